This design comes from an exercise in tuning for small area on the open sky130 flow, not from production work. Where RTL was checked, it was by simulation tests only, not by an equivalence proof against the original. Order is by start time. A run may have started before the one above it ended, and the first run may already hold edits. Not every run is shown, and edits may drop behaviour that the tests do not exercise. No functional check of the RTL was part of run 14. The clock port is modelled as an ideal driver; clocking choices that lean on that would not hold on a real chip.

[config.mk]
export PLATFORM = sky130hd
export DESIGN_NAME = binary_neighbor_count_filter
export DESIGN_NICKNAME = binary_neighbor_count_filter
export VERILOG_FILES = /design/flow/design.v
export SDC_FILE = /design/flow/constraint.sdc
export NUM_CORES = 4
export LEC_CHECK = 0
export CAP_MARGIN = 20
export CORE_MARGIN = 2
export CORE_UTILIZATION = 40
export SLEW_MARGIN = 20
[constraint.sdc]
create_clock -name core_clock -period 7.0 [get_ports {clk}]
set_input_delay 1.4000 -clock core_clock [delete_from_list [all_inputs] [get_ports {clk}]]
set_output_delay 1.4000 -clock core_clock [all_outputs]
set_load 0.01 [all_outputs]
[design.v]
`timescale 1ns / 1ps
package bncf_pkg;
  localparam int CFG_IDX_W  = 3;
  localparam int CFG_DATA_W = 11;
  localparam logic [CFG_IDX_W-1:0] CFG_IMAGE_WIDTH     = 3'd0;
  localparam logic [CFG_IDX_W-1:0] CFG_IMAGE_HEIGHT    = 3'd1;
  localparam logic [CFG_IDX_W-1:0] CFG_WHITE_THRESHOLD = 3'd2;
  localparam logic [CFG_IDX_W-1:0] CFG_MIN_NEIGHBORS   = 3'd3;
  localparam logic [CFG_IDX_W-1:0] CFG_BORDER_MARGIN   = 3'd4;
  localparam logic [CFG_DATA_W-1:0] RST_IMAGE_WIDTH  = 11'd640;
  localparam logic [CFG_DATA_W-1:0] RST_IMAGE_HEIGHT = 11'd480;
  localparam logic [7:0]            RST_THRESHOLD    = 8'd127;
  localparam logic [3:0]            RST_MIN_NB       = 4'd4;
  localparam logic [3:0]            RST_MARGIN       = 4'd5;
  localparam logic OP_PIXEL = 1'b0;
  localparam logic OP_FLUSH = 1'b1;
  localparam int   PIX_W    = 8;
  localparam logic [PIX_W-1:0] VALUE_WHITE = 8'd255;
  localparam logic [PIX_W-1:0] VALUE_BLACK = 8'd0;
  typedef struct packed {
    logic up;
    logic down;
    logic left;
    logic right;
  } nb_mask_t;
endpackage
`timescale 1ns / 1ps
import bncf_pkg::*;
module binary_neighbor_count_filter #(
  parameter int MAX_WIDTH  = 1024,
  parameter int MAX_HEIGHT = 1024
) (
  input  logic                          clk,
  input  logic                          rst_n,
  input  logic                          cfg_valid,
  output logic                          cfg_ready,
  input  logic [bncf_pkg::CFG_IDX_W-1:0]  cfg_index,
  input  logic [bncf_pkg::CFG_DATA_W-1:0] cfg_data,
  input  logic                          in_valid,
  output logic                          in_ready,
  input  logic                          in_op,
  input  logic [bncf_pkg::PIX_W-1:0]    in_pixel,
  output logic                          out_valid,
  input  logic                          out_ready,
  output logic [bncf_pkg::PIX_W-1:0]    out_value,
  output logic                          out_last
);
  localparam int CW  = $clog2(MAX_WIDTH);         
  localparam int WW  = $clog2(MAX_WIDTH + 1);     
  localparam int HW  = $clog2(MAX_HEIGHT + 1);    
  localparam int ORW = $clog2(MAX_HEIGHT);        
  localparam int RW  = $clog2(MAX_HEIGHT + 2);    
  localparam int RSW = ((RW > 4) ? RW : 4) + 1;   
  localparam int CSW = ((WW > 4) ? WW : 4) + 1;   
  function automatic logic [WW-1:0] clamp_w(input logic [CFG_DATA_W-1:0] v);
    logic [WW-1:0] res;
    if (v == '0) begin
      res = WW'(1);
    end else if (v > MAX_WIDTH) begin
      res = WW'(MAX_WIDTH);
    end else begin
      res = WW'(v);
    end
    clamp_w = res;
  endfunction
  function automatic logic [HW-1:0] clamp_h(input logic [CFG_DATA_W-1:0] v);
    logic [HW-1:0] res;
    if (v == '0) begin
      res = HW'(1);
    end else if (v > MAX_HEIGHT) begin
      res = HW'(MAX_HEIGHT);
    end else begin
      res = HW'(v);
    end
    clamp_h = res;
  endfunction
  logic [WW-1:0] width_r;
  logic [HW-1:0] height_r;
  logic [7:0]    thresh_r;
  logic [3:0]    min_nb_r;
  logic [3:0]    margin_r;
  logic [RW-1:0]  in_row_r,  in_row_nxt;
  logic [CW-1:0]  in_col_r,  in_col_nxt;
  logic [ORW-1:0] out_row_r, out_row_nxt;
  logic [CW-1:0]  out_col_r, out_col_nxt;
  logic           s1_vld_r;
  logic [CW-1:0]  s1_addr_r;
  logic           s1_bit_r;
  logic           s1_emit_r;
  logic           s1_last_r;
  bncf_pkg::nb_mask_t       s1_nb_r;
  logic           fwd_r;
  logic [1:0]     fwd_data_r;
  logic [1:0]     rd_r;
  logic [5:0]     win_r, win_nxt;
  logic             out_valid_r;
  logic [PIX_W-1:0] out_value_r;
  logic             out_last_r;
  logic [1:0] line_mem [MAX_WIDTH];
  logic cfg_fire, restart;
  logic in_fire, early_flush, load;
  logic s1_adv;
  logic [RSW-1:0] row_x, height_x, margin_rx, orow_p1;
  logic [CSW-1:0] col_x, width_x, margin_cx, ocol_p1;
  logic           in_image, in_margin, pix_bit;
  logic           emit, last;
  bncf_pkg::nb_mask_t       nb;
  logic       top, mid;
  logic [1:0] src;
  logic [8:0] win9;
  logic [3:0] nb_count;
  assign cfg_ready = 1'b1;
  assign cfg_fire  = cfg_valid && cfg_ready;
  assign restart   = cfg_fire && (cfg_index == CFG_IMAGE_WIDTH ||
                                  cfg_index == CFG_IMAGE_HEIGHT);
  assign s1_adv   = s1_vld_r && (!s1_emit_r || !out_valid_r || out_ready);
  assign in_ready = !s1_vld_r || s1_adv;
  assign in_fire  = in_valid && in_ready;
  always_comb begin
    row_x     = RSW'(in_row_r);
    height_x  = RSW'(height_r);
    margin_rx = RSW'(margin_r);
    col_x     = CSW'(in_col_r);
    width_x   = CSW'(width_r);
    margin_cx = CSW'(margin_r);
    orow_p1   = RSW'(out_row_r) + RSW'(1);
    ocol_p1   = CSW'(out_col_r) + CSW'(1);
    in_image    = row_x < height_x;
    early_flush = in_image && (in_op == OP_FLUSH);
    load        = in_fire && !early_flush;
    in_margin = (row_x < margin_rx) || ((row_x + margin_rx) > height_x) ||
                (col_x < margin_cx) || ((col_x + margin_cx) > width_x);
    pix_bit   = in_image && !in_margin && (in_pixel >= thresh_r);
    emit = (row_x >= RSW'(2)) || (row_x == RSW'(1) && in_col_r != '0);
    last = (orow_p1 >= height_x) && (ocol_p1 >= width_x);
    nb.up    = out_row_r != '0;
    nb.down  = orow_p1 < height_x;
    nb.left  = out_col_r != '0;
    nb.right = ocol_p1 < width_x;
  end
  always_comb begin
    in_row_nxt  = in_row_r;
    in_col_nxt  = in_col_r;
    out_row_nxt = out_row_r;
    out_col_nxt = out_col_r;
    if (emit && last) begin
      in_row_nxt  = '0;
      in_col_nxt  = '0;
      out_row_nxt = '0;
      out_col_nxt = '0;
    end else begin
      if (emit) begin
        if (ocol_p1 >= width_x) begin
          out_col_nxt = '0;
          out_row_nxt = out_row_r + ORW'(1);
        end else begin
          out_col_nxt = out_col_r + CW'(1);
        end
      end
      if ((col_x + CSW'(1)) >= width_x) begin
        in_col_nxt = '0;
        in_row_nxt = in_row_r + RW'(1);
      end else begin
        in_col_nxt = in_col_r + CW'(1);
      end
    end
  end
  always_ff @(posedge clk) begin
    if (!rst_n) begin
      width_r   <= clamp_w(RST_IMAGE_WIDTH);
      height_r  <= clamp_h(RST_IMAGE_HEIGHT);
      thresh_r  <= RST_THRESHOLD;
      min_nb_r  <= RST_MIN_NB;
      margin_r  <= RST_MARGIN;
      in_row_r  <= '0;
      in_col_r  <= '0;
      out_row_r <= '0;
      out_col_r <= '0;
    end else begin
      if (cfg_fire) begin
        unique case (cfg_index)
          CFG_IMAGE_WIDTH:     width_r  <= clamp_w(cfg_data);
          CFG_IMAGE_HEIGHT:    height_r <= clamp_h(cfg_data);
          CFG_WHITE_THRESHOLD: thresh_r <= cfg_data[7:0];
          CFG_MIN_NEIGHBORS:   min_nb_r <= cfg_data[3:0];
          CFG_BORDER_MARGIN:   margin_r <= cfg_data[3:0];
          default: ;
        endcase
      end
      if (restart) begin
        in_row_r  <= '0;
        in_col_r  <= '0;
        out_row_r <= '0;
        out_col_r <= '0;
      end else if (load) begin
        in_row_r  <= in_row_nxt;
        in_col_r  <= in_col_nxt;
        out_row_r <= out_row_nxt;
        out_col_r <= out_col_nxt;
      end
    end
  end
  always_ff @(posedge clk) begin
    if (load) begin
      rd_r <= line_mem[in_col_r];
    end
    if (s1_adv) begin
      line_mem[s1_addr_r] <= {mid, s1_bit_r};
    end
  end
  always_ff @(posedge clk) begin
    if (!rst_n) begin
      s1_vld_r <= 1'b0;
      fwd_r    <= 1'b0;
    end else begin
      if (load) begin
        s1_vld_r <= 1'b1;
        fwd_r    <= s1_vld_r && (s1_addr_r == in_col_r);
      end else if (s1_adv) begin
        s1_vld_r <= 1'b0;
      end
    end
  end
  always_ff @(posedge clk) begin
    if (load) begin
      s1_addr_r <= in_col_r;
      s1_bit_r  <= pix_bit;
      s1_emit_r <= emit;
      s1_last_r <= emit && last;
      s1_nb_r   <= nb;
    end
    if (s1_adv) begin
      fwd_data_r <= {mid, s1_bit_r};
    end
  end
  always_comb begin
    src  = fwd_r ? fwd_data_r : rd_r;
    top  = src[1];
    mid  = src[0];
    win9 = {win_r, top, mid, s1_bit_r};
    nb_count = 4'(win9[8] & s1_nb_r.left & s1_nb_r.up)
             + 4'(win9[7] & s1_nb_r.left)
             + 4'(win9[6] & s1_nb_r.left & s1_nb_r.down)
             + 4'(win9[5] & s1_nb_r.up)
             + 4'(win9[3] & s1_nb_r.down)
             + 4'(win9[2] & s1_nb_r.right & s1_nb_r.up)
             + 4'(win9[1] & s1_nb_r.right)
             + 4'(win9[0] & s1_nb_r.right & s1_nb_r.down);
    win_nxt = s1_last_r ? 6'd0 : win9[5:0];
  end
  always_ff @(posedge clk) begin
    if (!rst_n) begin
      win_r <= '0;
    end else if (restart) begin
      win_r <= '0;
    end else if (s1_adv) begin
      win_r <= win_nxt;
    end
  end
  always_ff @(posedge clk) begin
    if (!rst_n) begin
      out_valid_r <= 1'b0;
    end else if (s1_adv && s1_emit_r) begin
      out_valid_r <= 1'b1;
    end else if (out_ready) begin
      out_valid_r <= 1'b0;
    end
  end
  always_ff @(posedge clk) begin
    if (s1_adv && s1_emit_r) begin
      out_value_r <= (nb_count >= min_nb_r) ? VALUE_WHITE : VALUE_BLACK;
      out_last_r  <= s1_last_r;
    end
  end
  assign out_valid = out_valid_r;
  assign out_value = out_value_r;
  assign out_last  = out_last_r;
endmodule
[run.sh]
#!/bin/bash
# synth_recipe.tcl (not shown) runs the flow's synth.tcl, then flattens the netlist and writes it again
# the make line also repeats each setting of config.mk as NAME=value (left out here)
make -C /OpenROAD-flow-scripts/flow DESIGN_CONFIG=/design/flow/config.mk WORK_HOME=/design/flow/orfs CLKGATE_MAP_FILE= SYNTH_SCRIPT=/design/flow/synth_recipe.tcl finish
==> results of run 1 <==
## layout by cell type, fill, tap and decap left out, types with 40 or more instances in the layout
master,synthesis,routed
a21oi_1,99,98
a22oi_1,91,91
buf_4,33,144
clkbuf_1,287,47
clkbuf_16,0,223
clkinv_1,0,49
clkinv_2,0,41
dfxtp_1,88,81
edfxtp_1,2071,2071
ha_1,105,103
inv_1,64,64
mux2i_1,86,86
mux4_2,482,482
nand2_1,195,156
nand3_1,60,60
nor2_1,1128,1126
nor2b_1,50,48
nor3_1,41,40
o21ai_0,60,59
## critical path, delay by kind of cell, from the launching register on
| kind | cells | cell delay (ns) |
|---|---|---|
| AND/OR/NAND/NOR | 8 | 2.13 |
| adder cells (fa/ha/maj) | 1 | 0.27 |
| flip-flops | 1 | 0.87 |
| AO/OA/AOI/OAI | 3 | 0.63 |
| buffers and inverters | 2 | 0.72 |
## cell families (layout without fill, tap and decap cells)
| family | Yosys count | count (layout) |
|---|---|---|
| and+or+nand+nor | 1648 | 1648 |
| adders and majority gates | 111 | 111 |
| other | 1 | 3 |
| buffers and inverters | 495 | 665 |
| xor gates and xnor gates | 59 | 59 |
| DFF | 2159 | 2159 |
| AOI/OAI and AO/OA | 509 | 509 |
| muxes | 592 | 592 |
## state kept, by name, summed over array words and instances (netlist names), 6 cells and up
name       flops
line_mem    2048
out_row_r     10
s1_addr_r     10
in_col_r      10
win_r          6
thresh_r       8
height_r      11
out_col_r     10
in_row_r      11
width_r       11
## synthesized netlist by cell type (15+ instances only)
| master | instances |
|---|---|
| and3_1 | 29 |
| edfxtp_1 | 2071 |
| xor2_1 | 23 |
| nor3b_1 | 16 |
| mux2_2 | 19 |
| o21ai_0 | 60 |
| nand3b_1 | 17 |
| nor3_1 | 41 |
| a22o_1 | 27 |
| a21oi_1 | 99 |
| ha_1 | 105 |
| clkbuf_1 | 287 |
| a211oi_1 | 20 |
| o211ai_1 | 30 |
| nand3_1 | 60 |
| nand2b_1 | 24 |
| buf_6 | 27 |
| a31oi_1 | 19 |
| mux2i_1 | 86 |
| buf_2 | 66 |
| a21o_1 | 15 |
| o22ai_1 | 36 |
| dfxtp_1 | 88 |
| xnor2_1 | 36 |
| a22oi_1 | 91 |
| nand2_1 | 195 |
| buf_4 | 33 |
| a221oi_1 | 29 |
| nor2b_1 | 50 |
| nor2_1 | 1128 |
| nand4_1 | 29 |
| inv_1 | 64 |
| and2_1 | 16 |
| mux4_2 | 482 |
## how the worst min path moves through the flow
stage | start | slack [ns] | endpoint
2_1_floorplan | in_col_r[9]$_SDFFE_PP0P_ | 0.40 | s1_addr_r[9]$_DFFE_PP_
3_3_place_gp | width_r[1]$_SDFFE_PN0P_ | 0.45 | width_r[1]$_SDFFE_PN0P_
3_5_place_dp | width_r[10]$_SDFFE_PN0P_ | 0.46 | width_r[10]$_SDFFE_PN0P_
4_1_cts | width_r[1]$_SDFFE_PN0P_ | 0.47 | width_r[1]$_SDFFE_PN0P_
5_1_grt | width_r[1]$_SDFFE_PN0P_ | 0.48 | width_r[1]$_SDFFE_PN0P_
6_report | width_r[1]$_SDFFE_PN0P_ | 0.47 | width_r[1]$_SDFFE_PN0P_
## stage by stage
step / hold slack (ns) / util
after floorplan: 0.403 / -
after global placement: 0.453 / 0.419
after detailed placement: 0.462 / 0.419
after CTS: 0.471 / 0.450
after global routing: 0.481 / 0.450
final: 0.473 / 0.450
## layout make-up
| cell class | count | area (um2) |
|---|---|---|
| inverter | 65 | 244 |
| fill | 19604 | 124000 |
| tap | 2992 | 3740 |
| antenna | 2 | 5.00 |
| multi-input combinational | 2920 | 24700 |
| clock buffer | 272 | 5780 |
| clock inverter | 130 | 1140 |
| sequential | 2159 | 64000 |
| timing repair buffer | 198 | 1790 |
## per-layer routing
layer | track usage | part of all wire | up-vias
li1 | - | - | 21588
met1 | 0.302 | 0.40 | 27083
met2 | 0.345 | 0.47 | 2467
met3 | 0.0442 | 0.091 | 454
met4 | 0.0728 | 0.034 | 4
met5 | 0 | 0.00013 | -
==> impl_metrics.tcl, run 1 <==
set metrics [dict create \
    status "complete, no violations" \
    clk_latency_ns 0.87 \
    synth_top_area_cell "edfxtp_1" \
    path_clk_slew_ns 0.07 \
    path_cells "and2_4 > buf_4 > nand3_1 > nor2_1 > ha_1 > nand4_1 > nor3_1 > a41oi_1 > nand2_1 > a21oi_1 > buf_4 > and2_1 > nand3_1 > a21oi_1" \
    viasPerCell 5.90 \
    grt_pass1_wl_um 367000 \
    cts_root_buf "clkbuf_16" \
    post_dp_cell_area_mm2 0.0944 \
    crit_path_end "in_col_r[0]$_SDFFE_PP0P_" \
    synth_edf_count 2071 \
    synth_fa_ha_area_frac 0.0158 \
    place_ws_ns 1.83 \
    cp.arrival_ns 5.53 \
    coreArea_mm2 0.225 \
    fin_area_mm2 0.101 \
    rr_startpoint "in_col_r[3]$_SDFFE_PP0P_" \
    ys_seq_elements 2159 \
    cp-startpoint "in_col_r[3]$_SDFFE_PP0P_" \
    drt_iter0_drc 6669 \
    cts_tree "done" \
    setup_viol 0 \
    hold_buffers 0 \
    synth_comb_area_leader "multiplexers" \
    fp.dieH_um 480 \
    synthSimpleGateAreaFrac 0.0767 \
    yosysWarningCount 1 \
    synth_fp_nets 5713 \
    worstSetupEndpointType "flip-flop" \
    fp.dieArea_mm2 0.231 \
    holdPathStages 2 \
    period_share 0.682 \
    crit_path_max_incr_delay_ns 0.87 \
    wirelength_um 254000 \
    worst_pin_slew_ns 1.21 \
    worstSetupStartpointType "flip-flop" \
    synth.cell_area_mm2 0.0908 \
    clock-sinks 2159 \
    reg2reg_depth 14 \
    htreeDepth 4 \
    max-slew-margin-rel 0.194 \
    regToRegEndpoint "in_col_r[0]$_SDFFE_PP0P_" \
    timing.final.ws_setup_ns 2.23 \
    finalWeightedCongestion 0.836 \
    grt_max_degree 232 \
    vias 51596 \
    path_class "reg2reg" \
    grt-ovfl-total 0 \
    synthesis.instances 5574 \
    synth_cell_types 78 \
    post-cts-setup-buffers 0 \
    final_max_slew_viol_count 0 \
    hold_path.class "reg2reg" \
    yosys_most_used_dff "edfxtp_1" \
    synth_mux_area_frac 0.133 \
    area_delta_synth_final_pct 11.7 \
    start_util 0.403 \
    post_drt_wl_per_cell_um 29.1 \
    drv_cap 0 \
    synth.area.top_cells "edfxtp_1, mux4_2, nor2_1" \
    place_inst 8332 \
    io_pins 40 \
    route.detailed.drc 0 \
    required_ns 7.76 \
    first_global_vias 51613 \
    synth_top_area_share 0.685 \
    num_rows 174 \
    rsz0062_at_grt "false" \
    max_freq_mhz 210 \
    yosys.area_share.xor_xnor 0.00569 \
    numCtsBuffers 218 \
    fin_setup_tns_ns 0 \
    place_hpwl_um 149000 \
    yosysSeqAreaShare 0.705 \
    first_pass_iters 6 \
    die_x_um 480 \
    clock_path_buffers 3 \
    report.final.hold_viol_count 0 \
    skew_ns 0.0681 \
    nNetsFinal 5701 \
    fin_crit_ns 4.77 \
    final_layout_size_suffix_gt1_frac 0.181 \
    grt_antenna_before_repair 12 \
    synth.avg_cell_area_um2 16.3 \
    crit_fanout 35 \
    grtUsageTotal 0.218 \
    ys_async_sr_fraction 0 \
    fin_cells 8738 \
    synth_compound_area_frac 0.0388 \
    portBuffers 38 \
    rrSetupSlack_ns 2.23 \
    cts_resized 0 \
    crit_slowest_cell "dfxtp_4" \
    postRouteAntennaNets 0 \
]
Power of run 1 is not shown: the default activity estimate is doubtful for this run.
==> run 2: changes to the inputs <==
==> design.v (replaced) <==
`timescale 1ns / 1ps
package bncf_pkg;
  localparam int CFG_IDX_W  = 3;
  localparam int CFG_DATA_W = 11;
  localparam logic [CFG_IDX_W-1:0] CFG_IMAGE_WIDTH     = 3'd0;
  localparam logic [CFG_IDX_W-1:0] CFG_IMAGE_HEIGHT    = 3'd1;
  localparam logic [CFG_IDX_W-1:0] CFG_WHITE_THRESHOLD = 3'd2;
  localparam logic [CFG_IDX_W-1:0] CFG_MIN_NEIGHBORS   = 3'd3;
  localparam logic [CFG_IDX_W-1:0] CFG_BORDER_MARGIN   = 3'd4;
  localparam logic [CFG_DATA_W-1:0] RST_IMAGE_WIDTH  = 11'd640;
  localparam logic [CFG_DATA_W-1:0] RST_IMAGE_HEIGHT = 11'd480;
  localparam logic [7:0]            RST_THRESHOLD    = 8'd127;
  localparam logic [3:0]            RST_MIN_NB       = 4'd4;
  localparam logic [3:0]            RST_MARGIN       = 4'd5;
  localparam logic OP_PIXEL = 1'b0;
  localparam logic OP_FLUSH = 1'b1;
  localparam int   PIX_W    = 8;
  localparam logic [PIX_W-1:0] VALUE_WHITE = 8'd255;
  localparam logic [PIX_W-1:0] VALUE_BLACK = 8'd0;
  typedef struct packed {
    logic up;
    logic down;
    logic left;
    logic right;
  } nb_mask_t;
endpackage
`timescale 1ns / 1ps
import bncf_pkg::*;
module binary_neighbor_count_filter #(
  parameter int MAX_WIDTH  = 1024,
  parameter int MAX_HEIGHT = 1024
) (
  input  logic                          clk,
  input  logic                          rst_n,
  input  logic                          cfg_valid,
  output logic                          cfg_ready,
  input  logic [bncf_pkg::CFG_IDX_W-1:0]  cfg_index,
  input  logic [bncf_pkg::CFG_DATA_W-1:0] cfg_data,
  input  logic                          in_valid,
  output logic                          in_ready,
  input  logic                          in_op,
  input  logic [bncf_pkg::PIX_W-1:0]    in_pixel,
  output logic                          out_valid,
  input  logic                          out_ready,
  output logic [bncf_pkg::PIX_W-1:0]    out_value,
  output logic                          out_last
);
  localparam int CW   = $clog2(MAX_WIDTH);    
  localparam int HW   = $clog2(MAX_HEIGHT);   
  localparam int RDW  = HW + 1;               
  localparam int NSEG = CW;                   
  localparam int SRL  = (1 << NSEG) - 1;      
  function automatic logic [CW-1:0] clamp_w(input logic [CFG_DATA_W-1:0] v);
    logic [CFG_DATA_W-1:0] m;
    m = v - CFG_DATA_W'(1);
    if (v == '0) clamp_w = '0;
    else if (v > CFG_DATA_W'(MAX_WIDTH)) clamp_w = CW'(MAX_WIDTH - 1);
    else clamp_w = m[CW-1:0];
  endfunction
  function automatic logic [HW-1:0] clamp_h(input logic [CFG_DATA_W-1:0] v);
    logic [CFG_DATA_W-1:0] m;
    m = v - CFG_DATA_W'(1);
    if (v == '0) clamp_h = '0;
    else if (v > CFG_DATA_W'(MAX_HEIGHT)) clamp_h = HW'(MAX_HEIGHT - 1);
    else clamp_h = m[HW-1:0];
  endfunction
  logic [CW-1:0] wm1_r, wm1_d;    
  logic [HW-1:0] hm1_r, hm1_d;    
  logic [7:0]    thresh_r;
  logic [3:0]    min_nb_r;
  logic [3:0]    margin_r;
  logic [3:0]     cs_r;    
  logic [CW-1:0]  cd_r;    
  logic [3:0]     rs_r;    
  logic [RDW-1:0] rd_r;    
  logic cfg_fire, restart;
  logic in_fire, in_image, early_flush, load;
  logic col0, col1, wrap, at_end;
  logic in_band, pix_bit;
  logic en_r, en_n_r;
  logic s1_bit_r, s1_emit_r, s1_last_r;
  logic s1_up_r, s1_down_r, s1_left_r, s1_right_r;
  logic ph_r;
  logic           fa_r, fb_r;
  logic [SRL-1:0] sa_r, sb_r, sa_in, sb_in;
  logic [NSEG:0]  ta, tb;
  logic lt_r, lm_r, lb_r, ct_r;
  logic top, mid, cm, cb;
  logic [3:0] nb_count;
  logic       res, push;
  logic out_valid_r, out_val_r, out_last_r;
  logic sk_valid_r, sk_val_r, sk_last_r;
  logic pop;
  assign cfg_ready = 1'b1;
  assign cfg_fire  = cfg_valid;
  assign restart   = cfg_fire && (cfg_index == CFG_IMAGE_WIDTH ||
                                  cfg_index == CFG_IMAGE_HEIGHT);
  assign wm1_d = (cfg_fire && cfg_index == CFG_IMAGE_WIDTH)  ? clamp_w(cfg_data) : wm1_r;
  assign hm1_d = (cfg_fire && cfg_index == CFG_IMAGE_HEIGHT) ? clamp_h(cfg_data) : hm1_r;
  always_ff @(posedge clk) begin
    if (!rst_n) begin
      wm1_r    <= clamp_w(RST_IMAGE_WIDTH);
      hm1_r    <= clamp_h(RST_IMAGE_HEIGHT);
      thresh_r <= RST_THRESHOLD;
      min_nb_r <= RST_MIN_NB;
      margin_r <= RST_MARGIN;
    end else begin
      wm1_r <= wm1_d;
      hm1_r <= hm1_d;
      if (cfg_fire && cfg_index == CFG_WHITE_THRESHOLD) thresh_r <= cfg_data[7:0];
      if (cfg_fire && cfg_index == CFG_MIN_NEIGHBORS)   min_nb_r <= cfg_data[3:0];
      if (cfg_fire && cfg_index == CFG_BORDER_MARGIN)   margin_r <= cfg_data[3:0];
    end
  end
  assign pop      = out_valid_r && out_ready;
  assign push     = en_r && s1_emit_r;
  assign in_ready = out_ready || (32'(out_valid_r) + 32'(sk_valid_r) + 32'(push) <= 1);
  assign in_fire  = in_valid && in_ready;
  assign col0        = cs_r == 4'd0;
  assign col1        = cs_r == 4'd1;
  assign wrap        = cd_r == '0;
  assign in_image    = !rd_r[RDW-1];
  assign early_flush = in_image && (in_op == OP_FLUSH);
  assign load        = in_fire && !early_flush;
  assign at_end      = col0 && (rd_r == RDW'(-2));
  assign in_band = (rs_r < margin_r) || ((5'(rd_r[3:0]) + 5'd1 < 5'(margin_r)) && rd_r[RDW-1:4] == '0) ||
                   (cs_r < margin_r) || ((5'(cd_r[3:0]) + 5'd1 < 5'(margin_r)) && cd_r[CW-1:4] == '0);
  assign pix_bit = in_image && !in_band && (in_pixel >= thresh_r);
  always_ff @(posedge clk) begin
    if (!rst_n) begin
      cs_r <= '0;
      cd_r <= clamp_w(RST_IMAGE_WIDTH);
      rs_r <= '0;
      rd_r <= RDW'(clamp_h(RST_IMAGE_HEIGHT));
    end else if (restart || (load && at_end)) begin
      cs_r <= '0;
      cd_r <= wm1_d;
      rs_r <= '0;
      rd_r <= RDW'(hm1_d);
    end else if (load) begin
      if (wrap) begin
        cs_r <= '0;
        cd_r <= wm1_r;
        rs_r <= (rs_r == 4'd15) ? rs_r : rs_r + 4'd1;
        rd_r <= rd_r - RDW'(1);
      end else begin
        cs_r <= (cs_r == 4'd15) ? cs_r : cs_r + 4'd1;
        cd_r <= cd_r - CW'(1);
      end
    end
  end
  always_ff @(posedge clk) begin
    if (!rst_n) begin
      en_r   <= 1'b0;
      en_n_r <= 1'b1;
      ph_r   <= 1'b0;
    end else begin
      en_r   <= load;
      en_n_r <= !load;
      ph_r   <= !ph_r;
    end
  end
  always_ff @(posedge clk) begin
    s1_bit_r   <= pix_bit;
    s1_emit_r  <= col0 ? (rs_r >= 4'd2) : (rs_r >= 4'd1);
    s1_last_r  <= at_end;
    s1_up_r    <= col0 ? (rs_r >= 4'd3) : (rs_r >= 4'd2);
    s1_down_r  <= !rd_r[RDW-1] || (col0 && rd_r == RDW'(-1));
    s1_left_r  <= !col1 && (wm1_r != '0);
    s1_right_r <= !col0;
  end
  assign ta[0] = fa_r;
  assign tb[0] = fb_r;
  for (genvar i = 0; i < NSEG; i++) begin : g_seg
    localparam int B = (1 << i) - 1;
    localparam int L = 1 << i;
    assign sa_in[B] = ta[i];
    assign sb_in[B] = tb[i];
    if (L > 1) begin : g_shift
      assign sa_in[B+L-1:B+1] = sa_r[B+L-2:B];
      assign sb_in[B+L-1:B+1] = sb_r[B+L-2:B];
    end
    assign ta[i+1] = wm1_r[i] ? sa_r[B+L-1] : ta[i];
    assign tb[i+1] = wm1_r[i] ? sb_r[B+L-1] : tb[i];
  end
  always_ff @(posedge clk) begin
    fa_r <= ~(((s1_bit_r ^ ph_r) | en_n_r) & (fa_r | en_r));
    fb_r <= ~((ta[NSEG] | en_n_r) & (fb_r | en_r));
    sa_r <= ~((sa_in | {SRL{en_n_r}}) & (sa_r | {SRL{en_r}}));
    sb_r <= ~((sb_in | {SRL{en_n_r}}) & (sb_r | {SRL{en_r}}));
  end
  assign mid = ta[NSEG] ^ ph_r;
  assign top = tb[NSEG] ^ ph_r;
  assign cb  = fa_r ^ ph_r;
  assign cm  = fb_r ^ ph_r;
  always_ff @(posedge clk) begin
    if (en_r) begin
      lt_r <= ct_r;
      lm_r <= cm;
      lb_r <= cb;
      ct_r <= top;
    end
  end
  always_comb begin
    nb_count = 4'(lt_r & s1_left_r & s1_up_r)
             + 4'(lm_r & s1_left_r)
             + 4'(lb_r & s1_left_r & s1_down_r)
             + 4'(ct_r & s1_up_r)
             + 4'(cb & s1_down_r)
             + 4'(top & s1_right_r & s1_up_r)
             + 4'(mid & s1_right_r)
             + 4'(s1_bit_r & s1_right_r & s1_down_r);
    res = nb_count >= min_nb_r;
  end
  always_ff @(posedge clk) begin
    if (!rst_n) begin
      out_valid_r <= 1'b0;
      sk_valid_r  <= 1'b0;
    end else if (!out_valid_r || pop) begin
      out_valid_r <= sk_valid_r || push;
      sk_valid_r  <= sk_valid_r && push;
    end else if (push) begin
      sk_valid_r  <= 1'b1;
    end
  end
  always_ff @(posedge clk) begin
    if (!out_valid_r || pop) begin
      if (sk_valid_r) begin
        out_val_r  <= sk_val_r;
        out_last_r <= sk_last_r;
      end else begin
        out_val_r  <= res;
        out_last_r <= s1_last_r;
      end
    end
    if (push && (sk_valid_r || (out_valid_r && !pop))) begin
      sk_val_r  <= res;
      sk_last_r <= s1_last_r;
    end
  end
  assign out_valid = out_valid_r;
  assign out_value = out_val_r ? VALUE_WHITE : VALUE_BLACK;
  assign out_last  = out_last_r;
endmodule
==> run 2 against run 1 <==
Register-to-register slack lost 0.42 ns. Critical path depth grew 3. Setup slack lost 0.42 ns. Cell count shrank 18%. Highest routed layer is now met4. Critical path type unchanged.
==> impl_metrics.tcl, run 2 <==
set metrics [dict create \
    status "complete, no violations" \
    cts_resized 0 \
    first_global_vias 36494 \
    synthesis.instances 5242 \
    finalWeightedCongestion 0.797 \
    grt_antenna_before_repair 0 \
    wirelength_um 97600 \
    report.final.hold_viol_count 0 \
    io_pins 40 \
    synth.area.top_cells "dfxtp_1, o22ai_1, clkbuf_1" \
    synth_top_area_share 0.695 \
    vias 38442 \
    synth_top_area_cell "dfxtp_1" \
    drv_cap 0 \
    path_class "reg2reg" \
    holdPathStages 1 \
    grtUsageTotal 0.122 \
    start_util 0.403 \
    fp.dieH_um 395 \
    viasPerCell 5.33 \
    route.detailed.drc 0 \
    layout_commonest_cell "dfxtp_1" \
    yosys_most_used_dff "dfxtp_1" \
    post_dp_cell_area_mm2 0.0625 \
    rsz0062_at_grt "false" \
    clk_latency_ns 0.80 \
    area_delta_synth_final_pct 13.4 \
    period_share 0.742 \
    postRouteAntennaNets 0 \
    worst_pin_slew_ns 1.12 \
    nNetsFinal 5078 \
    skew_ns 0.0162 \
    cp.arrival_ns 5.74 \
    post_drt_wl_per_cell_um 13.5 \
    synth_edf_count 8 \
    yosysWarningCount 1 \
    mostFrequentLayoutCells "dfxtp_1, o22ai_1, clkbuf_16" \
    clock_path_buffers 3 \
    worstSetupEndpointType "flip-flop" \
    grt_pass1_wl_um 170000 \
    place_hpwl_um 49600 \
    synth.avg_cell_area_um2 11.7 \
    htreeDepth 4 \
    cts_root_buf "clkbuf_16" \
    grt_max_degree 258 \
    max-slew-margin-rel 0.251 \
    n_antenna_cell 0 \
    yosysSeqAreaShare 0.699 \
    reg2reg_depth 17 \
    portBuffers 38 \
    final_layout_size_suffix_gt1_frac 0.0778 \
    ys_async_sr_fraction 0 \
    setup_viol 0 \
    coreArea_mm2 0.152 \
    synth_fp_nets 5315 \
    fin_crit_ns 5.19 \
    drt_iter0_drc 2359 \
    place_inst 6832 \
    max_freq_mhz 193 \
    hold_path.class "reg2reg" \
    post-cts-setup-buffers 0 \
    ys_seq_elements 2133 \
    numCtsBuffers 199 \
    yosysMostFrequentCell "dfxtp_1" \
    grt-ovfl-total 0 \
    fin_cells 7208 \
    whs_ns 0.431 \
    largest_registers "sa_r x1023, sb_r x1023, rd_r x11" \
    synth_cell_types 80 \
    rrSetupSlack_ns 1.81 \
    first_pass_iters 8 \
    clock-sinks 2133 \
    cts_tree "done" \
    num_rows 143 \
    final_max_slew_viol_count 0 \
    fin_setup_tns_ns 0 \
    fin_area_mm2 0.0694 \
    hold_buffers 0 \
    path_clk_slew_ns 0.06 \
    synth.cell_area_mm2 0.0612 \
    crit_fanout 9 \
    required_ns 7.55 \
    nFillCells 13776 \
    synthTopCellsByCount "dfxtp_1, o22ai_1, clkbuf_1" \
    fp.dieArea_mm2 0.156 \
    worstSetupStartpointType "flip-flop" \
    die_x_um 395 \
]
## run 2: cell types whose count changed after synthesis, moves of 39 or more
cell      previous run  this run
edfxtp_1          2071         8
dfxtp_1             88      2125
o22ai_1             36      2045
nor2_1            1128        49
mux4_2             482         0
clkbuf_1           287       434
nand2_1            195        75
a22oi_1             91         1
mux2i_1             86        12
ha_1               105        41
buf_2               66         5
a21oi_1             99        48
buf_1               13        52
## run 2: cells by family after synthesis
group	Yosys count	synth area share
adder cells (fa/ha/maj)	47	0.0100
AO/OA/AOI/OAI	2221	0.229
other	1	0.0000613
AND/OR/NAND/NOR	257	0.0218
multiplexers	21	0.00362
flip-flops	2133	0.699
XOR/XNOR	17	0.00243
buffers and inverters	545	0.0347
## run 2: metal layers
layer / track usage / part of all wire / up-vias
met2: 0.190 / 0.43 / 407
li1: - / - / 19855
met1: 0.166 / 0.51 / 18018
met5: 0 / 0 / -
met4: 0.0425 / 0.021 / 0
met3: 0.0290 / 0.038 / 162
## run 2: metrics by stage
stage          setup slack (ns)   util
2_1_floorplan              2.33      -
3_3_place_gp               2.01  0.412
3_5_place_dp               1.88  0.412
4_1_cts                    1.87  0.457
5_1_grt                    1.56  0.457
6_report                   1.81  0.457
## run 2: worst paths after layout
check,from,end
max,wm1_r[3]$_SDFF_PN1_,out_val_r$_DFFE_PN_
min,sa_r[386]$_DFF_P_,sa_r[387]$_DFF_P_
min reg2reg,sa_r[386]$_DFF_P_,sa_r[387]$_DFF_P_
max reg2reg,wm1_r[3]$_SDFF_PN1_,out_val_r$_DFFE_PN_
## run 2: final cells by class
type	instances	area (um2)	share of cell area
inverters	40	150	0.00216
clock buffers	289	5920	0.0853
well taps	2030	2540	0.0366
flip-flops and latches	2133	42800	0.616
repair buffers	67	777	0.0112
multi-input cells	2564	16300	0.235
clock inverters	85	937	0.0135
## run 2: critical path, cell delays in order, from the launching register on
cell and delay, ns:
dfxtp_1 0.40, nor3_1 0.59, a221oi_1 0.21, a211oi_1 0.51
o41ai_2 0.16, xor2_1 0.21, nand2_1 0.10, fa_1 0.51
inv_1 0.05, fa_1 0.44, ha_1 0.23, fa_1 0.44
xor2_1 0.17, ha_1 0.26, nor2b_1 0.12, o21ai_0 0.14
nand2b_1 0.11, mux2_2 0.27
Power of run 2 is not shown: the default activity estimate is doubtful for this run.
==> run 3: changes to the inputs <==
--- a/config.mk
+++ b/config.mk
@@ -8,4 +8,8 @@
 export CAP_MARGIN = 20
 export CORE_MARGIN = 2
-export CORE_UTILIZATION = 40
+export CORE_UTILIZATION = 70
+export CTS_BUF_LIST = sky130_fd_sc_hd__clkbuf_8
+export CTS_CLUSTER_DIAMETER = 50
+export CTS_CLUSTER_SIZE = 20
+export PLACE_DENSITY = 0.8
 export SLEW_MARGIN = 20
==> run 3 against run 2 <==
Still clean. Fmax down 0.65%. Critical path depth unchanged. Sequential cell count unchanged.
==> impl_metrics.tcl, run 3 <==
set metrics [dict create \
    status "complete, no violations" \
    first_global_vias 35054 \
    place_hpwl_um 51900 \
    cp-startpoint "wm1_r[3]$_SDFF_PN1_" \
    yosysMostFrequentCell "dfxtp_1" \
    path_clk_slew_ns 0.11 \
    crit_path_frequent_cell "fa_1" \
    path_cells "nor3_1 > a221oi_1 > a211oi_1 > o41ai_2 > xor2_1 > nand2_1 > fa_1 > inv_1 > fa_1 > ha_1 > fa_1 > xor2_1 > ha_1 > nor2b_1 > o21ai_0 > nand2b_1 > mux2_2" \
    hold_path.class "reg2reg" \
    synthesis.instances 5242 \
    portBuffers 38 \
    post_dp_cell_area_mm2 0.0614 \
    grt_pass1_wl_um 163000 \
    crit_path_max_incr_delay_ns 0.61 \
    synth.avg_cell_area_um2 11.7 \
    largest_registers "sa_r x1023, sb_r x1023, rd_r x11" \
    vias 37987 \
    grt_antenna_before_repair 1 \
    drt_iter0_drc 2362 \
    htreeDepth 4 \
    die_x_um 300 \
    required_ns 7.56 \
    coreArea_mm2 0.0868 \
    cp.arrival_ns 5.79 \
    post_drt_wl_per_cell_um 15.3 \
    ys_async_sr_fraction 0 \
    worstSetupStartpointType "flip-flop" \
    critPathBufInv 1 \
    synth.area.top_cells "dfxtp_1, o22ai_1, clkbuf_1" \
    max_freq_mhz 191 \
    mostFrequentLayoutCells "dfxtp_1, o22ai_1, clkbuf_8" \
    nFillCells 5982 \
    first_pass_iters 5 \
    nNetsFinal 5017 \
    rrSetupSlack_ns 1.77 \
    drv_cap 0 \
    clk_latency_ns 0.84 \
    cts_root_buf "clkbuf_8" \
    report.final.hold_viol_count 0 \
    layout_commonest_cell "dfxtp_1" \
    crit_slowest_cell "nor3_1" \
    hold_buffers 0 \
    viasPerCell 6.15 \
    route.detailed.drc 0 \
    final_max_slew_viol_count 0 \
    wirelength_um 94800 \
    skew_ns 0.0605 \
    synthTopCellsByCount "dfxtp_1, o22ai_1, clkbuf_1" \
    fp.dieH_um 300 \
    cts_resized 0 \
    hold_start "sb_r[507]$_DFF_P_" \
    grt_max_degree 288 \
    cts_tree "done" \
    synth_top_area_share 0.695 \
    rsz0062_at_grt "false" \
    period_share 0.747 \
    worst_pin_slew_ns 1.13 \
    clock_path_buffers 3 \
    max-slew-margin-rel 0.249 \
    fin_crit_ns 5.23 \
    num_rows 108 \
    clock-sinks 2133 \
    ys_seq_elements 2133 \
    synth_fp_nets 5315 \
    path_class "reg2reg" \
    yosysSeqAreaShare 0.699 \
    grt-ovfl-total 0 \
    finalWeightedCongestion 0.864 \
    numCtsBuffers 139 \
    synth_edf_count 8 \
    reg2reg_depth 17 \
    synth_top_area_cell "dfxtp_1" \
    fin_setup_tns_ns 0 \
    fin_area_mm2 0.0643 \
    cp_top_family "adder cells" \
    final_layout_size_suffix_gt1_frac 0.0534 \
    regToRegEndpoint "out_val_r$_DFFE_PN_" \
    postRouteAntennaNets 0 \
    post-cts-setup-buffers 0 \
    worstSetupEndpointType "flip-flop" \
    yosysWarningCount 1 \
    rr_startpoint "wm1_r[3]$_SDFF_PN1_" \
    synth_cell_types 80 \
    holdPathStages 1 \
    area_delta_synth_final_pct 4.99 \
    io_pins 40 \
    setup_viol 0 \
    yosys_most_used_dff "dfxtp_1" \
    start_util 0.706 \
    grtUsageTotal 0.205 \
    crit_fanout 9 \
    fp.dieArea_mm2 0.0898 \
    synth.cell_area_mm2 0.0612 \
    holdPathEnd "sb_r[508]$_DFF_P_" \
]
-- run 3: cell counts after synthesis --
Identical to the previous run, type by type.
-- run 3: routing by layer --
layer / track usage / vias to the layer above / wire length [um]
li1: - / 19577 / -
met1: 0.297 / 17838 / 47500
met2: 0.321 / 430 / 42300
met3: 0.0345 / 142 / 3110
met4: 0.0611 / 0 / 1790
met5: 0 / - / 0
-- run 3: logic make-up after synthesis --
logic type               after synthesis  share of synthesized area
adder cells (fa/ha/maj)               47                     0.0100
buffers and inverters                545                     0.0347
AO/OA/AOI/OAI                       2221                      0.229
XOR/XNOR                              17                    0.00243
flip-flops                          2133                      0.699
AND/OR/NAND/NOR                      257                     0.0218
multiplexers                          21                    0.00362
other                                  1                  0.0000613
-- run 3: final cells by class --
| cell class | count | area, um2 | share of cell area |
|---|---|---|---|
| tap | 1155 | 1450 | 0.0225 |
| antenna | 1 | 2.50 | 0.0000389 |
| timing repair buffer | 66 | 797 | 0.0124 |
| clock inverter | 60 | 612 | 0.00952 |
| inverter | 40 | 150 | 0.00234 |
| clock buffer | 157 | 2160 | 0.0336 |
| multi-input combinational | 2564 | 16300 | 0.254 |
| sequential | 2133 | 42800 | 0.666 |
-- run 3: worst max path at each step --
stage | slack [ns] | cells after the start | endpoint
2_1_floorplan | 2.33 | 18 | out_val_r$_DFFE_PN_
3_3_place_gp | 2.05 | 17 | out_val_r$_DFFE_PN_
3_5_place_dp | 1.88 | 17 | out_val_r$_DFFE_PN_
4_1_cts | 1.80 | 17 | out_val_r$_DFFE_PN_
5_1_grt | 1.56 | 17 | out_val_r$_DFFE_PN_
6_report | 1.77 | 17 | out_val_r$_DFFE_PN_
-- run 3: through the flow --
step,setup WS [ns],cells,hold WS [ns],util
global route,1.56,6176,0.415,0.741
floorplan,2.33,5242,0.404,-
detailed placement,1.88,5956,0.421,0.708
CTS,1.80,6173,0.420,0.740
finish,1.77,6176,0.426,0.741
global placement,2.05,5956,0.424,0.708
Power of run 3 is not shown: the default activity estimate is doubtful for this run.
==> run 4: changes to the inputs <==
--- a/config.mk
+++ b/config.mk
@@ -10,6 +10,6 @@
 export CORE_UTILIZATION = 70
 export CTS_BUF_LIST = sky130_fd_sc_hd__clkbuf_8
-export CTS_CLUSTER_DIAMETER = 50
-export CTS_CLUSTER_SIZE = 20
+export CTS_CLUSTER_DIAMETER = 40
+export CTS_CLUSTER_SIZE = 14
 export PLACE_DENSITY = 0.8
 export SLEW_MARGIN = 20
==> run 4 against run 3 <==
Non-clock buffer count fell by 1. Global-route usage rose by 0.34 points. Still clean. Sequential cell count did not move. Via count rose by 0.85%. Critical path depth did not move. Setup slack improved by 0.12 ns. Register-to-register slack improved by 0.12 ns. Cell count rose by 1.0%. Fmax rose by 2.3%. Worst hold slack got worse by 0.0070 ns. Synthesized cell count did not move.
==> impl_metrics.tcl, run 4 <==
set metrics [dict create \
    status "complete, no violations" \
    die_x_um 300 \
    place_hpwl_um 51900 \
    ys_seq_elements 2133 \
    final-seq-area_mm2 0.0428 \
    post_drt_wl_per_cell_um 15.4 \
    layout_commonest_cell "dfxtp_1" \
    coreArea_mm2 0.0868 \
    multi_input_area_mm2 0.0163 \
    grt_pass1_wl_um 165000 \
    num_rows 108 \
    crit_slowest_cell "nor3_1" \
    clock-sinks 2133 \
    crit_path_max_incr_delay_ns 0.57 \
    wirelength_um 96000 \
    synth_top_area_share 0.695 \
    grt_max_degree 288 \
    io_pins 40 \
    rsz0062_at_grt "false" \
    path_clk_slew_ns 0.08 \
    fin_crit_ns 5.11 \
    numCtsBuffers 190 \
    hold_path.class "reg2reg" \
    whs_ns 0.419 \
    crit_path_frequent_cell "fa_1" \
    crit_fanout 9 \
    start_util 0.706 \
    fin_setup_tns_ns 0 \
    post-cts-setup-buffers 0 \
    synth_mux_area_frac 0.00362 \
    drv_cap 0 \
    synth_fa_ha_area_frac 0.0100 \
    clock_path_buffers 3 \
    grt-ovfl-total 0 \
    hold_buffers 0 \
    nFillCells 5865 \
    cts_root_buf "clkbuf_8" \
    yosys_most_used_dff "dfxtp_1" \
    cts_tree "done" \
    yosys.area_share.xor_xnor 0.00243 \
    cts_resized 0 \
    first_global_vias 36173 \
    synthesis.instances 5242 \
    synth_cell_types 80 \
    yosysMostFrequentCell "dfxtp_1" \
    skew_ns 0.0339 \
    yosysWarningCount 1 \
    final_max_slew_viol_count 0 \
    max_freq_mhz 196 \
    synth_fp_nets 5315 \
    required_ns 7.61 \
    period_share 0.730 \
    nNetsFinal 5067 \
    grt_antenna_before_repair 1 \
    rr_startpoint "wm1_r[3]$_SDFF_PN1_" \
    viasPerCell 6.14 \
    portBuffers 38 \
    vias 38310 \
    rrSetupSlack_ns 1.89 \
    finalWeightedCongestion 0.864 \
    report.final.hold_viol_count 0 \
    synth_comb_area_leader "compound AO/OA/AOI/OAI gates" \
    max-slew-margin-rel 0.164 \
    area_delta_synth_final_pct 6.24 \
    cp.arrival_ns 5.72 \
    setup_viol 0 \
    crit_path_end "out_val_r$_DFFE_PN_" \
    route.detailed.drc 0 \
    synth.avg_cell_area_um2 11.7 \
    synthSimpleGateAreaFrac 0.0218 \
    clk_latency_ns 0.87 \
    synth.area.top_cells "dfxtp_1, o22ai_1, clkbuf_1" \
    ys_async_sr_fraction 0 \
    postRouteAntennaNets 0 \
    largest_registers "sa_r x1023, sb_r x1023, rd_r x11" \
    mostFrequentLayoutCells "dfxtp_1, o22ai_1, clkbuf_8" \
    grtUsageTotal 0.209 \
    first_pass_iters 5 \
    worst_pin_slew_ns 1.25 \
    fin_util 0.750 \
    reg2reg_depth 17 \
    fp.dieArea_mm2 0.0898 \
    regToRegEndpoint "out_val_r$_DFFE_PN_" \
    synth_compound_area_frac 0.229 \
    synth.cell_area_mm2 0.0612 \
    fp.dieH_um 300 \
    path_class "reg2reg" \
    worstSetupEndpointType "flip-flop" \
    drt_iter0_drc 2459 \
    final_layout_size_suffix_gt1_frac 0.0637 \
    worstSetupStartpointType "flip-flop" \
    synthTopCellsByCount "dfxtp_1, o22ai_1, clkbuf_1" \
    synth_edf_count 8 \
    cp-startpoint "wm1_r[3]$_SDFF_PN1_" \
    path_cells "nor3_1 > a221oi_1 > a211oi_1 > o41ai_2 > xor2_1 > nand2_1 > fa_1 > inv_1 > fa_1 > ha_1 > fa_1 > xor2_1 > ha_1 > nor2b_1 > o21ai_0 > nand2b_1 > mux2_2" \
    synth_top_area_cell "dfxtp_1" \
    yosysSeqAreaShare 0.699 \
    htreeDepth 4 \
]
[run 4: cell count changes in the layout (fill, tap and decap cells not counted), moves of 3 or more]
| cell | change |
|---|---|
| clkinv_4 | +3 |
| bufinv_16 | +3 |
| inv_8 | -3 |
| clkinvlp_4 | +8 |
| clkbuf_8 | +52 |
| clkinv_8 | -4 |
| inv_1 | +7 |
[run 4: critical path: cells and delay by family, from the launching register on]
family | cells | cell delay, ns
AND/OR/NAND/NOR | 4 | 0.87
adder cells (fa/ha/maj) | 5 | 1.86
XOR/XNOR | 2 | 0.35
buffers and inverters | 1 | 0.05
flip-flops | 1 | 0.41
AO/OA/AOI/OAI | 4 | 1.05
multiplexers | 1 | 0.25
[run 4: metal layers]
metal | track usage | vias up | share of wire
li1 | - | 19679 | -
met2 | 0.337 | 445 | 0.45
met5 | 0 | - | 0
met3 | 0.0402 | 132 | 0.035
met1 | 0.288 | 18054 | 0.50
met4 | 0.0648 | 0 | 0.017
[run 4: metrics by stage]
stage	setup WS (ns)	std cells	area (um2)
finish	1.89	6239	65000
global route	1.63	6239	65000
CTS	1.90	6237	65000
detailed placement	1.88	5956	61400
global placement	2.05	5956	61400
floorplan	2.33	5242	61200
[run 4: cell type report]
class                           count  area share
Timing Repair Buffer               65      0.0118
Inverter                           40     0.00231
Clock buffer                      209      0.0442
Clock inverter                     72      0.0107
Sequential cell                  2133       0.658
Antenna cell                        1   0.0000385
Multi-Input combinational cell   2564       0.251
Tap cell                         1155      0.0222
[run 4: worst min path at each step]
stage | depth (start not counted) | slack (ns) | startpoint | to
floorplan | 0 | 0.40 | s1_last_r$_DFF_P_ | sk_last_r$_DFFE_PP_
global placement | 1 | 0.42 | sb_r[3]$_DFF_P_ | sb_r[4]$_DFF_P_
detailed placement | 0 | 0.42 | s1_last_r$_DFF_P_ | sk_last_r$_DFFE_PP_
CTS | 1 | 0.41 | sa_r[452]$_DFF_P_ | sa_r[453]$_DFF_P_
global route | 1 | 0.43 | sa_r[425]$_DFF_P_ | sa_r[426]$_DFF_P_
finish | 1 | 0.42 | sb_r[952]$_DFF_P_ | sb_r[953]$_DFF_P_
[run 4: cell families (layout without fill, tap and decap cells)]
| group | after synthesis | after routing |
|---|---|---|
| xor+xnor | 17 | 17 |
| mux | 21 | 21 |
| flops | 2133 | 2133 |
| buf+inv | 545 | 386 |
| other cells | 1 | 2 |
| fa+ha+maj | 47 | 47 |
| simple gates | 257 | 257 |
| compound gates | 2221 | 2221 |
Power of run 4 is not shown: the default activity estimate is doubtful for this run.
==> run 5: changes to the inputs <==
--- a/config.mk
+++ b/config.mk
@@ -8,8 +8,8 @@
 export CAP_MARGIN = 20
 export CORE_MARGIN = 2
-export CORE_UTILIZATION = 70
+export CORE_UTILIZATION = 85
 export CTS_BUF_LIST = sky130_fd_sc_hd__clkbuf_8
-export CTS_CLUSTER_DIAMETER = 40
-export CTS_CLUSTER_SIZE = 14
-export PLACE_DENSITY = 0.8
+export CTS_CLUSTER_DIAMETER = 45
+export CTS_CLUSTER_SIZE = 18
+export PLACE_DENSITY = 0.92
 export SLEW_MARGIN = 20
==> run 5 against run 4 <==
Non-clock buffer count increased by 10. Core utilization increased by 15 points. Critical endpoint unchanged. Design area decreased by 1.5%. First-iteration DRC count increased by 84%.
==> impl_metrics.tcl, run 5 <==
set metrics [dict create \
    numCtsBuffers 148 \
    cp_top_family "adder cells" \
    required_ns 7.60 \
    multi_input_area_mm2 0.0163 \
    final_max_slew_viol_count 0 \
    holdPathEnd "sa_r[245]$_DFF_P_" \
    synthesis.instances 5242 \
    vias 42478 \
    yosysSeqAreaShare 0.699 \
    fp.dieH_um 272 \
    final-seq-area_mm2 0.0428 \
    cts_resized 0 \
    viasPerCell 7.12 \
    die_x_um 272 \
    yosysMostFrequentCell "dfxtp_1" \
    path_cells "nor3_1 > a221oi_2 > a211oi_1 > o41ai_2 > xor2_1 > nand3_1 > fa_1 > inv_1 > fa_1 > ha_1 > fa_1 > xor2_1 > ha_1 > nor2b_1 > o21ai_0 > nand2b_1 > mux2_2" \
    cts_tree "done" \
    io_pins 40 \
    report.final.hold_viol_count 0 \
    yosys_most_used_dff "dfxtp_1" \
    area_delta_synth_final_pct 4.64 \
    yosysWarningCount 1 \
    synth_fp_nets 5315 \
    cp.arrival_ns 5.81 \
    max_freq_mhz 192 \
    max-slew-margin-rel 0.246 \
    period_share 0.745 \
    finalWeightedCongestion 0.876 \
    post_drt_wl_per_cell_um 22.9 \
    ys_seq_elements 2133 \
    nFillCells 2801 \
    postRouteAntennaNets 0 \
    synth_edf_count 8 \
    fin_setup_tns_ns 0 \
    first_global_vias 40370 \
    clock_path_buffers 3 \
    wirelength_um 137000 \
    post-cts-setup-buffers 0 \
    critPathBufInv 1 \
    grtUsageTotal 0.341 \
    final_layout_size_suffix_gt1_frac 0.0544 \
    grt-ovfl-total 0 \
    mostFrequentLayoutCells "dfxtp_1, o22ai_1, clkbuf_8" \
    layout_commonest_cell "dfxtp_1" \
    hold_start "sa_r[244]$_DFF_P_" \
    setup_viol 0 \
    crit_path_frequent_cell "fa_1" \
    drv_cap 0 \
    route.detailed.drc 0 \
    clock-sinks 2133 \
    cts_root_buf "clkbuf_8" \
    crit_slowest_cell "nor3_1" \
    reg2reg_depth 17 \
    grt_antenna_before_repair 1 \
    htreeDepth 4 \
    synth_top_area_share 0.695 \
    hold_buffers 0 \
    path_class "reg2reg" \
    portBuffers 38 \
    synth.avg_cell_area_um2 11.7 \
    place_hpwl_um 63400 \
    rr_startpoint "wm1_r[3]$_SDFF_PN1_" \
    grt_max_degree 289 \
    crit_path_max_incr_delay_ns 0.64 \
    first_pass_iters 8 \
    synth.cell_area_mm2 0.0612 \
    synth_top_area_cell "dfxtp_1" \
    nNetsFinal 5035 \
    skew_ns 0.0478 \
    grt_pass1_wl_um 209000 \
    worst_pin_slew_ns 1.13 \
    synth.area.top_cells "dfxtp_1, o22ai_1, clkbuf_1" \
    status "complete, no violations" \
    synthTopCellsByCount "dfxtp_1, o22ai_1, clkbuf_1" \
    worstSetupEndpointType "flip-flop" \
    largest_registers "sa_r x1023, sb_r x1023, rd_r x11" \
    crit_fanout 9 \
    worstSetupStartpointType "flip-flop" \
    start_util 0.858 \
    fp.dieArea_mm2 0.0742 \
    regToRegEndpoint "out_val_r$_DFFE_PN_" \
    clk_latency_ns 0.86 \
    drt_iter0_drc 4527 \
    holdPathStages 1 \
    coreArea_mm2 0.0714 \
    ys_async_sr_fraction 0 \
    num_rows 98 \
    fin_crit_ns 5.21 \
    rsz0062_at_grt "false" \
    synth_cell_types 80 \
    rrSetupSlack_ns 1.79 \
    path_clk_slew_ns 0.10 \
    hold_path.class "reg2reg" \
]
==> run 5: cell counts after synthesis <==
No cell type changed its count.
==> run 5: worst max path at each step <==
stage | start | end | slack [ns] | depth (start not counted)
final | wm1_r[3]$_SDFF_PN1_ | out_val_r$_DFFE_PN_ | 1.79 | 17
after detailed placement | wm1_r[3]$_SDFF_PN1_ | out_val_r$_DFFE_PN_ | 1.85 | 17
after CTS | wm1_r[3]$_SDFF_PN1_ | out_val_r$_DFFE_PN_ | 1.82 | 17
after global routing | wm1_r[3]$_SDFF_PN1_ | out_val_r$_DFFE_PN_ | 1.48 | 17
after global placement | wm1_r[3]$_SDFF_PN1_ | out_val_r$_DFFE_PN_ | 1.97 | 17
after floorplan | wm1_r[5]$_SDFF_PN1_ | out_val_r$_DFFE_PN_ | 2.33 | 18
==> run 5: logic make-up after synthesis <==
logic type	after synthesis	share of synthesized area
AO/OA/AOI/OAI	2221	0.229
buffers and inverters	545	0.0347
other	1	0.0000613
multiplexers	21	0.00362
AND/OR/NAND/NOR	257	0.0218
XOR/XNOR	17	0.00243
flip-flops	2133	0.699
adder cells (fa/ha/maj)	47	0.0100
==> run 5: through the flow <==
| step | cell area [um2] | utilization | hold slack, ns | setup WS (ns) | std cells |
|---|---|---|---|---|---|
| after floorplan | 61200 | - | 0.404 | 2.33 | 5242 |
| after global placement | 61300 | 0.858 | 0.421 | 1.97 | 5760 |
| after detailed placement | 61300 | 0.858 | 0.425 | 1.85 | 5760 |
| after CTS | 64000 | 0.897 | 0.424 | 1.82 | 5966 |
| after global routing | 64100 | 0.898 | 0.450 | 1.48 | 5969 |
| final | 64100 | 0.898 | 0.431 | 1.79 | 5969 |
==> run 5: per-layer routing <==
metal / up-vias / wire, um / global-route usage
li1: 19482 / - / -
met2: 1962 / 69100 / 0.581
met3: 462 / 7440 / 0.0465
met1: 20572 / 55500 / 0.443
met4: 0 / 4840 / 0.139
met5: - / 0 / 0
==> run 5: worst register-to-register path, cell delays in order, from the launching register on <==
cell and delay, ns:
dfxtp_1 0.41, nor3_1 0.64, a221oi_2 0.13, a211oi_1 0.54
o41ai_2 0.15, xor2_1 0.19, nand3_1 0.13, fa_1 0.55
inv_1 0.05, fa_1 0.43, ha_1 0.23, fa_1 0.44
xor2_1 0.17, ha_1 0.26, nor2b_1 0.12, o21ai_0 0.16
nand2b_1 0.09, mux2_2 0.26
==> run 5: cell type report <==
class                   instances  share of cell area
diodes                          1           0.0000391
clock buffers                 160              0.0344
clock inverters                46             0.00844
inverters                      40             0.00234
multi-input cells            2564               0.255
flip-flops and latches       2133               0.668
well taps                     950              0.0186
repair buffers                 75              0.0136
Power of run 5 is not shown: the default activity estimate is doubtful for this run.
==> run 6: changes to the inputs <==
==> flow/run.sh (new file) <==
#!/bin/bash
# The standard layout (standard.sh) with two changes: clock tree synthesis
# without dummy loads, using clkbuf_8 in small sink clusters, and port
# buffers of the smallest buffer cell. Every step's output is kept in
# flow_make.log here and ORFS's own per-step logs under orfs/logs.
set -euo pipefail
export CTS_ARGS="-sink_clustering_enable -repair_clock_nets -dont_use_dummy_load -buf_list sky130_fd_sc_hd__clkbuf_8 -sink_clustering_size 18 -sink_clustering_max_diameter 45"
export BUFFER_PORTS_ARGS="-buffer_cell sky130_fd_sc_hd__buf_1"
bash standard.sh finish > flow_make.log 2>&1
==> standard.sh (new file) <==
#!/bin/bash
# synth_recipe.tcl (not shown) runs the flow's synth.tcl, then flattens the netlist and writes it again
# the make line also repeats each setting of config.mk as NAME=value (left out here)
make -C /OpenROAD-flow-scripts/flow DESIGN_CONFIG=/design/flow/config.mk WORK_HOME=/design/flow/orfs CLKGATE_MAP_FILE= SYNTH_SCRIPT=/design/flow/synth_recipe.tcl "${@:-finish}"
--- a/config.mk
+++ b/config.mk
@@ -8,8 +8,5 @@
 export CAP_MARGIN = 20
 export CORE_MARGIN = 2
-export CORE_UTILIZATION = 85
-export CTS_BUF_LIST = sky130_fd_sc_hd__clkbuf_8
-export CTS_CLUSTER_DIAMETER = 45
-export CTS_CLUSTER_SIZE = 18
-export PLACE_DENSITY = 0.92
+export CORE_UTILIZATION = 70
+export PLACE_DENSITY = 0.8
 export SLEW_MARGIN = 20
removed: run.sh
==> run 6 against run 5 <==
Synthesized cell count stayed put. Sequential cell count is the same. Die area grew 21%. Critical path type unchanged. Design area shrank 1.2%. Global-route usage down 14 points. Highest routed layer unchanged. Via count decreased by 11%. Setup slack better by 0.20 ns. Core utilization shrank 17 points. Critical path depth did not move. Count of clock-buffer cells in the layout down 7.
==> impl_metrics.tcl, run 6 <==
set metrics [dict create \
    place_hpwl_um 52300 \
    grt_pass1_wl_um 163000 \
    max_freq_mhz 199 \
    coreArea_mm2 0.0868 \
    synth_top_area_cell "dfxtp_1" \
    fin_area_mm2 0.0633 \
    drv_cap 0 \
    fp.dieArea_mm2 0.0898 \
    cp-startpoint "wm1_r[3]$_SDFF_PN1_" \
    grt_max_degree 253 \
    synth_comb_area_leader "compound AO/OA/AOI/OAI gates" \
    whs_ns 0.384 \
    post_drt_wl_per_cell_um 15.4 \
    io_pins 40 \
    first_global_vias 35753 \
    synth_fp_nets 5315 \
    fin_setup_tns_ns 0 \
    final_layout_size_suffix_gt1_frac 0.0444 \
    hold_buffers 0 \
    crit_fanout 9 \
    portBuffers 38 \
    clock_path_buffers 3 \
    worstSetupEndpointType "flip-flop" \
    nNetsFinal 5034 \
    worst_pin_slew_ns 1.09 \
    synth_edf_count 8 \
    postRouteAntennaNets 0 \
    report.final.hold_viol_count 0 \
    cts_tree "done" \
    yosysWarningCount 1 \
    ys_async_sr_fraction 0 \
    worstSetupStartpointType "flip-flop" \
    fin_cells 6115 \
    largest_registers "sa_r x1023, sb_r x1023, rd_r x11" \
    synth.area.top_cells "dfxtp_1, o22ai_1, clkbuf_1" \
    clk_latency_ns 0.83 \
    cts_resized 0 \
    layout_commonest_cell "dfxtp_1" \
    post_dp_cell_area_mm2 0.0612 \
    die_x_um 300 \
    synthesis.instances 5242 \
    period_share 0.716 \
    reg2reg_depth 17 \
    path_clk_slew_ns 0.10 \
    start_util 0.706 \
    path_class "reg2reg" \
    finalWeightedCongestion 0.817 \
    post-cts-setup-buffers 0 \
    synth.cell_area_mm2 0.0612 \
    rr_startpoint "wm1_r[3]$_SDFF_PN1_" \
    synth_top_area_share 0.695 \
    wirelength_um 94200 \
    grt-ovfl-total 0 \
    rsz0062_at_grt "false" \
    htreeDepth 4 \
    numCtsBuffers 153 \
    synth_cell_types 80 \
    grt_antenna_before_repair 1 \
    regToRegEndpoint "out_val_r$_DFFE_PN_" \
    route.detailed.drc 0 \
    viasPerCell 6.16 \
    fin_crit_ns 5.01 \
    synth.avg_cell_area_um2 11.7 \
    hold_path.class "reg2reg" \
    mostFrequentLayoutCells "dfxtp_1, o22ai_1, clkbuf_8" \
    area_delta_synth_final_pct 3.43 \
    synth_compound_area_frac 0.229 \
    drt_iter0_drc 2288 \
    vias 37679 \
    place_inst 5961 \
    cp.arrival_ns 5.60 \
    synth_fa_ha_area_frac 0.0100 \
    cts_root_buf "clkbuf_8" \
    crit_path_end "out_val_r$_DFFE_PN_" \
    setup_viol 0 \
    num_rows 108 \
    ys_seq_elements 2133 \
    max-slew-margin-rel 0.276 \
    clock-sinks 2133 \
    yosys_most_used_dff "dfxtp_1" \
    required_ns 7.59 \
    fp.dieH_um 300 \
    first_pass_iters 5 \
    rrSetupSlack_ns 1.99 \
    status "complete, no violations" \
    synthTopCellsByCount "dfxtp_1, o22ai_1, clkbuf_1" \
    yosysSeqAreaShare 0.699 \
    synthSimpleGateAreaFrac 0.0218 \
    yosysMostFrequentCell "dfxtp_1" \
    yosys.area_share.xor_xnor 0.00243 \
    grtUsageTotal 0.206 \
    synth_mux_area_frac 0.00362 \
    final_max_slew_viol_count 0 \
    skew_ns 0.0590 \
]
[run 6: cell counts after synthesis]
No cell type changed its count.
[run 6: how the worst min path moves through the flow]
stage / start / cells past startpoint / endpoint
floorplan: s1_last_r$_DFF_P_ / 0 / sk_last_r$_DFFE_PP_
global placement: s1_last_r$_DFF_P_ / 0 / sk_last_r$_DFFE_PP_
detailed placement: s1_last_r$_DFF_P_ / 0 / sk_last_r$_DFFE_PP_
CTS: sb_r[208]$_DFF_P_ / 1 / sb_r[209]$_DFF_P_
global route: sb_r[208]$_DFF_P_ / 1 / sb_r[209]$_DFF_P_
finish: sb_r[208]$_DFF_P_ / 1 / sb_r[209]$_DFF_P_
[run 6: layout make-up]
| type | count | area, um2 |
|---|---|---|
| Timing Repair Buffer | 69 | 509 |
| Multi-Input combinational cell | 2564 | 16300 |
| Antenna cell | 1 | 2.50 |
| Tap cell | 1155 | 1450 |
| Sequential cell | 2133 | 42800 |
| Clock buffer | 153 | 2110 |
| Fill cell | 6103 | 23400 |
| Inverter | 40 | 150 |
[run 6: through the flow]
stage	utilization	setup WS (ns)
after floorplan	-	2.33
after global placement	0.705	2.03
after detailed placement	0.705	1.98
after CTS	0.730	2.00
after global routing	0.730	1.63
final	0.730	1.99
[run 6: layer usage]
metal / track usage / part of all wire
met1: 0.282 / 0.50
met2: 0.339 / 0.45
met3: 0.0335 / 0.030
met4: 0.0614 / 0.020
met5: 0 / 0
[run 6: critical path, stage by stage, from the launching register on]
cell      delay (ns)
dfxtp_1         0.41
nor3_1          0.53
a221oi_2        0.12
a211oi_1        0.52
o41ai_2         0.15
xor2_1          0.19
nand3_1         0.13
fa_1            0.54
inv_1           0.05
fa_1            0.43
ha_1            0.23
fa_1            0.44
xor2_1          0.17
ha_1            0.26
nor2b_1         0.13
o21ai_0         0.15
nand2b_1        0.09
mux2_2          0.26
[run 6: cell families after synthesis]
group                      after synthesis
buffers and inverters                  545
and+or+nand+nor                        257
muxes                                   21
xor gates and xnor gates                17
AOI/OAI and AO/OA                     2221
adders and majority gates               47
DFF                                   2133
other                                    1
Power of run 6 is not shown: the default activity estimate is doubtful for this run.
==> run 7: changes to the inputs <==
==> flow/run.sh (replaced) <==
#!/bin/bash
# The standard layout (standard.sh) with two changes: clock tree synthesis
# without dummy loads, using clkbuf_8 in small sink clusters, and port
# buffers of the smallest buffer cell. Every step's output is kept in
# flow_make.log here and ORFS's own per-step logs under orfs/logs.
set -euo pipefail
export CTS_ARGS="-sink_clustering_enable -repair_clock_nets -dont_use_dummy_load -buf_list sky130_fd_sc_hd__clkbuf_16 -sink_clustering_size 36 -sink_clustering_max_diameter 50"
export BUFFER_PORTS_ARGS="-buffer_cell sky130_fd_sc_hd__buf_1"
bash standard.sh finish > flow_make.log 2>&1
==> run 7 against run 6 <==
Routed wire length is 2.1% higher. Sequential share of layout area is 1.4 points lower. Register-to-register slack worse by 0.04 ns. Sequential cell count stayed put. Synthesized cell count stayed put. Worst hold slack better by 0.018 ns. Setup slack worse by 0.043 ns. Area after synthesis stayed put. Global-route usage is 0.31 points higher. Clock skew is 0.040 ns higher. Highest routed layer unchanged.
==> impl_metrics.tcl, run 7 <==
set metrics [dict create \
    cp-startpoint "wm1_r[3]$_SDFF_PN1_" \
    vias 37842 \
    post-cts-setup-buffers 0 \
    hold_start "sb_r[640]$_DFF_P_" \
    numCtsBuffers 137 \
    place_hpwl_um 52300 \
    worstSetupStartpointType "flip-flop" \
    final_max_slew_viol_count 0 \
    grt_max_degree 253 \
    synth.cell_area_mm2 0.0612 \
    worstSetupEndpointType "flip-flop" \
    largest_registers "sa_r x1023, sb_r x1023, rd_r x11" \
    synth.avg_cell_area_um2 11.7 \
    grtUsageTotal 0.209 \
    period_share 0.723 \
    wirelength_um 96200 \
    yosysSeqAreaShare 0.699 \
    synth.area.top_cells "dfxtp_1, o22ai_1, clkbuf_1" \
    clk_latency_ns 0.75 \
    yosysWarningCount 1 \
    skew_ns 0.0994 \
    hold_buffers 0 \
    synth_edf_count 8 \
    wl_met2_um 43400 \
    whs_ns 0.403 \
    fin_area_mm2 0.0646 \
    max-slew-margin-rel 0.279 \
    final-seq-area_mm2 0.0428 \
    area_delta_synth_final_pct 5.58 \
    viasPerCell 6.21 \
    start_util 0.706 \
    post_dp_cell_area_mm2 0.0612 \
    path_cells "nor3_1 > a221oi_2 > a211oi_1 > o41ai_2 > xor2_1 > nand3_1 > fa_1 > inv_1 > fa_1 > ha_1 > fa_1 > xor2_1 > ha_1 > nor2b_1 > o21ai_0 > nand2b_1 > mux2_2" \
    path_clk_slew_ns 0.10 \
    report.final.hold_viol_count 0 \
    first_global_vias 35173 \
    fin_setup_tns_ns 0 \
    fp.dieArea_mm2 0.0898 \
    synth_cell_types 80 \
    fp.dieH_um 300 \
    clock-sinks 2133 \
    path_class "reg2reg" \
    cp.arrival_ns 5.50 \
    io_pins 40 \
    yosysMostFrequentCell "dfxtp_1" \
    postRouteAntennaNets 0 \
    cts_root_buf "clkbuf_16" \
    drv_cap 0 \
    rr_startpoint "wm1_r[3]$_SDFF_PN1_" \
    fin_cells 6098 \
    layout_commonest_cell "dfxtp_1" \
    route.detailed.drc 0 \
    post_drt_wl_per_cell_um 15.8 \
    mostFrequentLayoutCells "dfxtp_1, o22ai_1, clkbuf_16" \
    synth_top_area_share 0.695 \
    num_rows 108 \
    grt_antenna_before_repair 0 \
    cts_tree "done" \
    synth_top_area_cell "dfxtp_1" \
    cp_top_family "adder cells" \
    crit_path_max_incr_delay_ns 0.54 \
    grt-ovfl-total 0 \
    coreArea_mm2 0.0868 \
    synthesis.instances 5242 \
    clock_path_buffers 3 \
    worst_pin_slew_ns 1.08 \
    synth_fp_nets 5315 \
    synthTopCellsByCount "dfxtp_1, o22ai_1, clkbuf_1" \
    place_inst 5961 \
    n_antenna_cell 0 \
    fin_crit_ns 5.06 \
    final_layout_size_suffix_gt1_frac 0.0413 \
    dr_wl_met3_um 2650 \
    ys_async_sr_fraction 0 \
    required_ns 7.44 \
    topRoutingLayerUsed "met4" \
    ys_seq_elements 2133 \
    crit_slowest_cell "fa_1" \
    status "complete, no violations" \
    hold_path.class "reg2reg" \
    nNetsFinal 5018 \
    rsz0062_at_grt "false" \
    cts_resized 0 \
    crit_fanout 9 \
    max_freq_mhz 198 \
    grt_pass1_wl_um 165000 \
    wl_met1_um 48200 \
    nFillCells 5857 \
    finalWeightedCongestion 0.817 \
    setup_viol 0 \
    drt_iter0_drc 2471 \
    portBuffers 38 \
    critPathBufInv 1 \
    yosys_most_used_dff "dfxtp_1" \
    die_x_um 300 \
    crit_path_frequent_cell "fa_1" \
    first_pass_iters 5 \
    multi_input_area_mm2 0.0163 \
    htreeDepth 4 \
]
## run 7: cell counts after synthesis
No cell type changed its count.
## run 7: worst paths after layout
| check | cells after the start | slack [ns] | end |
|---|---|---|---|
| max | 17 | 1.94 | out_val_r$_DFFE_PN_ |
| max reg2reg | 17 | 1.94 | out_val_r$_DFFE_PN_ |
| min reg2reg | 1 | 0.40 | sb_r[641]$_DFF_P_ |
| min | 1 | 0.40 | sb_r[641]$_DFF_P_ |
## run 7: final cells by class
cell class,count,share of cell area
well taps,1155,0.0224
clock buffers,137,0.0530
repair buffers,69,0.00788
inverters,40,0.00232
multi-input cells,2564,0.252
flip-flops and latches,2133,0.662
## run 7: cell families (layout without fill, tap and decap cells)
family	count (synthesis)	after routing	synth area share
and+or+nand+nor	257	257	0.0218
muxes	21	21	0.00362
other	1	1	0.0000613
AOI/OAI and AO/OA	2221	2221	0.229
xor gates and xnor gates	17	17	0.00243
adders and majority gates	47	47	0.0100
buffers and inverters	545	246	0.0347
DFF	2133	2133	0.699
## run 7: through the flow
stage,util,setup slack (ns)
after floorplan,-,2.33
after global placement,0.705,2.03
after detailed placement,0.705,1.98
after CTS,0.745,1.92
after global routing,0.745,1.56
final,0.745,1.94
## run 7: per-layer routing
layer / GRT usage / vias to the layer above
met2: 0.328 / 381
met5: 0 / -
met4: 0.0607 / 0
li1: - / 19517
met1: 0.304 / 17796
met3: 0.0306 / 148
## run 7: worst register-to-register path, cell delays in order, from the launching register on
cell and delay (ns):
dfxtp_1 0.40, nor3_1 0.51, a221oi_2 0.12, a211oi_1 0.52
o41ai_2 0.15, xor2_1 0.19, nand3_1 0.13, fa_1 0.54
inv_1 0.05, fa_1 0.43, ha_1 0.23, fa_1 0.44
xor2_1 0.17, ha_1 0.26, nor2b_1 0.13, o21ai_0 0.15
nand2b_1 0.09, mux2_2 0.26
Power of run 7 is not shown: the default activity estimate is doubtful for this run.
==> run 8: changes to the inputs <==
--- a/design.v
+++ b/design.v
@@ -47,6 +47,5 @@
 );
   localparam int CW   = $clog2(MAX_WIDTH);    
-  localparam int HW   = $clog2(MAX_HEIGHT);   
-  localparam int RDW  = HW + 1;               
+  localparam int RDW  = $clog2(MAX_HEIGHT + 2);  
   localparam int NSEG = CW;                   
   localparam int SRL  = (1 << NSEG) - 1;      
@@ -58,13 +57,11 @@
     else clamp_w = m[CW-1:0];
   endfunction
-  function automatic logic [HW-1:0] clamp_h(input logic [CFG_DATA_W-1:0] v);
-    logic [CFG_DATA_W-1:0] m;
-    m = v - CFG_DATA_W'(1);
-    if (v == '0) clamp_h = '0;
-    else if (v > CFG_DATA_W'(MAX_HEIGHT)) clamp_h = HW'(MAX_HEIGHT - 1);
-    else clamp_h = m[HW-1:0];
+  function automatic logic [RDW-1:0] clamp_h(input logic [CFG_DATA_W-1:0] v);
+    if (v == '0) clamp_h = RDW'(1);
+    else if (v > CFG_DATA_W'(MAX_HEIGHT)) clamp_h = RDW'(MAX_HEIGHT);
+    else clamp_h = RDW'(v);
   endfunction
   logic [CW-1:0] wm1_r, wm1_d;    
-  logic [HW-1:0] hm1_r, hm1_d;    
+  logic [RDW-1:0] h_r, h_d;      
   logic [7:0]    thresh_r;
   logic [3:0]    min_nb_r;
@@ -76,5 +73,5 @@
   logic cfg_fire, restart;
   logic in_fire, in_image, early_flush, load;
-  logic col0, col1, wrap, at_end;
+  logic col0, col1, wrap, at_end, rd_neg, rd_zero;
   logic in_band, pix_bit;
   logic en_r, en_n_r;
@@ -97,9 +94,9 @@
                                   cfg_index == CFG_IMAGE_HEIGHT);
   assign wm1_d = (cfg_fire && cfg_index == CFG_IMAGE_WIDTH)  ? clamp_w(cfg_data) : wm1_r;
-  assign hm1_d = (cfg_fire && cfg_index == CFG_IMAGE_HEIGHT) ? clamp_h(cfg_data) : hm1_r;
+  assign h_d   = (cfg_fire && cfg_index == CFG_IMAGE_HEIGHT) ? clamp_h(cfg_data) : h_r;
   always_ff @(posedge clk) begin
     if (!rst_n) begin
       wm1_r    <= clamp_w(RST_IMAGE_WIDTH);
-      hm1_r    <= clamp_h(RST_IMAGE_HEIGHT);
+      h_r      <= clamp_h(RST_IMAGE_HEIGHT);
       thresh_r <= RST_THRESHOLD;
       min_nb_r <= RST_MIN_NB;
@@ -107,5 +104,5 @@
     end else begin
       wm1_r <= wm1_d;
-      hm1_r <= hm1_d;
+      h_r   <= h_d;
       if (cfg_fire && cfg_index == CFG_WHITE_THRESHOLD) thresh_r <= cfg_data[7:0];
       if (cfg_fire && cfg_index == CFG_MIN_NEIGHBORS)   min_nb_r <= cfg_data[3:0];
@@ -120,32 +117,39 @@
   assign col1        = cs_r == 4'd1;
   assign wrap        = cd_r == '0;
-  assign in_image    = !rd_r[RDW-1];
+  assign rd_neg      = &rd_r;        
+  assign rd_zero     = rd_r == '0;   
+  assign in_image    = !rd_neg && !rd_zero;
   assign early_flush = in_image && (in_op == OP_FLUSH);
   assign load        = in_fire && !early_flush;
-  assign at_end      = col0 && (rd_r == RDW'(-2));
-  assign in_band = (rs_r < margin_r) || ((5'(rd_r[3:0]) + 5'd1 < 5'(margin_r)) && rd_r[RDW-1:4] == '0) ||
+  assign at_end      = col0 && rd_neg;
+  assign in_band = (rs_r < margin_r) || ((rd_r[3:0] < margin_r) && rd_r[RDW-1:4] == '0) ||
                    (cs_r < margin_r) || ((5'(cd_r[3:0]) + 5'd1 < 5'(margin_r)) && cd_r[CW-1:4] == '0);
   assign pix_bit = in_image && !in_band && (in_pixel >= thresh_r);
+  logic col_reload, row_reload, row_step;
+  assign col_reload = restart || (load && (wrap || at_end));
+  assign row_reload = restart || (load && at_end);
+  assign row_step   = load && wrap;
   always_ff @(posedge clk) begin
     if (!rst_n) begin
       cs_r <= '0;
       cd_r <= clamp_w(RST_IMAGE_WIDTH);
-      rs_r <= '0;
-      rd_r <= RDW'(clamp_h(RST_IMAGE_HEIGHT));
-    end else if (restart || (load && at_end)) begin
+    end else if (col_reload) begin
       cs_r <= '0;
       cd_r <= wm1_d;
+    end else if (load) begin
+      cs_r <= cs_r + 4'(cs_r != 4'd15);
+      cd_r <= cd_r - CW'(1);
+    end
+  end
+  always_ff @(posedge clk) begin
+    if (!rst_n) begin
       rs_r <= '0;
-      rd_r <= RDW'(hm1_d);
-    end else if (load) begin
-      if (wrap) begin
-        cs_r <= '0;
-        cd_r <= wm1_r;
-        rs_r <= (rs_r == 4'd15) ? rs_r : rs_r + 4'd1;
-        rd_r <= rd_r - RDW'(1);
-      end else begin
-        cs_r <= (cs_r == 4'd15) ? cs_r : cs_r + 4'd1;
-        cd_r <= cd_r - CW'(1);
-      end
+      rd_r <= clamp_h(RST_IMAGE_HEIGHT);
+    end else if (row_reload) begin
+      rs_r <= '0;
+      rd_r <= h_d;
+    end else if (row_step) begin
+      rs_r <= rs_r + 4'(rs_r != 4'd15);
+      rd_r <= rd_r - RDW'(1);
     end
   end
@@ -166,5 +170,5 @@
     s1_last_r  <= at_end;
     s1_up_r    <= col0 ? (rs_r >= 4'd3) : (rs_r >= 4'd2);
-    s1_down_r  <= !rd_r[RDW-1] || (col0 && rd_r == RDW'(-1));
+    s1_down_r  <= in_image || (col0 && rd_zero);
     s1_left_r  <= !col1 && (wm1_r != '0);
     s1_right_r <= !col0;
@@ -202,13 +206,22 @@
     end
   end
+  logic [7:0] nb;
+  logic s0, k0, s1, k1, s2, k2, s3, k3, s4, k4, s5, k5;
   always_comb begin
-    nb_count = 4'(lt_r & s1_left_r & s1_up_r)
-             + 4'(lm_r & s1_left_r)
-             + 4'(lb_r & s1_left_r & s1_down_r)
-             + 4'(ct_r & s1_up_r)
-             + 4'(cb & s1_down_r)
-             + 4'(top & s1_right_r & s1_up_r)
-             + 4'(mid & s1_right_r)
-             + 4'(s1_bit_r & s1_right_r & s1_down_r);
+    nb[0] = lt_r & s1_left_r & s1_up_r;
+    nb[1] = lm_r & s1_left_r;
+    nb[2] = lb_r & s1_left_r & s1_down_r;
+    nb[3] = ct_r & s1_up_r;
+    nb[4] = cb & s1_down_r;
+    nb[5] = top & s1_right_r & s1_up_r;
+    nb[6] = mid & s1_right_r;
+    nb[7] = s1_bit_r & s1_right_r & s1_down_r;
+    s0 = nb[0] ^ nb[1] ^ nb[2];  k0 = (nb[0] & nb[1]) | (nb[2] & (nb[0] | nb[1]));
+    s1 = nb[3] ^ nb[4] ^ nb[5];  k1 = (nb[3] & nb[4]) | (nb[5] & (nb[3] | nb[4]));
+    s2 = nb[6] ^ nb[7];          k2 = nb[6] & nb[7];
+    s3 = s0 ^ s1 ^ s2;           k3 = (s0 & s1) | (s2 & (s0 | s1));
+    s4 = k0 ^ k1 ^ k2;           k4 = (k0 & k1) | (k2 & (k0 | k1));
+    s5 = s4 ^ k3;                k5 = s4 & k3;
+    nb_count = {k4 & k5, k4 ^ k5, s5, s3};
     res = nb_count >= min_nb_r;
   end
==> flow/run.sh (replaced) <==
#!/bin/bash
# The standard layout (standard.sh) with two changes: clock tree synthesis
# without dummy loads, using clkbuf_8 in small sink clusters, and port
# buffers of the smallest buffer cell. Every step's output is kept in
# flow_make.log here and ORFS's own per-step logs under orfs/logs.
set -euo pipefail
export CTS_ARGS="-sink_clustering_enable -repair_clock_nets -dont_use_dummy_load -buf_list sky130_fd_sc_hd__clkbuf_8 -sink_clustering_size 18 -sink_clustering_max_diameter 45"
export BUFFER_PORTS_ARGS="-buffer_cell sky130_fd_sc_hd__buf_1"
bash standard.sh finish > flow_make.log 2>&1
==> run 8 against run 7 <==
Count of clock-buffer cells in the layout increased by 19. Sequential cell count increased by 1. Cell count decreased by 0.33%. Design area decreased by 2.3%. Global-route usage decreased by 0.82 points. Die area decreased by 0.51%. First-iteration DRC count decreased by 8.1%. Sequential share of layout area increased by 1.6 points. Routed wire length decreased by 4.6%. Still clean on timing, DRC and antenna. Setup slack improved by 0.55 ns. Register-to-register slack improved by 0.55 ns.
==> impl_metrics.tcl, run 8 <==
set metrics [dict create \
    cp.arrival_ns 5.06 \
    synth_cell_types 69 \
    synth.avg_cell_area_um2 11.7 \
    yosysWarningCount 1 \
    route.detailed.drc 0 \
    synth.cell_area_mm2 0.0609 \
    place_hpwl_um 49900 \
    rrSetupSlack_ns 2.49 \
    grtUsageTotal 0.201 \
    synthesis.instances 5197 \
    reg2reg_depth 16 \
    synth.area.top_cells "dfxtp_1, o22ai_1, clkbuf_1" \
    largest_registers "sa_r x1023, sb_r x1023" \
    cts_root_buf "clkbuf_8" \
    io_pins 40 \
    max-slew-margin-rel 0.311 \
    synth_edf_count 8 \
    htreeDepth 4 \
    yosysMostFrequentCell "dfxtp_1" \
    setup_viol 0 \
    final_max_slew_viol_count 0 \
    nNetsFinal 4993 \
    num_rows 108 \
    post-cts-setup-buffers 0 \
    hold_path.class "reg2reg" \
    cts_tree "done" \
    holdPathEnd "sb_r[38]$_DFF_P_" \
    post_drt_wl_per_cell_um 15.1 \
    first_pass_iters 5 \
    ys_async_sr_fraction 0 \
    required_ns 7.55 \
    drt_iter0_drc 2271 \
    grt_pass1_wl_um 158000 \
    timing.final.ws_setup_ns 2.49 \
    fp.dieArea_mm2 0.0894 \
    fp.dieH_um 299 \
    clock_path_buffers 3 \
    worstSetupEndpointType "flip-flop" \
    first_global_vias 34911 \
    portBuffers 38 \
    vias 37379 \
    clock-sinks 2134 \
    path_clk_slew_ns 0.10 \
    hold_buffers 0 \
    wirelength_um 91800 \
    area_delta_synth_final_pct 3.75 \
    finalWeightedCongestion 0.884 \
    die_x_um 299 \
    period_share 0.644 \
    final_layout_size_suffix_gt1_frac 0.0416 \
    start_util 0.704 \
    hold_start "sb_r[37]$_DFF_P_" \
    worstSetupStartpointType "flip-flop" \
    yosys_most_used_dff "dfxtp_1" \
    clk_latency_ns 0.85 \
    crit_fanout 8 \
    rsz0062_at_grt "false" \
    numCtsBuffers 156 \
    synth_fp_nets 5266 \
    report.final.hold_viol_count 0 \
    postRouteAntennaNets 0 \
    ys_seq_elements 2134 \
    place_ws_ns 2.46 \
    synth_top_area_share 0.699 \
    grt-ovfl-total 0 \
    synth_top_area_cell "dfxtp_1" \
    drv_cap 0 \
    rr_startpoint "wm1_r[2]$_SDFF_PN1_" \
    skew_ns 0.0891 \
    yosysSeqAreaShare 0.703 \
    holdPathStages 1 \
    grt_max_degree 291 \
    max_freq_mhz 222 \
    path_class "reg2reg" \
    regToRegEndpoint "out_val_r$_DFFE_PN_" \
    grt_antenna_before_repair 1 \
    status "complete, no violations" \
    fin_crit_ns 4.51 \
    layout_commonest_cell "dfxtp_1" \
    cts_resized 0 \
    viasPerCell 6.15 \
    worst_pin_slew_ns 1.03 \
    mostFrequentLayoutCells "dfxtp_1, o22ai_1, clkbuf_8" \
    coreArea_mm2 0.0865 \
    fin_setup_tns_ns 0 \
    synthTopCellsByCount "dfxtp_1, o22ai_1, clkbuf_1" \
]
## run 8: logic make-up (layout without fill, tap and decap cells)
logic type | Yosys count | count (layout) | synth area share
AO/OA/AOI/OAI | 2208 | 2208 | 0.228
flip-flops | 2134 | 2134 | 0.703
buffers and inverters | 535 | 260 | 0.0339
AND/OR/NAND/NOR | 238 | 238 | 0.0205
adder cells (fa/ha/maj) | 43 | 43 | 0.00925
XOR/XNOR | 22 | 22 | 0.00316
multiplexers | 16 | 16 | 0.00275
other | 1 | 2 | 0.0000616
## run 8: area by class of cell
class                   instances  area (um2)
diodes                          1        2.50
clock buffers                 156        2150
fillers                      5894       23300
inverters                      38         143
multi-input cells            2528       16000
flip-flops and latches       2134       42800
well taps                    1155        1450
repair buffers                 66         599
## run 8: critical path, stage by stage (launching register included)
cell      delay, ns
dfxtp_1        0.38
nor2b_1        0.18
o31a_1         0.29
o31ai_1        0.45
a21oi_1        0.19
xnor2_1        0.24
nand3_1        0.15
fa_1           0.47
fa_1           0.53
inv_1          0.05
ha_1           0.17
ha_1           0.29
ha_1           0.27
nor2b_1        0.12
o21ai_0        0.14
nand2b_1       0.08
mux2_2         0.26
## run 8: stage by stage
stage / hold slack (ns) / utilization / instances / cell area [um2]
finish: 0.372 / 0.730 / 6078 / 63200
global route: 0.392 / 0.730 / 6078 / 63200
CTS: 0.378 / 0.729 / 6073 / 63100
detailed placement: 0.420 / 0.704 / 5917 / 60900
global placement: 0.418 / 0.704 / 5917 / 60900
floorplan: 0.404 / - / 5197 / 60900
## run 8: worst max-delay path by stage
| stage | slack (ns) | startpoint | endpoint | depth (start not counted) |
|---|---|---|---|---|
| after detailed placement | 2.46 | wm1_r[2]$_SDFF_PN1_ | out_val_r$_DFFE_PN_ | 16 |
| final | 2.49 | wm1_r[2]$_SDFF_PN1_ | out_val_r$_DFFE_PN_ | 16 |
| after CTS | 2.44 | wm1_r[2]$_SDFF_PN1_ | out_val_r$_DFFE_PN_ | 16 |
| after global routing | 2.21 | wm1_r[2]$_SDFF_PN1_ | out_val_r$_DFFE_PN_ | 16 |
| after global placement | 2.67 | wm1_r[2]$_SDFF_PN1_ | out_val_r$_DFFE_PN_ | 16 |
| after floorplan | 2.92 | wm1_r[1]$_SDFF_PN1_ | out_val_r$_DFFE_PN_ | 17 |
## run 8: per-layer routing
| metal | vias up | global-route usage | wire length (um) |
|---|---|---|---|
| met5 | - | 0 | 0 |
| met4 | 0 | 0.0629 | 1870 |
| met3 | 149 | 0.0364 | 2890 |
| met2 | 362 | 0.319 | 40000 |
| met1 | 17502 | 0.282 | 47000 |
| li1 | 19366 | - | - |
Power of run 8 is not shown: the default activity estimate is doubtful for this run.
==> run 9: changes to the inputs <==
==> flow/run.sh (replaced) <==
#!/bin/bash
# The standard layout (standard.sh) with two changes: clock tree synthesis
# without dummy loads, using clkbuf_8 in small sink clusters, and port
# buffers of the smallest buffer cell. Every step's output is kept in
# flow_make.log here and ORFS's own per-step logs under orfs/logs.
set -euo pipefail
export CTS_ARGS="-sink_clustering_enable -repair_clock_nets -dont_use_dummy_load -buf_list sky130_fd_sc_hd__clkbuf_16 -sink_clustering_size 30 -sink_clustering_max_diameter 70"
export BUFFER_PORTS_ARGS="-buffer_cell sky130_fd_sc_hd__buf_1"
bash standard.sh finish > flow_make.log 2>&1
==> run 9 against run 8 <==
Still clean on timing, DRC and antenna. Critical path depth unchanged. Global-route usage shrank 0.38 points. Non-clock buffer count stayed put. Cell count shrank 1.2%. Die area unchanged. Sequential cell count stayed put. Fmax decreased by 0.97%.
==> impl_metrics.tcl, run 9 <==
set metrics [dict create \
    skew_ns 0.0510 \
    synth.area.top_cells "dfxtp_1, o22ai_1, clkbuf_1" \
    ys_async_sr_fraction 0 \
    fin_util 0.730 \
    holdPathEnd "sb_r[923]$_DFF_P_" \
    synth_edf_count 8 \
    synthTopCellsByCount "dfxtp_1, o22ai_1, clkbuf_1" \
    post-cts-setup-buffers 0 \
    path_class "reg2reg" \
    synth_top_area_share 0.699 \
    wirelength_um 91700 \
    cts_root_buf "clkbuf_16" \
    drt_iter0_drc 2259 \
    synth.cell_area_mm2 0.0609 \
    mostFrequentLayoutCells "dfxtp_1, o22ai_1, clkbuf_16" \
    layout_commonest_cell "dfxtp_1" \
    nNetsFinal 4921 \
    place_hpwl_um 49900 \
    viasPerCell 6.19 \
    io_pins 40 \
    route.detailed.drc 0 \
    grt_util_met1 0.279 \
    fin_setup_tns_ns 0 \
    grt_antenna_before_repair 0 \
    first_global_vias 34726 \
    finalWeightedCongestion 0.884 \
    period_share 0.650 \
    die_x_um 299 \
    hold_path.class "reg2reg" \
    grtUsageTotal 0.197 \
    fin_crit_ns 4.55 \
    start_util 0.704 \
    hold_buffers 0 \
    cp.arrival_ns 4.93 \
    fp.dieArea_mm2 0.0894 \
    portBuffers 38 \
    postRouteAntennaNets 0 \
    report.final.hold_viol_count 0 \
    numCtsBuffers 84 \
    max_freq_mhz 220 \
    final_layout_size_suffix_gt1_frac 0.0274 \
    grt.met2_usage 0.326 \
    rr_startpoint "wm1_r[2]$_SDFF_PN1_" \
    clk_latency_ns 0.66 \
    grt_pass1_wl_um 157000 \
    first_pass_iters 5 \
    num_rows 108 \
    hold_start "sb_r[922]$_DFF_P_" \
    synth_top_area_cell "dfxtp_1" \
    reg2reg_depth 16 \
    drv_cap 0 \
    final_max_slew_viol_count 0 \
    rrSetupSlack_ns 2.45 \
    n_antenna_cell 0 \
    largest_registers "sa_r x1023, sb_r x1023" \
    regToRegEndpoint "out_val_r$_DFFE_PN_" \
    fp.dieH_um 299 \
    vias 37141 \
    yosysSeqAreaShare 0.703 \
    holdPathStages 1 \
    setup_viol 0 \
    post_drt_wl_per_cell_um 15.3 \
    area_delta_synth_final_pct 3.67 \
    worstSetupStartpointType "flip-flop" \
    path_clk_slew_ns 0.10 \
    yosysMostFrequentCell "dfxtp_1" \
    htreeDepth 3 \
    yosys_most_used_dff "dfxtp_1" \
    top_usage_layer "met2" \
    cts_resized 0 \
    yosysWarningCount 1 \
    rsz0062_at_grt "false" \
    crit_fanout 8 \
    synth_fp_nets 5266 \
    worstSetupEndpointType "flip-flop" \
    ys_seq_elements 2134 \
    max-slew-margin-rel 0.299 \
    met3_usage 0.0239 \
    grt_max_degree 291 \
    grt-ovfl-total 0 \
    synth.avg_cell_area_um2 11.7 \
    synthesis.instances 5197 \
    worst_pin_slew_ns 1.05 \
    clock_path_buffers 3 \
    cts_tree "done" \
    required_ns 7.38 \
    status "complete, no violations" \
    clock-sinks 2134 \
    synth_cell_types 69 \
    coreArea_mm2 0.0865 \
]
run 9: layout make-up:
type                    instances  area [um2]
clock buffers                  84        2100
fillers                      5842       23400
inverters                      38         143
multi-input cells            2528       16000
flip-flops and latches       2134       42800
well taps                    1155        1450
repair buffers                 66         599
run 9: stage by stage:
stage          instances  instance area (um2)  worst slack, ns  hold slack, ns
2_1_floorplan       5197                60900             2.92           0.404
3_3_place_gp        5917                60900             2.67           0.418
3_5_place_dp        5917                60900             2.46           0.420
4_1_cts             6001                63000             2.44           0.401
5_1_grt             6005                63100             2.21           0.414
6_report            6005                63100             2.45           0.399
run 9: worst max path at each step:
stage / to / slack, ns / cells past startpoint / start
6_report: out_val_r$_DFFE_PN_ / 2.45 / 16 / wm1_r[2]$_SDFF_PN1_
5_1_grt: out_val_r$_DFFE_PN_ / 2.21 / 16 / wm1_r[2]$_SDFF_PN1_
4_1_cts: out_val_r$_DFFE_PN_ / 2.44 / 16 / wm1_r[2]$_SDFF_PN1_
3_5_place_dp: out_val_r$_DFFE_PN_ / 2.46 / 16 / wm1_r[2]$_SDFF_PN1_
3_3_place_gp: out_val_r$_DFFE_PN_ / 2.67 / 16 / wm1_r[2]$_SDFF_PN1_
2_1_floorplan: out_val_r$_DFFE_PN_ / 2.92 / 17 / wm1_r[1]$_SDFF_PN1_
run 9: critical path, stage by stage (launching register included):
cell	delay, ns
dfxtp_1	0.39
nor2b_1	0.18
o31a_1	0.29
o31ai_1	0.47
a21oi_1	0.19
xnor2_1	0.25
nand3_1	0.15
fa_1	0.48
fa_1	0.53
inv_1	0.05
ha_1	0.17
ha_1	0.30
ha_1	0.27
nor2b_1	0.12
o21ai_0	0.14
nand2b_1	0.08
mux2_2	0.26
run 9: cells by family (layout without fill, tap and decap cells):
| family | after synthesis | after routing | share of synthesized area |
|---|---|---|---|
| adders and majority gates | 43 | 43 | 0.00925 |
| xor gates and xnor gates | 22 | 22 | 0.00316 |
| DFF | 2134 | 2134 | 0.703 |
| buffers and inverters | 535 | 188 | 0.0339 |
| AOI/OAI and AO/OA | 2208 | 2208 | 0.228 |
| and+or+nand+nor | 238 | 238 | 0.0205 |
| other | 1 | 1 | 0.0000616 |
| muxes | 16 | 16 | 0.00275 |
run 9: metal layers:
layer	part of all wire	routed length, um
met1	0.51	47100
met2	0.44	40600
met3	0.027	2440
met4	0.016	1510
met5	0	0
Power of run 9 is not shown: the default activity estimate is doubtful for this run.
==> run 10: changes to the inputs <==
==> flow/run.sh (replaced) <==
#!/bin/bash
# The standard layout (standard.sh) with two changes: clock tree synthesis
# without dummy loads, using clkbuf_8 in small sink clusters, and port
# buffers of the smallest buffer cell. Every step's output is kept in
# flow_make.log here and ORFS's own per-step logs under orfs/logs.
set -euo pipefail
export CTS_ARGS="-sink_clustering_enable -repair_clock_nets -dont_use_dummy_load -buf_list sky130_fd_sc_hd__clkbuf_16 -sink_clustering_size 34 -sink_clustering_max_diameter 90"
export BUFFER_PORTS_ARGS="-buffer_cell sky130_fd_sc_hd__buf_1"
bash standard.sh finish > flow_make.log 2>&1
==> run 10 against run 9 <==
Setup slack got worse by 0.011 ns. Sequential cell count stayed put. Highest routed layer unchanged. Critical path depth stayed put. Synthesized cell count is the same. Still clean on timing, DRC and antenna. Clock skew increased by 0.022 ns. First-iteration DRC count increased by 8.8%. Cell count shrank 0.20%. Non-clock buffer count fell by 1. Area after synthesis unchanged. Register-to-register slack about the same.
==> impl_metrics.tcl, run 10 <==
set metrics [dict create \
    final_max_slew_viol_count 0 \
    cts_tree "done" \
    start_util 0.704 \
    largest_registers "sa_r x1023, sb_r x1023" \
    synthesis.instances 5197 \
    mostFrequentLayoutCells "dfxtp_1, o22ai_1, clkbuf_16" \
    grtUsageTotal 0.197 \
    cts_resized 0 \
    clk_latency_ns 0.66 \
    synth_cell_types 69 \
    drt_iter0_drc 2458 \
    rsz0062_at_grt "false" \
    post_drt_wl_per_cell_um 15.2 \
    synthTopCellsByCount "dfxtp_1, o22ai_1, clkbuf_1" \
    worstSetupEndpointType "flip-flop" \
    route.detailed.drc 0 \
    yosysSeqAreaShare 0.703 \
    die_x_um 299 \
    hold_buffers 0 \
    layout_commonest_cell "dfxtp_1" \
    status "complete, no violations" \
    synth.cell_area_mm2 0.0609 \
    numCtsBuffers 73 \
    synth.area.top_cells "dfxtp_1, o22ai_1, clkbuf_1" \
    synth_top_area_cell "dfxtp_1" \
    grt_pass1_wl_um 157000 \
    ys_seq_elements 2134 \
    final_layout_size_suffix_gt1_frac 0.0250 \
    report.final.hold_viol_count 0 \
    hold_start "sb_r[37]$_DFF_P_" \
    regToRegEndpoint "out_val_r$_DFFE_PN_" \
    grt_antenna_before_repair 0 \
    holdPathStages 1 \
    max-slew-margin-rel 0.299 \
    postRouteAntennaNets 0 \
    synth_edf_count 8 \
    required_ns 7.37 \
    n_antenna_cell 0 \
    first_pass_iters 5 \
    path_clk_slew_ns 0.12 \
    reg2reg_depth 16 \
    portBuffers 38 \
    synth.avg_cell_area_um2 11.7 \
    holdPathEnd "sb_r[38]$_DFF_P_" \
    wirelength_um 91300 \
    grt-ovfl-total 0 \
    path_class "reg2reg" \
    num_rows 108 \
    fp.dieH_um 299 \
    skew_ns 0.0731 \
    post-cts-setup-buffers 0 \
    rrSetupSlack_ns 2.44 \
    io_pins 40 \
    viasPerCell 6.19 \
    area_delta_synth_final_pct 3.18 \
    fin_setup_tns_ns 0 \
    htreeDepth 3 \
    fin_crit_ns 4.56 \
    setup_viol 0 \
    fp.dieArea_mm2 0.0894 \
    cp.arrival_ns 4.93 \
    yosysMostFrequentCell "dfxtp_1" \
    clock-sinks 2134 \
    cts_root_buf "clkbuf_16" \
    yosysWarningCount 1 \
    period_share 0.652 \
    coreArea_mm2 0.0865 \
    hold_path.class "reg2reg" \
    max_freq_mhz 219 \
    finalWeightedCongestion 0.884 \
    worstSetupStartpointType "flip-flop" \
    place_hpwl_um 49900 \
    synth_top_area_share 0.699 \
    clock_path_buffers 3 \
    grt_max_degree 291 \
    worst_pin_slew_ns 1.05 \
    rr_startpoint "wm1_r[2]$_SDFF_PN1_" \
    yosys_most_used_dff "dfxtp_1" \
    drv_cap 0 \
    nNetsFinal 4909 \
    first_global_vias 34653 \
    ys_async_sr_fraction 0 \
    crit_fanout 8 \
    synth_fp_nets 5266 \
    vias 37123 \
]
run 10: cell counts after synthesis:
Identical to the previous run, type by type.
run 10: critical path, cell delays in order, from the launching register on:
cell,delay (ns)
dfxtp_1,0.40
nor2b_1,0.17
o31a_1,0.29
o31ai_1,0.45
a21oi_1,0.19
xnor2_1,0.25
nand3_1,0.15
fa_1,0.47
fa_1,0.54
inv_1,0.05
ha_1,0.17
ha_1,0.29
ha_1,0.27
nor2b_1,0.12
o21ai_0,0.14
nand2b_1,0.08
mux2_2,0.26
run 10: layout make-up:
type / instances / area [um2]
Timing Repair Buffer: 65 / 576
Sequential cell: 2134 / 42800
Clock buffer: 73 / 1830
Tap cell: 1155 / 1450
Inverter: 38 / 143
Multi-Input combinational cell: 2528 / 16000
Fill cell: 5896 / 23700
run 10: logic make-up (layout without fill, tap and decap cells):
kind of cell    after synthesis  count (layout)  synth area share
simple gates                238             238            0.0205
fa+ha+maj                    43              43           0.00925
other cells                   1               1         0.0000616
flops                      2134            2134             0.703
compound gates             2208            2208             0.228
buf+inv                     535             176            0.0339
mux                          16              16           0.00275
xor+xnor                     22              22           0.00316
run 10: through the flow:
step / area, um2 / util / setup WS [ns] / hold slack (ns) / std cells
global route: 62800 / 0.726 / 2.17 / 0.385 / 5993
detailed placement: 60900 / 0.704 / 2.46 / 0.420 / 5917
floorplan: 60900 / - / 2.92 / 0.404 / 5197
CTS: 62700 / 0.725 / 2.41 / 0.374 / 5990
global placement: 60900 / 0.704 / 2.67 / 0.418 / 5917
finish: 62800 / 0.726 / 2.44 / 0.371 / 5993
run 10: metal layers:
layer | up-vias | global-route usage | share of wire
met5 | - | 0 | 0
met4 | 0 | 0.0494 | 0.020
met3 | 116 | 0.0217 | 0.023
met2 | 282 | 0.325 | 0.44
met1 | 17487 | 0.280 | 0.51
li1 | 19238 | - | -
run 10: worst max-delay path by stage:
stage | from | to | slack, ns | cells after the start
2_1_floorplan | wm1_r[1]$_SDFF_PN1_ | out_val_r$_DFFE_PN_ | 2.92 | 17
3_3_place_gp | wm1_r[2]$_SDFF_PN1_ | out_val_r$_DFFE_PN_ | 2.67 | 16
3_5_place_dp | wm1_r[2]$_SDFF_PN1_ | out_val_r$_DFFE_PN_ | 2.46 | 16
4_1_cts | wm1_r[2]$_SDFF_PN1_ | out_val_r$_DFFE_PN_ | 2.41 | 16
5_1_grt | wm1_r[2]$_SDFF_PN1_ | out_val_r$_DFFE_PN_ | 2.17 | 16
6_report | wm1_r[2]$_SDFF_PN1_ | out_val_r$_DFFE_PN_ | 2.44 | 16
Power of run 10 is not shown: the default activity estimate is doubtful for this run.
==> run 11: changes to the inputs <==
==> flow/run.sh (replaced) <==
#!/bin/bash
# The standard layout (standard.sh) with two changes: clock tree synthesis
# without dummy loads, using clkbuf_8 in small sink clusters, and port
# buffers of the smallest buffer cell. Every step's output is kept in
# flow_make.log here and ORFS's own per-step logs under orfs/logs.
set -euo pipefail
export CTS_ARGS="-sink_clustering_enable -repair_clock_nets -dont_use_dummy_load -buf_list sky130_fd_sc_hd__clkbuf_16 -sink_clustering_size 30 -sink_clustering_max_diameter 70"
export BUFFER_PORTS_ARGS="-buffer_cell sky130_fd_sc_hd__buf_1"
bash standard.sh finish > flow_make.log 2>&1
--- a/config.mk
+++ b/config.mk
@@ -6,7 +6,7 @@
 export NUM_CORES = 4
 export LEC_CHECK = 0
-export CAP_MARGIN = 20
+export CAP_MARGIN = 5
 export CORE_MARGIN = 2
 export CORE_UTILIZATION = 70
 export PLACE_DENSITY = 0.8
-export SLEW_MARGIN = 20
+export SLEW_MARGIN = 5
==> run 11 against run 10 <==
First-iteration DRC count down 7.5%. Critical path type unchanged. Cell count up 0.13%. Highest routed layer unchanged. Global-route usage about the same. Non-clock buffer count down 3.
==> impl_metrics.tcl, run 11 <==
set metrics [dict create \
    grt_util_met1 0.279 \
    synth_top_area_share 0.699 \
    clock_path_buffers 3 \
    grt_pass1_wl_um 157000 \
    io_pins 40 \
    grt_antenna_before_repair 0 \
    layout_commonest_cell "dfxtp_1" \
    portBuffers 38 \
    max_freq_mhz 219 \
    path_class "reg2reg" \
    first_pass_iters 5 \
    ys_seq_elements 2134 \
    synth_mux_area_frac 0.00275 \
    mostFrequentLayoutCells "dfxtp_1, o22ai_1, clkbuf_16" \
    yosys_most_used_dff "dfxtp_1" \
    synthSimpleGateAreaFrac 0.0205 \
    ys_async_sr_fraction 0 \
    synth_comb_area_leader "compound AO/OA/AOI/OAI gates" \
    htreeDepth 3 \
    synthTopCellsByCount "dfxtp_1, o22ai_1, clkbuf_1" \
    vias 37040 \
    grt.met2_usage 0.326 \
    period_share 0.651 \
    synth_compound_area_frac 0.228 \
    final_max_slew_viol_count 0 \
    synth.avg_cell_area_um2 11.7 \
    path_clk_slew_ns 0.11 \
    fp.dieArea_mm2 0.0894 \
    top_usage_layer "met2" \
    postRouteAntennaNets 0 \
    clk_latency_ns 0.67 \
    fin_crit_ns 4.56 \
    timing.final.ws_setup_ns 2.44 \
    num_rows 108 \
    cp.arrival_ns 4.94 \
    max-slew-margin-rel 0.208 \
    finalWeightedCongestion 0.884 \
    n_antenna_cell 0 \
    hold_path.class "reg2reg" \
    synth_fp_nets 5266 \
    nNetsFinal 4917 \
    clock-sinks 2134 \
    place_hpwl_um 49900 \
    start_util 0.704 \
    synth_top_area_cell "dfxtp_1" \
    cts_tree "done" \
    final-seq-area_mm2 0.0428 \
    post_dp_cell_area_mm2 0.0609 \
    area_delta_synth_final_pct 3.48 \
    setup_viol 0 \
    status "complete, no violations" \
    skew_ns 0.0540 \
    drv_cap 0 \
    post-cts-setup-buffers 0 \
    grtUsageTotal 0.197 \
    yosysSeqAreaShare 0.703 \
    yosysMostFrequentCell "dfxtp_1" \
    report.final.hold_viol_count 0 \
    post_drt_wl_per_cell_um 15.2 \
    worstSetupEndpointType "flip-flop" \
    yosys.area_share.xor_xnor 0.00316 \
    wirelength_um 91200 \
    route.detailed.drc 0 \
    rsz0062_at_grt "false" \
    synth.cell_area_mm2 0.0609 \
    drt_iter0_drc 2274 \
    nFillCells 5854 \
    place_ws_ns 2.46 \
    grt_max_degree 291 \
    synth_cell_types 69 \
    yosysWarningCount 1 \
    synth_fa_ha_area_frac 0.00925 \
    synth_edf_count 8 \
    fin_setup_tns_ns 0 \
    worst_pin_slew_ns 1.19 \
    hold_buffers 0 \
    crit_fanout 8 \
    coreArea_mm2 0.0865 \
    fin_area_mm2 0.0630 \
    multi_input_area_mm2 0.0160 \
    die_x_um 299 \
    synth.area.top_cells "dfxtp_1, o22ai_1, clkbuf_1" \
    met3_usage 0.0239 \
    fp.dieH_um 299 \
    final_layout_size_suffix_gt1_frac 0.0266 \
    worstSetupStartpointType "flip-flop" \
    cts_resized 0 \
    synthesis.instances 5197 \
    largest_registers "sa_r x1023, sb_r x1023" \
    required_ns 7.38 \
    cts_root_buf "clkbuf_16" \
    viasPerCell 6.17 \
    grt-ovfl-total 0 \
    numCtsBuffers 84 \
    first_global_vias 34726 \
]
-- run 11: critical path, cell delays in order, from the launching register on --
cell and delay, ns:
dfxtp_1 0.39, nor2b_1 0.18, o31a_1 0.29, o31ai_1 0.47
a21oi_1 0.19, xnor2_1 0.25, nand3_1 0.15, fa_1 0.48
fa_1 0.53, inv_1 0.05, ha_1 0.17, ha_1 0.29
ha_1 0.27, nor2b_1 0.12, o21ai_0 0.14, nand2b_1 0.08
mux2_2 0.26
-- run 11: final timing paths --
check | from | to | slack, ns | depth (start not counted)
worst min-delay path | sb_r[922]$_DFF_P_ | sb_r[923]$_DFF_P_ | 0.40 | 1
worst max-delay path | wm1_r[2]$_SDFF_PN1_ | out_val_r$_DFFE_PN_ | 2.44 | 16
worst min register to register | sb_r[922]$_DFF_P_ | sb_r[923]$_DFF_P_ | 0.40 | 1
worst max register to register | wm1_r[2]$_SDFF_PN1_ | out_val_r$_DFFE_PN_ | 2.44 | 16
-- run 11: kinds of logic after synthesis --
group | Yosys count
mux | 16
fa+ha+maj | 43
buf+inv | 535
other cells | 1
simple gates | 238
flops | 2134
xor+xnor | 22
compound gates | 2208
-- run 11: per-stage QoR --
step,hold WS [ns],util,std cells
6_report,0.397,0.729,6001
5_1_grt,0.414,0.729,6001
4_1_cts,0.401,0.729,6001
3_5_place_dp,0.420,0.704,5917
3_3_place_gp,0.418,0.704,5917
2_1_floorplan,0.404,-,5197
-- run 11: routing by layer --
layer  vias up  part of all wire
met3       117             0.026
met1     17408              0.51
met5         -                 0
met4         0             0.017
li1      19242                 -
met2       273              0.44
-- run 11: layout make-up --
class,count,share of cell area
Clock buffer,84,0.0334
Inverter,38,0.00226
Multi-Input combinational cell,2528,0.254
Sequential cell,2134,0.679
Tap cell,1155,0.0229
Timing Repair Buffer,62,0.00770
Power of run 11 is not shown: the default activity estimate is doubtful for this run.
==> run 12: changes to the inputs <==
==> flow/run.sh (replaced) <==
#!/bin/bash
# The standard layout (standard.sh) with two changes: clock tree synthesis
# without dummy loads, using clkbuf_8 in small sink clusters, and port
# buffers of the smallest buffer cell. Every step's output is kept in
# flow_make.log here and ORFS's own per-step logs under orfs/logs.
set -euo pipefail
export CTS_ARGS="-sink_clustering_enable -repair_clock_nets -dont_use_dummy_load -buf_list sky130_fd_sc_hd__clkbuf_16 -sink_clustering_size 32 -sink_clustering_max_diameter 80"
export BUFFER_PORTS_ARGS="-buffer_cell sky130_fd_sc_hd__buf_1"
bash standard.sh finish > flow_make.log 2>&1
==> run 12 against run 11 <==
Still clean on timing, DRC and antenna. Count of clock-buffer cells in the layout shrank 7. Area after synthesis unchanged. Clock skew is 0.018 ns higher.
==> impl_metrics.tcl, run 12 <==
set metrics [dict create \
    status "complete, no violations" \
    synth_fp_nets 5266 \
    finalWeightedCongestion 0.884 \
    place_hpwl_um 49900 \
    clk_latency_ns 0.67 \
    skew_ns 0.0716 \
    grt_max_degree 291 \
    nFillCells 5903 \
    yosysMostFrequentCell "dfxtp_1" \
    hold_buffers 0 \
    clock_path_buffers 3 \
    synth.area.top_cells "dfxtp_1, o22ai_1, clkbuf_1" \
    worst_pin_slew_ns 1.30 \
    final-seq-area_mm2 0.0428 \
    drv_cap 0 \
    io_pins 40 \
    regToRegEndpoint "out_val_r$_DFFE_PN_" \
    grtUsageTotal 0.197 \
    path_class "reg2reg" \
    synth.cell_area_mm2 0.0609 \
    fin_setup_tns_ns 0 \
    holdPathEnd "sb_r[38]$_DFF_P_" \
    path_clk_slew_ns 0.10 \
    yosys_most_used_dff "dfxtp_1" \
    report.final.hold_viol_count 0 \
    crit_path_max_incr_delay_ns 0.53 \
    hold_path.class "reg2reg" \
    critPathBufInv 1 \
    htreeDepth 3 \
    route.detailed.drc 0 \
    synth.avg_cell_area_um2 11.7 \
    cts_resized 0 \
    post_drt_wl_per_cell_um 15.2 \
    holdPathStages 1 \
    synthTopCellsByCount "dfxtp_1, o22ai_1, clkbuf_1" \
    ys_async_sr_fraction 0 \
    postRouteAntennaNets 0 \
    rr_startpoint "wm1_r[2]$_SDFF_PN1_" \
    final_max_slew_viol_count 0 \
    fp.dieH_um 299 \
    grt_antenna_before_repair 0 \
    first_pass_iters 5 \
    mostFrequentLayoutCells "dfxtp_1, o22ai_1, clkbuf_16" \
    portBuffers 38 \
    crit_fanout 8 \
    first_global_vias 34715 \
    grt-ovfl-total 0 \
    yosysWarningCount 1 \
    die_x_um 299 \
    wirelength_um 91100 \
    cts_tree "done" \
    worstSetupStartpointType "flip-flop" \
    clock-sinks 2134 \
    viasPerCell 6.19 \
    hold_start "sb_r[37]$_DFF_P_" \
    max-slew-margin-rel 0.131 \
    area_delta_synth_final_pct 3.19 \
    nNetsFinal 4910 \
    synthesis.instances 5197 \
    num_rows 108 \
    grt_pass1_wl_um 157000 \
    rsz0062_at_grt "false" \
    required_ns 7.36 \
    worstSetupEndpointType "flip-flop" \
    synth_top_area_cell "dfxtp_1" \
    synth_edf_count 8 \
    numCtsBuffers 77 \
    rrSetupSlack_ns 2.48 \
    largest_registers "sa_r x1023, sb_r x1023" \
    vias 37087 \
    coreArea_mm2 0.0865 \
    cp.arrival_ns 4.88 \
    fp.dieArea_mm2 0.0894 \
    crit_path_frequent_cell "ha_1" \
    drt_iter0_drc 2341 \
    path_cells "nor2b_1 > o31a_1 > o31ai_1 > a21oi_1 > xnor2_1 > nand3_1 > fa_1 > fa_1 > inv_1 > ha_1 > ha_1 > ha_1 > nor2b_1 > o21ai_0 > nand2b_1 > mux2_2" \
    crit_slowest_cell "fa_1" \
    synth_cell_types 69 \
    setup_viol 0 \
    post-cts-setup-buffers 0 \
    multi_input_area_mm2 0.0160 \
    n_antenna_cell 0 \
    ys_seq_elements 2134 \
    yosysSeqAreaShare 0.703 \
    cts_root_buf "clkbuf_16" \
    period_share 0.645 \
    final_layout_size_suffix_gt1_frac 0.0252 \
    cp_top_family "adder cells" \
    fin_crit_ns 4.52 \
    start_util 0.704 \
    reg2reg_depth 16 \
    max_freq_mhz 221 \
    layout_commonest_cell "dfxtp_1" \
    synth_top_area_share 0.699 \
]
==> run 12: cell type report <==
cell class,instances,area share
inverters,38,0.00227
multi-input cells,2528,0.255
well taps,1155,0.0230
flip-flops and latches,2134,0.681
repair buffers,62,0.00773
clock buffers,77,0.0307
==> run 12: logic make-up (layout without fill, tap and decap cells) <==
group           after synthesis  count (layout)  share of synthesized area
buf+inv                     535             177                     0.0339
simple gates                238             238                     0.0205
compound gates             2208            2208                      0.228
flops                      2134            2134                      0.703
other cells                   1               1                  0.0000616
fa+ha+maj                    43              43                    0.00925
xor+xnor                     22              22                    0.00316
mux                          16              16                    0.00275
==> run 12: worst max path at each step <==
stage	from	end	slack, ns	depth (start not counted)
floorplan	wm1_r[1]$_SDFF_PN1_	out_val_r$_DFFE_PN_	2.92	17
global placement	wm1_r[2]$_SDFF_PN1_	out_val_r$_DFFE_PN_	2.67	16
detailed placement	wm1_r[2]$_SDFF_PN1_	out_val_r$_DFFE_PN_	2.46	16
CTS	wm1_r[2]$_SDFF_PN1_	out_val_r$_DFFE_PN_	2.43	16
global route	wm1_r[2]$_SDFF_PN1_	out_val_r$_DFFE_PN_	2.20	16
finish	wm1_r[2]$_SDFF_PN1_	out_val_r$_DFFE_PN_	2.48	16
==> run 12: routing by layer <==
layer / share of wire / wire length (um) / up-vias / track usage
met5: 0 / 0 / - / 0
met4: 0.019 / 1700 / 0 / 0.0436
met3: 0.024 / 2210 / 110 / 0.0255
met2: 0.45 / 40600 / 273 / 0.326
met1: 0.51 / 46700 / 17481 / 0.280
li1: - / - / 19223 / -
==> run 12: worst reg2reg max path, delay by kind of cell, from the launching register on <==
family	cells	cell delay (ns)
adders and majority gates	5	1.73
buffers and inverters	1	0.05
DFF	1	0.39
xor gates and xnor gates	1	0.25
AOI/OAI and AO/OA	4	1.06
and+or+nand+nor	4	0.53
muxes	1	0.26
==> run 12: through the flow <==
step | area (um2) | worst slack [ns] | hold WS (ns) | util | cells
floorplan | 60900 | 2.92 | 0.404 | - | 5197
global placement | 60900 | 2.67 | 0.418 | 0.704 | 5917
detailed placement | 60900 | 2.46 | 0.420 | 0.704 | 5917
CTS | 62800 | 2.43 | 0.389 | 0.727 | 5994
global route | 62800 | 2.20 | 0.403 | 0.727 | 5994
finish | 62800 | 2.48 | 0.386 | 0.727 | 5994
Power of run 12 is not shown: the default activity estimate is doubtful for this run.
==> run 13: changes to the inputs <==
--- a/flow/run.sh
+++ b/flow/run.sh
@@ -1,6 +1,6 @@
 #!/bin/bash
 # The standard layout (standard.sh) with two changes: clock tree synthesis
-# without dummy loads, using clkbuf_8 in small sink clusters, and port
-# buffers of the smallest buffer cell. Every step's output is kept in
+# without dummy loads, using clkbuf_16 in sink clusters of at most 32 sinks
+# and 80 um, and port buffers of the smallest buffer cell. Every step's output is kept in
 # flow_make.log here and ORFS's own per-step logs under orfs/logs.
 set -euo pipefail
==> run 13 against run 12 <==
Via count is the same. Routed wire length unchanged. Die area did not move. Setup slack did not move. Area after synthesis did not move. Clock skew unchanged. Critical path type unchanged.
==> impl_metrics.tcl, run 13 <==
set metrics [dict create \
    postRouteAntennaNets 0 \
    synth_top_area_cell "dfxtp_1" \
    holdPathStages 1 \
    wirelength_um 91100 \
    mostFrequentLayoutCells "dfxtp_1, o22ai_1, clkbuf_16" \
    synth.cell_area_mm2 0.0609 \
    worstSetupStartpointType "flip-flop" \
    synthesis.instances 5197 \
    largest_registers "sa_r x1023, sb_r x1023" \
    max-slew-margin-rel 0.131 \
    rsz0062_at_grt "false" \
    area_delta_synth_final_pct 3.19 \
    timing.final.ws_setup_ns 2.48 \
    io_pins 40 \
    cts_root_buf "clkbuf_16" \
    hold_start "sb_r[37]$_DFF_P_" \
    route.detailed.drc 0 \
    holdPathEnd "sb_r[38]$_DFF_P_" \
    layout_commonest_cell "dfxtp_1" \
    regToRegEndpoint "out_val_r$_DFFE_PN_" \
    skew_ns 0.0716 \
    post_drt_wl_per_cell_um 15.2 \
    synth_fp_nets 5266 \
    ys_seq_elements 2134 \
    hold_path.class "reg2reg" \
    setup_viol 0 \
    rr_startpoint "wm1_r[2]$_SDFF_PN1_" \
    post-cts-setup-buffers 0 \
    status "complete, no violations" \
    clk_latency_ns 0.67 \
    hold_buffers 0 \
    synth.avg_cell_area_um2 11.7 \
    drv_cap 0 \
    critPathBufInv 1 \
    crit_fanout 8 \
    synth.area.top_cells "dfxtp_1, o22ai_1, clkbuf_1" \
    n_antenna_cell 0 \
    yosysWarningCount 1 \
    yosys_most_used_dff "dfxtp_1" \
    place_ws_ns 2.46 \
    ys_async_sr_fraction 0 \
    htreeDepth 3 \
    fin_setup_tns_ns 0 \
    path_class "reg2reg" \
    first_pass_iters 5 \
    cts_resized 0 \
    cp_top_family "adder cells" \
    first_global_vias 34715 \
    yosysSeqAreaShare 0.703 \
    nNetsFinal 4910 \
    yosysMostFrequentCell "dfxtp_1" \
    period_share 0.645 \
    worstSetupEndpointType "flip-flop" \
    synth_top_area_share 0.699 \
    place_inst 5917 \
    grt_antenna_before_repair 0 \
    path_clk_slew_ns 0.10 \
    crit_path_frequent_cell "ha_1" \
    portBuffers 38 \
    drt_iter0_drc 2341 \
    fin_cells 5994 \
    numCtsBuffers 77 \
    fp.dieArea_mm2 0.0894 \
    final_layout_size_suffix_gt1_frac 0.0252 \
    fp.dieH_um 299 \
    die_x_um 299 \
    place_hpwl_um 49900 \
    cts_tree "done" \
    cp.depth 16 \
    grt-ovfl-total 0 \
    clock_path_buffers 3 \
    cp.arrival_ns 4.88 \
    required_ns 7.36 \
    reg2reg_depth 16 \
    max_freq_mhz 221 \
    num_rows 108 \
    synth_edf_count 8 \
    synth_cell_types 69 \
    start_util 0.704 \
    rrSetupSlack_ns 2.48 \
    worst_pin_slew_ns 1.30 \
    clock-sinks 2134 \
    grtUsageTotal 0.197 \
    finalWeightedCongestion 0.884 \
    synthTopCellsByCount "dfxtp_1, o22ai_1, clkbuf_1" \
    final_max_slew_viol_count 0 \
    report.final.hold_viol_count 0 \
    crit_path_max_incr_delay_ns 0.53 \
    path_cells "nor2b_1 > o31a_1 > o31ai_1 > a21oi_1 > xnor2_1 > nand3_1 > fa_1 > fa_1 > inv_1 > ha_1 > ha_1 > ha_1 > nor2b_1 > o21ai_0 > nand2b_1 > mux2_2" \
    viasPerCell 6.19 \
    grt_max_degree 291 \
    coreArea_mm2 0.0865 \
    vias 37087 \
    fin_crit_ns 4.52 \
    grt_pass1_wl_um 157000 \
    crit_slowest_cell "fa_1" \
]
## run 13: cell type report
class	instances	area, um2
Fill cell	5903	23600
Timing Repair Buffer	62	485
Clock buffer	77	1930
Sequential cell	2134	42800
Tap cell	1155	1450
Multi-Input combinational cell	2528	16000
Inverter	38	143
## run 13: worst max path at each step
stage,start,endpoint
finish,wm1_r[2]$_SDFF_PN1_,out_val_r$_DFFE_PN_
floorplan,wm1_r[1]$_SDFF_PN1_,out_val_r$_DFFE_PN_
CTS,wm1_r[2]$_SDFF_PN1_,out_val_r$_DFFE_PN_
detailed placement,wm1_r[2]$_SDFF_PN1_,out_val_r$_DFFE_PN_
global route,wm1_r[2]$_SDFF_PN1_,out_val_r$_DFFE_PN_
global placement,wm1_r[2]$_SDFF_PN1_,out_val_r$_DFFE_PN_
## run 13: worst reg2reg max path: cells and delay by family (launching register included)
kind	cells	cell delay [ns]
adders and majority gates	5	1.73
AOI/OAI and AO/OA	4	1.06
and+or+nand+nor	4	0.53
DFF	1	0.39
muxes	1	0.26
xor gates and xnor gates	1	0.25
buffers and inverters	1	0.05
## run 13: kinds of logic after synthesis
| logic type | share of synthesized area |
|---|---|
| buffers and inverters | 0.0339 |
| XOR/XNOR | 0.00316 |
| AND/OR/NAND/NOR | 0.0205 |
| AO/OA/AOI/OAI | 0.228 |
| flip-flops | 0.703 |
| other | 0.0000616 |
| adder cells (fa/ha/maj) | 0.00925 |
| multiplexers | 0.00275 |
## run 13: metrics by stage
stage	utilization	area (um2)	hold WS [ns]
2_1_floorplan	-	60900	0.404
3_3_place_gp	0.704	60900	0.418
3_5_place_dp	0.704	60900	0.420
4_1_cts	0.727	62800	0.389
5_1_grt	0.727	62800	0.403
6_report	0.727	62800	0.386
## run 13: metal layers
layer  vias to the layer above  GRT usage  routed length (um)
met5                         -          0                   0
met4                         0     0.0436                1700
met3                       110     0.0255                2210
met2                       273      0.326               40600
met1                     17481      0.280               46700
li1                      19223          -                   -
Power of run 13 is not shown: the default activity estimate is doubtful for this run.
==> run 14: changes to the inputs <==
--- a/design.v
+++ b/design.v
@@ -47,13 +47,12 @@
 );
   localparam int CW   = $clog2(MAX_WIDTH);    
+  localparam int WW   = $clog2(MAX_WIDTH + 1);  
   localparam int RDW  = $clog2(MAX_HEIGHT + 2);  
   localparam int NSEG = CW;                   
   localparam int SRL  = (1 << NSEG) - 1;      
-  function automatic logic [CW-1:0] clamp_w(input logic [CFG_DATA_W-1:0] v);
-    logic [CFG_DATA_W-1:0] m;
-    m = v - CFG_DATA_W'(1);
-    if (v == '0) clamp_w = '0;
-    else if (v > CFG_DATA_W'(MAX_WIDTH)) clamp_w = CW'(MAX_WIDTH - 1);
-    else clamp_w = m[CW-1:0];
+  function automatic logic [WW-1:0] clamp_w(input logic [CFG_DATA_W-1:0] v);
+    if (v == '0) clamp_w = WW'(1);
+    else if (v > CFG_DATA_W'(MAX_WIDTH)) clamp_w = WW'(MAX_WIDTH);
+    else clamp_w = WW'(v);
   endfunction
   function automatic logic [RDW-1:0] clamp_h(input logic [CFG_DATA_W-1:0] v);
@@ -62,5 +61,7 @@
     else clamp_h = RDW'(v);
   endfunction
-  logic [CW-1:0] wm1_r, wm1_d;    
+  logic [WW-1:0] w_r, w_d;        
+  logic [CW-1:0] seg_on;          
+  logic          wmax;            
   logic [RDW-1:0] h_r, h_d;      
   logic [7:0]    thresh_r;
@@ -68,5 +69,5 @@
   logic [3:0]    margin_r;
   logic [3:0]     cs_r;    
-  logic [CW-1:0]  cd_r;    
+  logic [WW-1:0]  cd_r;    
   logic [3:0]     rs_r;    
   logic [RDW-1:0] rd_r;    
@@ -93,9 +94,9 @@
   assign restart   = cfg_fire && (cfg_index == CFG_IMAGE_WIDTH ||
                                   cfg_index == CFG_IMAGE_HEIGHT);
-  assign wm1_d = (cfg_fire && cfg_index == CFG_IMAGE_WIDTH)  ? clamp_w(cfg_data) : wm1_r;
+  assign w_d   = (cfg_fire && cfg_index == CFG_IMAGE_WIDTH)  ? clamp_w(cfg_data) : w_r;
   assign h_d   = (cfg_fire && cfg_index == CFG_IMAGE_HEIGHT) ? clamp_h(cfg_data) : h_r;
   always_ff @(posedge clk) begin
     if (!rst_n) begin
-      wm1_r    <= clamp_w(RST_IMAGE_WIDTH);
+      w_r      <= clamp_w(RST_IMAGE_WIDTH);
       h_r      <= clamp_h(RST_IMAGE_HEIGHT);
       thresh_r <= RST_THRESHOLD;
@@ -103,5 +104,5 @@
       margin_r <= RST_MARGIN;
     end else begin
-      wm1_r <= wm1_d;
+      w_r   <= w_d;
       h_r   <= h_d;
       if (cfg_fire && cfg_index == CFG_WHITE_THRESHOLD) thresh_r <= cfg_data[7:0];
@@ -116,5 +117,5 @@
   assign col0        = cs_r == 4'd0;
   assign col1        = cs_r == 4'd1;
-  assign wrap        = cd_r == '0;
+  assign wrap        = cd_r == WW'(1);
   assign rd_neg      = &rd_r;        
   assign rd_zero     = rd_r == '0;   
@@ -124,5 +125,5 @@
   assign at_end      = col0 && rd_neg;
   assign in_band = (rs_r < margin_r) || ((rd_r[3:0] < margin_r) && rd_r[RDW-1:4] == '0) ||
-                   (cs_r < margin_r) || ((5'(cd_r[3:0]) + 5'd1 < 5'(margin_r)) && cd_r[CW-1:4] == '0);
+                   (cs_r < margin_r) || ((cd_r[3:0] < margin_r) && cd_r[WW-1:4] == '0);
   assign pix_bit = in_image && !in_band && (in_pixel >= thresh_r);
   logic col_reload, row_reload, row_step;
@@ -136,8 +137,8 @@
     end else if (col_reload) begin
       cs_r <= '0;
-      cd_r <= wm1_d;
+      cd_r <= w_d;
     end else if (load) begin
       cs_r <= cs_r + 4'(cs_r != 4'd15);
-      cd_r <= cd_r - CW'(1);
+      cd_r <= cd_r - WW'(1);
     end
   end
@@ -171,9 +172,11 @@
     s1_up_r    <= col0 ? (rs_r >= 4'd3) : (rs_r >= 4'd2);
     s1_down_r  <= in_image || (col0 && rd_zero);
-    s1_left_r  <= !col1 && (wm1_r != '0);
+    s1_left_r  <= !col1 && (w_r != WW'(1));
     s1_right_r <= !col0;
   end
-  assign ta[0] = fa_r;
-  assign tb[0] = fb_r;
+  assign wmax   = w_r[CW];
+  assign seg_on = w_r[CW-1:0] | {CW{wmax}};
+  assign ta[0]  = wmax ? fa_r : (s1_bit_r ^ ph_r);
+  assign tb[0]  = wmax ? fb_r : ta[NSEG];
   for (genvar i = 0; i < NSEG; i++) begin : g_seg
     localparam int B = (1 << i) - 1;
@@ -185,6 +188,6 @@
       assign sb_in[B+L-1:B+1] = sb_r[B+L-2:B];
     end
-    assign ta[i+1] = wm1_r[i] ? sa_r[B+L-1] : ta[i];
-    assign tb[i+1] = wm1_r[i] ? sb_r[B+L-1] : tb[i];
+    assign ta[i+1] = seg_on[i] ? sa_r[B+L-1] : ta[i];
+    assign tb[i+1] = seg_on[i] ? sb_r[B+L-1] : tb[i];
   end
   always_ff @(posedge clk) begin
==> run 14 against run 13 <==
Design area is 0.11% higher. Fmax is 11% lower. Worst hold slack better by 0.0068 ns. Via count is 0.15% higher. Synthesized cell count is 0.21% lower. Sequential cell count is 2 higher. Routed wire length is 1.4% higher. Register-to-register slack worse by 0.53 ns. Core utilization is 0.081 points higher. Area after synthesis hardly changed. Critical endpoint unchanged.
==> impl_metrics.tcl, run 14 <==
set metrics [dict create \
    worst_pin_slew_ns 1.24 \
    skew_ns 0.0645 \
    fin_area_mm2 0.0629 \
    ys_async_sr_fraction 0 \
    coreArea_mm2 0.0865 \
    synth_edf_count 8 \
    largest_registers "sa_r x1023, sb_r x1023" \
    htreeDepth 3 \
    worstSetupEndpointType "flip-flop" \
    area_delta_synth_final_pct 3.31 \
    synth_cell_types 74 \
    synth_fp_nets 5254 \
    mostFrequentLayoutCells "dfxtp_1, o22ai_1, nand2_1, clkbuf_16, nor2_1" \
    setup_viol 0 \
    ys_seq_elements 2136 \
    die_x_um 299 \
    portBuffers 38 \
    drt_iter0_drc 2401 \
    path_class "reg2reg" \
    grtUsageTotal 0.202 \
    synth.avg_cell_area_um2 11.7 \
    nNetsFinal 4913 \
    cts_tree "done" \
    report.final.hold_viol_count 0 \
    cp.arrival_ns 5.46 \
    grt_max_degree 276 \
    layout_commonest_cell "dfxtp_1" \
    clock-sinks 2136 \
    max-slew-margin-rel 0.170 \
    synthTopCellsByCount "dfxtp_1, o22ai_1, clkbuf_1" \
    grt-ovfl-total 0 \
    max_freq_mhz 198 \
    viasPerCell 6.19 \
    post-cts-setup-buffers 0 \
    fp.dieH_um 299 \
    synth_fa_ha_area_frac 0.00871 \
    drv_cap 0 \
    start_util 0.704 \
    place_hpwl_um 51500 \
    yosysSeqAreaShare 0.704 \
    hold_path.class "reg2reg" \
    yosysMostFrequentCell "dfxtp_1" \
    grt_antenna_before_repair 0 \
    io_pins 40 \
    synth_comb_area_leader "compound AO/OA/AOI/OAI gates" \
    yosys.area_share.xor_xnor 0.00288 \
    synth_compound_area_frac 0.227 \
    yosysWarningCount 1 \
    cts_resized 0 \
    cts_root_buf "clkbuf_16" \
    clock_path_buffers 3 \
    period_share 0.721 \
    rsz0062_at_grt "false" \
    required_ns 7.41 \
    path_clk_slew_ns 0.12 \
    status "complete, no violations" \
    synthSimpleGateAreaFrac 0.0209 \
    synthesis.instances 5186 \
    final_layout_size_suffix_gt1_frac 0.0273 \
    synth_top_area_cell "dfxtp_1" \
    fin_crit_ns 5.05 \
    numCtsBuffers 77 \
    synth_top_area_share 0.700 \
    post_drt_wl_per_cell_um 15.4 \
    n_antenna_cell 0 \
    finalWeightedCongestion 0.853 \
    route.detailed.drc 0 \
    num_rows 108 \
    postRouteAntennaNets 0 \
    first_pass_iters 5 \
    fin_setup_tns_ns 0 \
    wirelength_um 92400 \
    yosys_most_used_dff "dfxtp_1" \
    first_global_vias 35219 \
    worstSetupStartpointType "flip-flop" \
    fp.dieArea_mm2 0.0894 \
    synth.cell_area_mm2 0.0609 \
    post_dp_cell_area_mm2 0.0610 \
    synth.area.top_cells "dfxtp_1, o22ai_1, clkbuf_1" \
    crit_fanout 19 \
    final_max_slew_viol_count 0 \
    clk_latency_ns 0.66 \
    grt_pass1_wl_um 161000 \
    hold_buffers 0 \
    synth_mux_area_frac 0.00321 \
    vias 37144 \
]
==> run 14: cell types whose count changed after synthesis, sizes merged, moves of 7 or more <==
cell	delta
o22ai	-7
nor4	-7
nor2	+11
xnor2	-7
nand2	+19
a21oi	-29
o21ai	-10
buf	-18
clkbuf	+12
==> run 14: worst max-delay path, cell delays in order (launching register included) <==
cell and delay [ns]:
dfxtp_1 0.57, buf_4 0.30, nor3_1 0.09, a222oi_1 0.39, o2bb2ai_1 0.28, o211a_1 0.28
o311ai_1 0.23, o22a_1 0.26, fa_1 0.54, inv_1 0.05, fa_1 0.40, ha_1 0.21
ha_1 0.29, ha_1 0.26, nor2b_1 0.13, o21ai_0 0.15, nand2b_1 0.10, mux2_2 0.27
==> run 14: path summary, 6_finish.rpt <==
kind,startpoint,to,slack (ns),cells after the start
min reg2reg,sb_r[1011]$_DFF_P_,sb_r[1012]$_DFF_P_,0.39,1
max,w_r[10]$_SDFF_PN0_,out_val_r$_DFFE_PN_,1.95,17
min,sb_r[1011]$_DFF_P_,sb_r[1012]$_DFF_P_,0.39,1
max reg2reg,w_r[10]$_SDFF_PN0_,out_val_r$_DFFE_PN_,1.95,17
==> run 14: final cells by class <==
class | count | area, um2
multi-input cells | 2525 | 16000
flip-flops and latches | 2136 | 42800
repair buffers | 71 | 541
inverters | 34 | 128
clock buffers | 77 | 1930
well taps | 1155 | 1450
fillers | 5983 | 23600
==> run 14: cell families (layout without fill, tap and decap cells) <==
family,Yosys count,after routing
other cells,1,1
compound gates,2190,2190
flops,2136,2136
buf+inv,525,182
mux,19,19
xor+xnor,20,20
simple gates,255,255
fa+ha+maj,40,40
==> run 14: stage by stage <==
step	cells	hold slack [ns]	setup WS, ns	utilization
after floorplan	5186	0.404	2.59	-
after global placement	5921	0.413	2.03	0.705
after detailed placement	5921	0.425	1.95	0.705
after CTS	5998	0.384	1.93	0.727
after global routing	5998	0.398	1.58	0.727
final	5998	0.393	1.95	0.727
==> run 14: metal layers <==
metal	wire length (um)	GRT usage	share of wire
met5	0	0	0
met2	41400	0.338	0.45
met4	1770	0.0499	0.019
met1	47100	0.284	0.51
met3	2080	0.0233	0.023
Power of run 14 is not shown: the default activity estimate is doubtful for this run.

what the ideal ports hide:
How much do the figures lean on ideal ports? The routed layouts below were timed once more, with nothing changed but the port constraints. Step 1, drivers: a clkbuf_16 drives clk and a buf_2 each remaining input, both assumed. Step 2 moves the port delays by t, midway between the first and last clock arrival at a register: inputs arrive t later, outputs are due t later. That takes back most of the time a late clock gives input paths. a / b / c = ideal ports / drivers / drivers and shift; a / b = the first two.
| run | shift t [ns] | setup slack, ns | worst setup path after step 2 |
|---|---|---|---|
| run 1 | 0.923 | 2.227 / 2.227 / 1.955 | input to register |
| run 2 | 0.869 | 1.807 / 1.807 / 1.807 | register to register |
| run 3 | 0.876 | 1.773 / 1.773 / 1.773 | register to register |
| run 4 | 0.913 | 1.892 / 1.892 / 1.892 | register to register |
| run 5 | 0.906 | 1.787 / 1.787 / 1.787 | register to register |
| run 6 | 0.862 | 1.985 / 1.985 / 1.985 | register to register |
| run 7 | 0.762 | 1.942 / 1.942 / 1.942 | register to register |
| run 8 | 0.867 | 2.491 / 2.491 / 2.491 | register to register |
| run 9 | 0.693 | 2.447 / 2.447 / 2.447 | register to register |
| run 10 | 0.685 | 2.437 / 2.437 / 2.437 | register to register |
| run 11 | 0.693 | 2.441 / 2.441 / 2.441 | register to register |
| run 12 | 0.700 | 2.483 / 2.483 / 2.483 | register to register |
| run 13 | 0.700 | 2.483 / 2.483 / 2.483 | register to register |
| run 14 | 0.690 | 1.953 / 1.953 / 1.953 | register to register |
After both steps setup and hold are still met in every run listed. The setup slack of run 1, which loses most, moves by 0.000 ns with the drivers and by -0.272 ns with both steps.
